Background: an optimization exercise with open tools, aiming at small area. Do not read the settings as production practice.
RTL that was checked went through simulation tests only; none was proved equivalent to the original.
The runs stand in the order in which they began. Some may have run side by side, so a run need not build on the results above it, and the first need not be the original design.
Some runs may be left out. An edit can pass the tests and still lose a function that they never use.
Function not checked in runs 2 and 3: the RTL went through the layout flow alone.
No activity file was given, so power comes from the tool's default toggle rates.

==> config.mk <==
export PLATFORM = sky130hd
export DESIGN_NAME = prio_top
export DESIGN_NICKNAME = prio_top
export VERILOG_FILES = /design/flow/design.v
export SDC_FILE = /design/flow/constraint.sdc
export NUM_CORES = 4
export LEC_CHECK = 0
export CAP_MARGIN = 20
export CORE_MARGIN = 2
export CORE_UTILIZATION = 30
export GPL_ROUTABILITY_DRIVEN = 1
export PLACE_DENSITY = 0.4
export SLEW_MARGIN = 20
==> constraint.sdc <==
create_clock -name core_clock -period 7.5 [get_ports {c_clk}]
set_input_delay 1.5000 -clock core_clock [delete_from_list [all_inputs] [get_ports {c_clk}]]
set_output_delay 1.5000 -clock core_clock [all_outputs]
set_load 0.01 [all_outputs]
==> design.v <==
module cmd_decode (
   input  logic                                          c_clk,
   input  logic                                          rst,
   input  logic [4*70-1:0]        hold,
   output logic [4-1:0]                    add_sel,
   output logic [4-1:0]                    shift_sel,
   output logic [4*3-1:0]        invalid
);
   logic [4-1:0]   bad_op;
   logic [4-1:0]   inv_op_q;
   logic [2*4-1:0] inv_tag_q;
   genvar p;
   generate
      for (p = 0; p < 4; p++) begin : g_port
         logic [3:0] cmd;
         assign cmd = hold[p*70 + 66 +: 4];
         assign add_sel[p] = (cmd == 4'd1) ||
                             (cmd == 4'd2);
         assign shift_sel[p] = (cmd == 4'd5) ||
                               (cmd == 4'd6);
         assign bad_op[p] = (cmd != 4'd0) &&
                            !add_sel[p] && !shift_sel[p];
         assign invalid[p*3 +: 3] = {inv_op_q[p], inv_tag_q[2*p +: 2]};
      end
   endgenerate
   always_ff @(posedge c_clk) begin
      if (rst) begin
         inv_op_q <= '0;
      end else begin
         inv_op_q <= bad_op;
      end
   end
   always_ff @(posedge c_clk) begin
      for (int i = 0; i < 4; i++) begin
         inv_tag_q[2*i +: 2] <= hold[i*70 + 64 +: 2];
      end
   end
endmodule
module cmd_queue #(
   parameter logic [1:0] CMD_HI = 2'b00
) (
   input  logic                                    c_clk,
   input  logic                                    rst,
   input  logic [4*70-1:0]  hold,
   input  logic [4-1:0]              sel,
   input  logic                                    pop,
   output logic [72-1:0]                  head,
   output logic                                    head_vld
);
   localparam int SW = 69;     
   logic [4:0] hd;
   logic [4:0] tl;
   logic [SW-1:0] mem [16];
   logic [1:0]    pre  [4];
   logic [3:0]    pos  [4];
   logic [SW-1:0] ent  [4];
   logic [SW-1:0] lane [4];
   logic [15:0]   we;
   logic [2:0]    nsel;
   logic [SW-1:0] hq;
   assign head_vld = (hd != tl);
   assign hq       = mem[hd[3:0]];
   assign head     = {CMD_HI, hq[68], ~hq[68], hq[67:0]};
   always_comb begin
      logic [2:0] n;
      n = '0;
      for (int p = 0; p < 4; p++) begin
         pre[p] = n[1:0];
         pos[p] = tl[3:0] + 4'(n);
         ent[p] = {hold[p*70 + 67], 2'(p), hold[p*70 +: 66]};
         n      = n + 3'(sel[p]);
      end
      nsel = n;
   end
   always_comb begin
      for (int b = 0; b < 4; b++) begin
         lane[b] = '0;
         for (int p = 0; p < 4; p++) begin
            if (sel[p] && (pos[p][1:0] == 2'(b))) begin
               lane[b] = lane[b] | ent[p];
            end
         end
      end
      for (int k = 0; k < 16; k++) begin
         we[k] = 1'b0;
         for (int p = 0; p < 4; p++) begin
            if (sel[p] && (pos[p] == 4'(k))) begin
               we[k] = 1'b1;
            end
         end
      end
   end
   always_ff @(posedge c_clk) begin
      for (int k = 0; k < 16; k++) begin
         if (we[k]) begin
            mem[k] <= lane[k % 4];
         end
      end
   end
   always_ff @(posedge c_clk) begin
      if (rst) begin
         hd <= '0;
         tl <= '0;
      end else begin
         hd <= hd + 5'(pop && head_vld);
         tl <= tl + 5'(nsel);
      end
   end
endmodule
module port_arbiter (
   input  logic                    c_clk,
   input  logic                    rst,
   input  logic [72-1:0]  add_head,
   input  logic                    add_head_vld,
   input  logic [72-1:0]  shift_head,
   input  logic                    shift_head_vld,
   output logic                    add_pop,
   output logic                    shift_pop
);
   logic turn;
   logic conflict;
   assign conflict = add_head_vld && shift_head_vld &&
                     (add_head[67:66] == shift_head[67:66]);
   assign add_pop   = add_head_vld && (!conflict || (turn == 1'b0));
   assign shift_pop = shift_head_vld && (!conflict || (turn == 1'b1));
   always_ff @(posedge c_clk) begin
      if (rst) begin
         turn <= 1'b0;
      end else if (conflict) begin
         turn <= ~turn;
      end
   end
endmodule
module prio_top (
   input  logic                                      c_clk,
   input  logic                                      rst,
   input  logic [4*70-1:0]    hold,
   output logic                                      adder_out_vld,
   output logic [72-1:0]                    adder_out,
   output logic                                      shift_out_vld,
   output logic [72-1:0]                    shift_out,
   output logic [4*3-1:0]    invalid
);
   logic [4-1:0]             add_sel;
   logic [4-1:0]             shift_sel;
   logic [72-1:0] add_head;
   logic                   add_head_vld;
   logic                   add_pop;
   logic [72-1:0] shift_head;
   logic                   shift_head_vld;
   logic                   shift_pop;
   cmd_decode u_decode (
      .c_clk     (c_clk),
      .rst       (rst),
      .hold      (hold),
      .add_sel   (add_sel),
      .shift_sel (shift_sel),
      .invalid   (invalid)
   );
   cmd_queue #(
      .CMD_HI (2'b00)
   ) u_add_queue (
      .c_clk    (c_clk),
      .rst      (rst),
      .hold     (hold),
      .sel      (add_sel),
      .pop      (add_pop),
      .head     (add_head),
      .head_vld (add_head_vld)
   );
   cmd_queue #(
      .CMD_HI (2'b01)
   ) u_shift_queue (
      .c_clk    (c_clk),
      .rst      (rst),
      .hold     (hold),
      .sel      (shift_sel),
      .pop      (shift_pop),
      .head     (shift_head),
      .head_vld (shift_head_vld)
   );
   port_arbiter u_arbiter (
      .c_clk          (c_clk),
      .rst            (rst),
      .add_head       (add_head),
      .add_head_vld   (add_head_vld),
      .shift_head     (shift_head),
      .shift_head_vld (shift_head_vld),
      .add_pop        (add_pop),
      .shift_pop      (shift_pop)
   );
   assign adder_out_vld = add_pop;
   assign adder_out     = add_head;
   assign shift_out_vld = shift_pop;
   assign shift_out     = shift_head;
endmodule
==> run.sh <==
#!/bin/bash
# synth_recipe.tcl (not shown) runs the flow's synth.tcl, then flattens the netlist and writes it again
# the make line also repeats each setting of config.mk as NAME=value (left out here)
make -C /OpenROAD-flow-scripts/flow DESIGN_CONFIG=/design/flow/config.mk WORK_HOME=/design/flow/orfs CLKGATE_MAP_FILE= SYNTH_SCRIPT=/design/flow/synth_recipe.tcl finish
==> results of run 1 <==
[path summary, 6_finish.rpt]
path | to | slack (ns)
max | adder_out[53] | 0.40
min | u_shift_queue.hd[4] | 0.54
max reg2reg | u_add_queue.hd[4] | 2.25
min reg2reg | u_shift_queue.hd[4] | 0.54
[power by group through the flow]
| stage | clock network, uW | logic (uW) | registers [uW] |
|---|---|---|---|
| CTS | 13200 | 10700 | 14800 |
| floorplan | 0 | 4110 | 14900 |
| global placement | 0 | 10700 | 15000 |
| global route | 13700 | 11100 | 14800 |
| detailed placement | 0 | 10700 | 15000 |
| finish | 13100 | 10800 | 14800 |
[synthesized netlist by cell type, types with 35 or more instances]
library cell	number
sky130_fd_sc_hd__o21ai_0	85
sky130_fd_sc_hd__a222oi_1	650
sky130_fd_sc_hd__edfxtp_1	2208
sky130_fd_sc_hd__mux2_2	43
sky130_fd_sc_hd__nor2b_1	35
sky130_fd_sc_hd__a22o_1	146
sky130_fd_sc_hd__clkbuf_1	414
sky130_fd_sc_hd__a21oi_1	180
sky130_fd_sc_hd__nand2_1	1226
sky130_fd_sc_hd__mux2i_1	64
sky130_fd_sc_hd__buf_1	136
sky130_fd_sc_hd__nand3_1	107
sky130_fd_sc_hd__a22oi_1	426
sky130_fd_sc_hd__buf_4	57
sky130_fd_sc_hd__nor3_1	52
sky130_fd_sc_hd__buf_2	155
sky130_fd_sc_hd__a221oi_1	109
sky130_fd_sc_hd__o2111ai_1	44
sky130_fd_sc_hd__nor2_1	257
sky130_fd_sc_hd__o22a_1	47
[per-layer routing]
layer | part of all wire | up-vias | global-route usage | wire (um)
li1 | - | 28680 | - | -
met1 | 0.38 | 39540 | 0.4243 | 210600
met2 | 0.45 | 6248 | 0.5073 | 249900
met3 | 0.11 | 1223 | 0.08654 | 62860
met4 | 0.060 | 16 | 0.1919 | 33380
met5 | 0.00021 | - | 0 | 115
[stage by stage]
| step | instances | worst slack (ns) |
|---|---|---|
| 6_report | 11700 | 0.3989 |
| 4_1_cts | 11600 | 0.3695 |
| 2_1_floorplan | 6944 | -1.634 |
| 3_3_place_gp | 11130 | 0.7729 |
| 3_5_place_dp | 11130 | 0.7616 |
| 5_1_grt | 11680 | 0.4009 |
[area by class of cell]
cell class	instances	area share
sequential	2241	0.5809
multi-input combinational	3896	0.2267
timing repair buffer	785	0.06996
clock buffer	328	0.06204
tap	4180	0.04535
clock inverter	145	0.01214
antenna	95	0.002061
inverter	25	0.0008137
[flip-flops by register name, indices dropped and copies added, names as in the netlist]
register,flops
u_shift_queue.tl,5
u_arbiter.turn,1
u_add_queue.mem,1104
u_decode.inv_op_q,4
u_shift_queue.hd,5
u_decode.inv_tag_q,8
u_add_queue.tl,5
u_add_queue.hd,5
u_shift_queue.mem,1104
[worst register-to-register path, delay by kind of cell (launching register included)]
kind / cells / cell delay, ns
simple gates: 5 / 1.71
compound gates: 3 / 1.30
flops: 1 / 0.75
buf+inv: 2 / 0.54
xor+xnor: 2 / 0.42
fa+ha+maj: 2 / 0.41
[cells by family after synthesis]
kind of cell             synth area share
AO/OA/AOI/OAI                      0.1619
XOR/XNOR                         0.003902
adder cells (fa/ha/maj)          0.006264
buffers and inverters             0.03702
flip-flops                         0.6984
multiplexers                      0.01251
other                          0.00007832
AND/OR/NAND/NOR                   0.07995
==> metrics list, run 1 <==
- Clock Path Buffers: 4
- The synthesized design contains about 2200 enable-type register cells.
- Power, Total: between 30000 and 40000 uW
- In the layout the commonest cells are sky130_fd_sc_hd__edfxtp_1, sky130_fd_sc_hd__nand2_1, sky130_fd_sc_hd__a222oi_1, sky130_fd_sc_hd__clkdlybuf4s50_1, sky130_fd_sc_hd__a22oi_1.
* Fraction of final layout cells with drive strength greater than 1: 0.1263
* Worst supply voltage drop on vdd: approximately 190 uV
- Leaving out fill and tap cells, the most frequent cell in the layout is sky130_fd_sc_hd__edfxtp_1.
- STA puts the critical path data required time at ~6.0 ns.
* H-tree depth: 5
- Sequential group share of total power: 0.381
* Number of nets in the layout: ~7500
- Mean instance size in the synthesized netlist: ~14 um^2
- The most numerous cell type found on the critical path is sky130_fd_sc_hd__a21oi_1.
- STA classifies the critical path startpoint as a flop.
* GR Overflow Total: 0
- Summing all multi-input logic gate instances after layout gives roughly 0.026 mm^2.
- Derived from the worst setup path, the maximum achievable clock frequency is between 100 and 150 MHz.
* Later-pin clock latency in the skew report: 0.88 ns
* Origin of the critical flop-to-flop path: u_add_queue.hd[2]
- Die Outline Area: between 0.3 and 0.4 mm^2
- Number of cell instances on the worst register-to-register path: 14
- The clock period could shrink to 7.101 ns.
- The worst setup path is captured at an output pin.
* Number of antenna violations at the first check in global routing: 153
* Port Buf Inserts: 435
- Std-Cell Rows: between 200 and 250
* Data arrival time of the worst path: about 5.6 ns
- Of the synthesized area, sequential elements account for 0.6984.
* Post-place instance area: 0.1066 mm^2
- RSZ-0062 raised after global routing: false
- Part of the total power dissipated in the clock network: 0.339
- Synth Cell Area: 0.09588 mm^2
- The startpoint identified for the worst hold timing path is u_shift_queue.hd[4].
- Max-cap violation count: 0
- For this configuration, the core starts out at a cell density of 0.3015.
- Wire length per cell after detailed routing: approximately 48 um
- Dividing the final minimum period by the clock period gives 0.9468.
- Weighted congestion at the end of routability-driven global placement: 0.9384
- Largest clock skew in the final design: between 0.03 and 0.04 ns
* Count of cells along the worst hold path: 2
* CTS Root Buffer Type: sky130_fd_sc_hd__clkbuf_16
* Largest net degree at the start of global routing: 70
- At the pin with the least slew margin, the transition time is ~1.3 ns.
- After detailed routing, the number of remaining DRC violations is 0.
* Internal power: roughly 25000 uW
* Largest fanout of any net on the critical path: 30
- After clock tree synthesis, the clock-pin slew on the worst setup and hold paths is approximately 0.060 ns.
* PostCTS Resize Cnt: 0
- Total wire length: ~560000 um
- Number of sinks handled by clock tree synthesis: between 2000 and 2500
* Critical path launch point: u_add_queue.hd[2]
- In this design, the stage delay of the slowest critical-path cell is around 1.0 ns.
* Lkg Pwr: a little under 0.04 uW
- Synth Register Bits: around 2200
- Yosys warning total: 14
- Setup violations remaining at the end of the flow were counted as 0.
- Among cell families on the critical path, the largest total delay comes from simple AND/OR/NAND/NOR gates.
- Total half-perimeter wirelength after legalization and detailed placement: around 360000 um
- Switching component of the power: between 10000 and 15000 uW
* Combinational group share of total power: 0.279
- In the post-synthesis netlist, the biggest area contributors are sky130_fd_sc_hd__edfxtp_1, sky130_fd_sc_hd__a222oi_1, sky130_fd_sc_hd__nand2_1, sky130_fd_sc_hd__a22oi_1, sky130_fd_sc_hd__clkbuf_1.
- The die is 569.3 um wide.
* CTS buffer count: 268
- sky130_fd_sc_hd__edfxtp_1 takes more of the synthesized area than any other cell.
* Hold_buf cts: 0
- Global-route usage over all layers: 0.3318
- Area added between synthesis and finish: 20.28%
- In this run the standard cell core region covers ~0.32 mm^2.
- DRT Pass-1 Iters: 14
- The first global-routing pass estimated 714500 um of wire.
* Ordered cell list for the critical path: nand2b_1 > nor2_4 > buf_4 > a22o_1 > a221oi_1 > o2111ai_1 > a21oi_1 > a21oi_1 > clkdlybuf4s50_1
- Number of stages on the worst setup path: 9
- Total via count after detailed routing: 75700
* Layout filler cell count: between 30000 and 40000
- TritonCTS built the clock tree.
- For this design, the slowest cell found on the critical path is sky130_fd_sc_hd__nor2_4.
- In this run the tightest slew margin relative to its limit is 0.1617.
* Count of cell types in the netlist: 89
- The detail route stage leaves a number of antenna-violating nets equal to 0.
- Of the post-synthesis cell area, the dominant cell type holds 0.6915.
- Among all flip-flop cells after synthesis, the most frequent one is sky130_fd_sc_hd__edfxtp_1.
- Buffers inserted during post-CTS setup optimization: 0
* End-of-flow core utilization: 0.3626
* Worst hold slack: 0.5389 ns
- The number of global-route vias before repair came to between 70000 and 80000.
- First DRT Iteration DRCs: around 17000
- The worst setup path is of the flop to output pin kind.
* Fin area: roughly 0.12 mm^2
- Status: no timing/DRC/antenna violations
* Gate Count Post-Synth: approximately 6900
* Setup TNS: 0 ns
* Class of the tightest hold or removal check: flop to flop
- For this design the ratio of total power to cell area is roughly 340 mW/mm^2.
- The final hold violation count came to 0.
- Area occupied by registers: ~0.067 mm^2
- The number of buffers and inverters on the critical path is 2.
- Async set or reset register ratio after synthesis: 0
* Count of pins over their slew limit: 0
* Die Height: 569.3 um
- Of the total power, the share spent switching nets is 0.3430.
- 440 I/O pins were placed.
* Number of vias per cell after detailed routing: ~6.5
==> run 2: changes to the inputs <==
--- a/design.v
+++ b/design.v
@@ -59,7 +59,14 @@
    logic [2:0]    nsel;
    logic [SW-1:0] hq;
    assign head_vld = (hd != tl);
-   assign hq       = mem[hd[3:0]];
+   always_comb begin
+      hq = '0;
+      for (int k = 0; k < 16; k++) begin
+         if (hd[3:0] == 4'(k)) begin
+            hq = hq | mem[k];
+         end
+      end
+   end
    assign head     = {CMD_HI, hq[68], ~hq[68], hq[67:0]};
    always_comb begin
       logic [2:0] n;
--- a/config.mk
+++ b/config.mk
@@ -5,9 +5,10 @@
 export SDC_FILE = /design/flow/constraint.sdc
 export NUM_CORES = 4
 export LEC_CHECK = 0
+export ABC_AREA = 1
 export CAP_MARGIN = 20
 export CORE_MARGIN = 2
-export CORE_UTILIZATION = 30
+export CORE_UTILIZATION = 65
 export GPL_ROUTABILITY_DRIVEN = 1
-export PLACE_DENSITY = 0.4
+export PLACE_DENSITY = 0.75
 export SLEW_MARGIN = 20
==> metrics list, run 2 <==
- Status: no timing/DRC/antenna violations (unchanged)
* Post-place instance area: 0.1012 mm^2 (was 0.1066 mm^2)
* Area added between synthesis and finish: 15.17% (was 20.28%)
- The total of flip-flops plus latches after synthesis is 2241 (unchanged).
- Worst max-slew margin expressed relative to the limit: 0.05534 (was 0.1617)
- Data arrival time of the worst path: 5.10 ns (was 5.60 ns)
- The count of yosys warnings during synthesis was 14 (unchanged).
- Hold_buf cts: 0 (unchanged)
* Area share of fa/ha/maj cells after synthesis: 0.006395 (was 0.006264)
* Final period demand of the worst path: 6.598 ns (was 7.101 ns)
* Area share of the largest cell type after synthesis: 0.7060 (was 0.6915)
- The number of I/O port buffers was 435 (unchanged).
* Top post-synthesis cells by area: sky130_fd_sc_hd__edfxtp_1, sky130_fd_sc_hd__nand2_1, sky130_fd_sc_hd__a221oi_1, sky130_fd_sc_hd__o21ai_0, sky130_fd_sc_hd__o22ai_1 (was sky130_fd_sc_hd__edfxtp_1, sky130_fd_sc_hd__a222oi_1, sky130_fd_sc_hd__nand2_1, sky130_fd_sc_hd__a22oi_1, sky130_fd_sc_hd__clkbuf_1)
* Final setup slack of the worst path: 0.9025 ns (was 0.3989 ns)
- The remaining antenna violation count after routing was 0 (unchanged).
- Largest fanout of any net on the critical path: 24 (was 30)
- The overall overflow remaining after global route came to 0 (unchanged).
- The setup fix buffers added after clock tree synthesis came to 0 (unchanged).
- The leakage power figure was 0.03637 uW (was 0.03951 uW).
- The post-synthesis mux area share is 0 (was 0.01251).
- The sequential share of the synthesized area came to 0.7131 (was 0.6984).
- The post-layout instance count excluding filler cells came to 9715 (was 11700).
- Worst supply voltage drop on vdd: 285.5 uV (was 186.8 uV)
- The transition time at the pin with the least slew margin is 1.417 ns (was 1.253 ns).
- The total routing usage reported by global routing came to 0.5529 (was 0.3318).
- The worst-case setup slack after placement came to 1.048 ns (was 0.7616 ns).
- RSZ-0062 raised after global routing: false (unchanged)
* Areal power density over the cells: 300.6 mW/mm^2 (was 335.7 mW/mm^2)
* Mean instance size in the synthesized netlist: 12.85 um^2 (was 13.81 um^2)
- CTS Root Buffer Type: sky130_fd_sc_hd__clkbuf_16 (unchanged)
- Max-cap violation count: 0 (unchanged)
- Most common library cell in the layout ignoring fill and taps: sky130_fd_sc_hd__edfxtp_1 (unchanged)
- Power, Total: 32510 uW (was 38710 uW)
* Later-pin clock latency in the skew report: 0.86 ns (was 0.88 ns)
- The distinct cell type count after synthesis came to 45 (was 89).
* Number of nets in the layout: 7933 (was 7541)
- Gate Count Post-Synth: 7308 (was 6942)
- Post-synthesis share of cell area spent on and, or, nand and nor gates: 0.07394 (was 0.07995)
- Biggest area consumer among synthesized cells: sky130_fd_sc_hd__edfxtp_1 (unchanged)
- The maximum clock skew at final layout was 0.02372 ns (was 0.03395 ns).
- Std-Cell Rows: 139 (was 207)
- The number of I/O pins came to 440 (unchanged).
* Synthesized-area fraction occupied by ao, oa, aoi and oai cells: 0.1646 (was 0.1619)
- Via count of the first global-routing pass: 72430 (was 70560)
- Number of antenna violations at the first check in global routing: 43 (was 153)
* Fin area: 0.1082 mm^2 (was 0.1153 mm^2)
* Worst setup SP type: flop (unchanged)
- The CTS clock-pin slew for the worst setup and hold paths was 0.06 ns (about the same).
- Synth Cell Area: 0.09391 mm^2 (was 0.09588 mm^2)
- The deepest clock path buffer count was 3 (was 4).
* Count leader, synth: sky130_fd_sc_hd__edfxtp_1 (unchanged)
* Maximum clock frequency: 151.6 MHz (was 140.8 MHz)
* Worst Setup Path Type: flop to output pin (unchanged)
* Total via count after detailed routing: 77010 (was 75700)
* Prevailing post-synth register cell: sky130_fd_sc_hd__edfxtp_1 (unchanged)
- The fraction of final layout cells sized beyond drive strength 1 was 0.07374 (was 0.1263).
* Total wire length: 414400 um (was 556800 um)
* Count of endpoints failing setup in the final report: 0 (unchanged)
* H-tree depth: 4 (was 5)
- Xor/xnor share of the synthesized area: 0.001585 (was 0.003902)
- The CTS tree was done (unchanged).
- The proportion of register bits with asynchronous set or reset after synthesis is 0 (unchanged).
- Largest family of logic cells by synthesized area: compound AO/OA/AOI/OAI gates (unchanged)
- Count of pins over their slew limit: 0 (unchanged)
- Cell types with the highest counts after synthesis: sky130_fd_sc_hd__edfxtp_1, sky130_fd_sc_hd__nand2_1, sky130_fd_sc_hd__o21ai_0 (was sky130_fd_sc_hd__edfxtp_1, sky130_fd_sc_hd__nand2_1, sky130_fd_sc_hd__a222oi_1).
- The part of the cycle the worst path needs was 0.8797 (was 0.9468).
- Weighted congestion at the end of routability-driven global placement: 1.025 (was 0.9384)
* PostCTS Resize Cnt: 0 (unchanged)
- The TritonCTS buffer count came to 214 (was 268).
* Die Height: 384.1 um (was 569.3 um)
* Number of vias per cell after detailed routing: 7.927 (was 6.473)
* Largest registers in the final layout: u_add_queue.mem x1104, u_shift_queue.mem x1104, u_decode.inv_tag_q x8 (unchanged)
- The area of the core came to 0.1435 mm^2 (was 0.3181 mm^2).
- Wire length per cell after detailed routing: 42.66 um (was 47.61 um)
- The remaining routing DRC violations was 0 (unchanged).
- DRT Pass-1 Iters: 20 (was 14)
- Number of cells after detailed placement: 9295 (was 11130)
- The horizontal extent of the die came to 384.1 um (was 569.3 um).
- The number of DRC markers after the initial detailed-route iteration is 18440 (was 16510).
- Number of sinks handled by clock tree synthesis: 2241 (unchanged)
- The nature of the critical path endpoint was an output pin (unchanged).
* Total half-perimeter wirelength after legalization and detailed placement: 246600 um (was 362800 um)
- Largest net degree at the start of global routing: 70 (unchanged)
* Die Outline Area: 0.1475 mm^2 (was 0.3241 mm^2)
- Commonest non-fill, non-tap cells in the layout: sky130_fd_sc_hd__edfxtp_1, sky130_fd_sc_hd__nand2_1, sky130_fd_sc_hd__o21ai_0, sky130_fd_sc_hd__a21oi_1, sky130_fd_sc_hd__o22ai_1 (was sky130_fd_sc_hd__edfxtp_1, sky130_fd_sc_hd__nand2_1, sky130_fd_sc_hd__a222oi_1, sky130_fd_sc_hd__clkdlybuf4s50_1, sky130_fd_sc_hd__a22oi_1).
- The class of the most critical hold timing path is flop to flop (unchanged).
- The wire length of the first global-routing pass is 555400 um (was 714500 um).
- The number of flops mapped to enable cells by yosys is 2208 (unchanged).
* Initial core utilization: 0.6545 (was 0.3015)
* Hold Violations, Final: 0 (unchanged)
- WP data required: 6.00 ns (about the same)
## run 2: cell count changes after synthesis, moves of 64 or more
cell | previous run | this run
sky130_fd_sc_hd__mux2i_1 | 64 | 0
sky130_fd_sc_hd__inv_1 | 24 | 430
sky130_fd_sc_hd__a22o_1 | 146 | 312
sky130_fd_sc_hd__a221oi_1 | 109 | 390
sky130_fd_sc_hd__nand2_1 | 1226 | 999
sky130_fd_sc_hd__a22oi_1 | 426 | 5
sky130_fd_sc_hd__a222oi_1 | 650 | 0
sky130_fd_sc_hd__nand4_1 | 28 | 177
sky130_fd_sc_hd__o21ai_0 | 85 | 636
sky130_fd_sc_hd__a21oi_1 | 180 | 532
sky130_fd_sc_hd__o22ai_1 | 18 | 482
sky130_fd_sc_hd__clkbuf_1 | 414 | 341
sky130_fd_sc_hd__buf_1 | 136 | 63
## run 2: worst max-delay path: stages (launching register included)
cell	delay (ns)
sky130_fd_sc_hd__dfxtp_1	0.43
sky130_fd_sc_hd__nor2_2	0.49
sky130_fd_sc_hd__nand2_1	0.54
sky130_fd_sc_hd__inv_2	0.77
sky130_fd_sc_hd__buf_4	0.57
sky130_fd_sc_hd__a22o_1	0.22
sky130_fd_sc_hd__a221oi_1	0.05
sky130_fd_sc_hd__nand4_1	0.48
sky130_fd_sc_hd__clkdlybuf4s50_1	0.67
## run 2: layout make-up
type | count | area, um^2
fill | 9055 | 35330
clock buffer | 257 | 5602
clock inverter | 134 | 1247
tap | 1903 | 2381
timing repair buffer | 602 | 6336
multi-input combinational | 4101 | 23870
antenna | 28 | 70.07
sequential | 2241 | 66960
inverter | 449 | 1685
## run 2: logic make-up (layout without fill, tap and decap cells)
kind of cell | Yosys count | in the layout
buffers and inverters | 968 | 1442
XOR/XNOR | 17 | 17
other | 2 | 32
AND/OR/NAND/NOR | 1627 | 1627
adder cells (fa/ha/maj) | 42 | 42
flip-flops | 2241 | 2241
AO/OA/AOI/OAI | 2411 | 2411
## run 2: through the flow
step / utilization / hold WS, ns / setup TNS (ns)
after CTS: 0.7532 / 0.4909 / 0
after floorplan: - / 0.4414 / -242.89
after global placement: 0.7053 / 0.4570 / 0
after global routing: 0.7535 / 0.5249 / 0
after detailed placement: 0.7055 / 0.4812 / 0
final: 0.7538 / 0.4910 / 0
## run 2: final timing paths
kind / from / endpoint / slack, ns / depth (start not counted)
max: u_add_queue.hd[2] / adder_out[28] / 0.90 / 8
min reg2reg: u_shift_queue.hd[4] / u_shift_queue.hd[4] / 0.49 / 2
max reg2reg: u_shift_queue.hd[0] / u_shift_queue.hd[4] / 3.12 / 18
min: u_shift_queue.hd[4] / u_shift_queue.hd[4] / 0.49 / 2
## run 2: routing by layer
| layer | GRT usage | vias to the layer above | wire [um] |
|---|---|---|---|
| met3 | 0.2707 | 2270 | 84620 |
| met2 | 0.7263 | 9875 | 160700 |
| met4 | 0.4841 | 34 | 47040 |
| met5 | 0.007472 | - | 403 |
| li1 | - | 28870 | - |
| met1 | 0.6735 | 35960 | 121600 |
## run 2: power breakdown
group	total, uW	internal (uW)	switching [uW]
combinational	7000	2130	4870
clock	10800	6050	4750
sequential	14700	14500	177
total	32500	22700	9800
==> run 3: changes to the inputs <==
==> design.v (replaced) <==
module cmd_decode (
   input  logic [3:0] cmd,
   output logic       add_sel,
   output logic       shift_sel,
   output logic       bad_op
);
   assign add_sel = (cmd == 4'd1) ||
                    (cmd == 4'd2);
   assign shift_sel = (cmd == 4'd5) ||
                      (cmd == 4'd6);
   assign bad_op = (cmd != 4'd0) && !add_sel && !shift_sel;
endmodule
module prio_lane_bit (
   input  logic [3:0] s,
   input  logic [3:0] d,
   output logic       y
);
   logic n0, n1;
   prio_aoi222 u_a (.a0(s[0]), .b0(d[0]), .a1(s[1]), .b1(d[1]), .a2(s[2]), .b2(d[2]), .y(n0));
   prio_nand2  u_b (.a(s[3]), .b(d[3]), .y(n1));
   prio_nand2  u_o (.a(n0), .b(n1), .y(y));
endmodule
module prio_read_bit (
   input  logic [15:0] s,
   input  logic [15:0] d,
   output logic        y
);
   logic [5:0] n;
   logic       h0, h1;
   genvar i;
   generate
      for (i = 0; i < 5; i++) begin : g_a
         prio_aoi222 u_a (.a0(s[3*i]),   .b0(d[3*i]),
                          .a1(s[3*i+1]), .b1(d[3*i+1]),
                          .a2(s[3*i+2]), .b2(d[3*i+2]), .y(n[i]));
      end
   endgenerate
   prio_nand2 u_l (.a(s[15]), .b(d[15]), .y(n[5]));
   prio_nand3 u_h0 (.a(n[0]), .b(n[1]), .c(n[2]), .y(h0));
   prio_nand3 u_h1 (.a(n[3]), .b(n[4]), .c(n[5]), .y(h1));
   prio_or2   u_o (.a(h0), .b(h1), .y(y));
endmodule
module prio_aoi222 (
   input  logic a0, b0,
   input  logic a1, b1,
   input  logic a2, b2,
   output logic y
);
   assign y = ~((a0 & b0) | (a1 & b1) | (a2 & b2));
endmodule
module prio_nand2 (
   input  logic a,
   input  logic b,
   output logic y
);
   assign y = ~(a & b);
endmodule
module prio_nand3 (
   input  logic a,
   input  logic b,
   input  logic c,
   output logic y
);
   assign y = ~(a & b & c);
endmodule
module prio_or2 (
   input  logic a,
   input  logic b,
   output logic y
);
   assign y = a | b;
endmodule
module prio_top (
   input  logic                                      c_clk,
   input  logic                                      rst,
   input  logic [4*70-1:0]    hold,
   output logic                                      adder_out_vld,
   output logic [72-1:0]                    adder_out,
   output logic                                      shift_out_vld,
   output logic [72-1:0]                    shift_out,
   output logic [4*3-1:0]    invalid
);
   localparam int NP = 4;
   localparam int SW = 69;     
   logic [NP-1:0] q_sel [2];   
   logic [NP-1:0] bad_op;
   logic [SW-1:0] ent [NP];    
   genvar p, q, b, k, j;
   generate
      for (p = 0; p < NP; p++) begin : g_port
         cmd_decode u_decode (
            .cmd       (hold[p*70 + 66 +: 4]),
            .add_sel   (q_sel[0][p]),
            .shift_sel (q_sel[1][p]),
            .bad_op    (bad_op[p])
         );
         assign ent[p] = {hold[p*70 + 67], 2'(p), hold[p*70 +: 66]};
      end
   endgenerate
   logic [NP-1:0]   inv_op_q;
   logic [2*NP-1:0] inv_tag_q;
   always_ff @(posedge c_clk) begin
      if (rst) begin
         inv_op_q <= '0;
      end else begin
         inv_op_q <= bad_op;
      end
   end
   always_ff @(posedge c_clk) begin
      for (int i = 0; i < NP; i++) begin
         inv_tag_q[2*i +: 2] <= hold[i*70 + 64 +: 2];
      end
   end
   generate
      for (p = 0; p < NP; p++) begin : g_inv
         assign invalid[p*3 +: 3] = {inv_op_q[p], inv_tag_q[2*p +: 2]};
      end
   endgenerate
   logic [SW-1:0] hq   [2];    
   logic          hvld [2];
   logic          qpop [2];
   generate
      for (q = 0; q < 2; q++) begin : g_q
         logic [4:0] hd;
         logic [4:0] tl;
         logic [SW-1:0] mem [16];
         logic [3:0]    pos  [NP];
         logic [3:0]    lsel [4];     
         logic [SW-1:0] lane [4];
         logic [15:0]   we;
         logic [15:0]   rsel;
         logic [2:0]    nsel;
         always_comb begin
            logic [2:0] n;
            n = '0;
            for (int i = 0; i < NP; i++) begin
               pos[i] = tl[3:0] + 4'(n);
               n      = n + 3'(q_sel[q][i]);
            end
            nsel = n;
            for (int c = 0; c < 4; c++) begin
               for (int i = 0; i < NP; i++) begin
                  lsel[c][i] = q_sel[q][i] && (pos[i][1:0] == 2'(c));
               end
            end
            for (int s = 0; s < 16; s++) begin
               we[s] = 1'b0;
               for (int i = 0; i < NP; i++) begin
                  if (q_sel[q][i] && (pos[i] == 4'(s))) begin
                     we[s] = 1'b1;
                  end
               end
               rsel[s] = (hd[3:0] == 4'(s));
            end
         end
         for (b = 0; b < 4; b++) begin : g_lane
            for (j = 0; j < SW; j++) begin : g_bit
               prio_lane_bit u_lane (
                  .s (lsel[b]),
                  .d ({ent[3][j], ent[2][j], ent[1][j], ent[0][j]}),
                  .y (lane[b][j])
               );
            end
         end
         always_ff @(posedge c_clk) begin
            for (int s = 0; s < 16; s++) begin
               if (we[s]) begin
                  mem[s] <= lane[s % 4];
               end
            end
         end
         for (j = 0; j < SW; j++) begin : g_rd
            logic [15:0] col;
            for (k = 0; k < 16; k++) begin : g_col
               assign col[k] = mem[k][j];
            end
            prio_read_bit u_rd (
               .s (rsel),
               .d (col),
               .y (hq[q][j])
            );
         end
         assign hvld[q] = (hd != tl);
         always_ff @(posedge c_clk) begin
            if (rst) begin
               hd <= '0;
               tl <= '0;
            end else begin
               hd <= hd + 5'(qpop[q]);
               tl <= tl + 5'(nsel);
            end
         end
      end
   endgenerate
   logic turn;
   logic conflict;
   assign conflict = hvld[0] && hvld[1] && (hq[0][67:66] == hq[1][67:66]);
   assign qpop[0] = hvld[0] && (!conflict || (turn == 1'b0));
   assign qpop[1] = hvld[1] && (!conflict || (turn == 1'b1));
   always_ff @(posedge c_clk) begin
      if (rst) begin
         turn <= 1'b0;
      end else if (conflict) begin
         turn <= ~turn;
      end
   end
   assign adder_out_vld = qpop[0];
   assign adder_out     = {2'b00, hq[0][68], ~hq[0][68], hq[0][67:0]};
   assign shift_out_vld = qpop[1];
   assign shift_out     = {2'b01, hq[1][68], ~hq[1][68], hq[1][67:0]};
endmodule
==> config.mk (replaced) <==
export PLATFORM = sky130hd
export DESIGN_NAME = prio_top
export DESIGN_NICKNAME = prio_top
export VERILOG_FILES = /design/flow/design.v
export SDC_FILE = /design/flow/constraint.sdc
export NUM_CORES = 4
export LEC_CHECK = 0
export ABC_CLOCK_PERIOD_IN_PS = 7500
export CAP_MARGIN = 20
export CORE_MARGIN = 2
export CORE_UTILIZATION = 45
export GPL_ROUTABILITY_DRIVEN = 1
export PLACE_DENSITY = 0.55
export SLEW_MARGIN = 20
export SYNTH_HIERARCHICAL = 1
export SYNTH_MINIMUM_KEEP_SIZE = 0
==> metrics list, run 3 <==
* Synth Register Bits: 2241 (unchanged)
- Final cycle utilization of the critical path: 0.9054 (was 0.8797)
- The critical path launch point type is a flop (unchanged).
* Initial core utilization: 0.4537 (was 0.6545)
- Count leader, synth: sky130_fd_sc_hd__edfxtp_1 (unchanged)
- The post-synth design cell area was 0.08967 mm^2 (was 0.09391 mm^2).
* Std-Cell Rows: 163 (was 139)
* Portion of the post-synthesis area used by sequential elements: 0.7468 (was 0.7131)
- Setup TNS: 0 ns (unchanged)
* Number of cell instances on the worst register-to-register path: 14 (was 18)
* DRT Pass-1 Iters: 15 (was 20)
- The setup fix buffers added after clock tree synthesis is 0 (unchanged).
- Status: no timing/DRC/antenna violations (unchanged)
* Worst Setup Path Type: flop to output pin (unchanged)
- The fraction of final layout cells sized beyond drive strength 1 came to 0.09143 (was 0.07374).
- The top flip-flop cell by instance count after synthesis is sky130_fd_sc_hd__edfxtp_1 (unchanged).
* Critical path endpoint category: output pin (unchanged)
- Largest net degree at the start of global routing: 70 (unchanged)
- The required time of the critical path was 6.00 ns (about the same).
- The area added between synthesis and finish is 19.66% (was 15.17%).
- The CTS clock-pin slew for the worst setup and hold paths was 0.06 ns (about the same).
* Count of endpoints failing setup in the final report: 0 (unchanged)
- The combinational family with the most area after synthesis is compound AO/OA/AOI/OAI gates (unchanged).
* Remaining antenna violation count: 0 (unchanged)
- Top reg by flops: g_q.mem
- The count of maximum capacitance violations was 0 (unchanged).
- The number of clock sinks seen by CTS was 2241 (unchanged).
* TritonCTS clock tree: done (unchanged)
- The average cell area after synthesis was 15.86 um^2 (was 12.85 um^2).
- Top post-synthesis cells by area: sky130_fd_sc_hd__edfxtp_1, sky130_fd_sc_hd__a222oi_1, sky130_fd_sc_hd__nand2_1, sky130_fd_sc_hd__nand3_1, sky130_fd_sc_hd__or2_1 (was sky130_fd_sc_hd__edfxtp_1, sky130_fd_sc_hd__nand2_1, sky130_fd_sc_hd__a221oi_1, sky130_fd_sc_hd__o21ai_0, sky130_fd_sc_hd__o22ai_1)
- The post-synthesis mux area share was 0 (unchanged).
* Die Height: 450.4 um (was 384.1 um)
* Final setup slack of the worst path: 0.7092 ns (was 0.9025 ns)
* Internal reg-to-reg setup slack: 2.76 ns (was 3.12 ns)
- The final critical delay including setup and external delays came to 6.791 ns (was 6.598 ns).
- Cell types with the highest counts after synthesis: sky130_fd_sc_hd__edfxtp_1, sky130_fd_sc_hd__nand2_1, sky130_fd_sc_hd__a222oi_1 (was sky130_fd_sc_hd__edfxtp_1, sky130_fd_sc_hd__nand2_1, sky130_fd_sc_hd__o21ai_0).
- The register with the most flip-flops in the layout has approximately 2200 of them.
* Synthesized-area fraction occupied by ao, oa, aoi and oai cells: 0.1482 (was 0.1646)
* Most common library cell in the layout ignoring fill and taps: sky130_fd_sc_hd__edfxtp_1 (unchanged)
- The top-area cell type share of the netlist area is 0.7394 (was 0.7060).
- Commonest non-fill, non-tap cells in the layout: sky130_fd_sc_hd__edfxtp_1, sky130_fd_sc_hd__nand2_1, sky130_fd_sc_hd__a222oi_1, sky130_fd_sc_hd__clkdlybuf4s50_1, sky130_fd_sc_hd__nand3_1 (was sky130_fd_sc_hd__edfxtp_1, sky130_fd_sc_hd__nand2_1, sky130_fd_sc_hd__o21ai_0, sky130_fd_sc_hd__a21oi_1, sky130_fd_sc_hd__o22ai_1).
- The maximum clock skew at final layout was 0.04783 ns (was 0.02372 ns).
- The clock latency on the worst-skew pair came to 0.91 ns (was 0.86 ns).
- Xor/xnor share of the synthesized area: 0.005121 (was 0.001585)
* CTS Root Buffer Type: sky130_fd_sc_hd__clkbuf_16 (unchanged)
- Origin of the critical flop-to-flop path: g_q[1].hd[3] (was u_shift_queue.hd[0])
- Die Outline Area: 0.2029 mm^2 (was 0.1475 mm^2)
* Largest registers in the final layout: g_q.mem x2208, g_q.hd x10, g_q.tl x10 (was u_add_queue.mem x1104, u_shift_queue.mem x1104, u_decode.inv_tag_q x8)
* Total via count after detailed routing: 70060 (was 77010)
* Worst reg2reg endpoint: g_q[1].hd[4] (was u_shift_queue.hd[4])
- Worst hold slack: 0.5377 ns (was 0.4910 ns)
* H-tree depth: 4 (unchanged)
- Destination of the critical timing path: shift_out_vld (was adder_out[28])
* Port Buf Inserts: 435 (unchanged)
- The via-per-instance ratio was 7.461 (was 7.927).
* Number of nets in the layout: 6870 (was 7933)
- The detailed placer's ending HPWL is 223300 um (was 246600 um).
- Yosys warning total: 29 (was 14)
- Global-route usage over all layers: 0.3837 (was 0.5529)
* Transition time of the tightest slew-check pin: 1.280 ns (was 1.417 ns)
* Gate Count Post-Synth: 5655 (was 7308)
- RSZ-0062 raised after global routing: false (unchanged).
- The area of the core came to 0.1976 mm^2 (was 0.1435 mm^2).
* Count of cell types in the netlist: 58 (was 45)
* First-pass GRT wire length: 541900 um (was 555400 um)
* Maximum clock frequency: 147.3 MHz (was 151.6 MHz)
* GR Overflow Total: 0 (unchanged)
- Lkg Pwr: 0.03705 uW (was 0.03637 uW)
* Count of pins over their slew limit: 0 (unchanged)
* Number of antenna violations at the first check in global routing: 7 (was 43)
- Layout filler cell count: 15910 (was 9055)
- Hold_buf cts: 0 (unchanged)
- The final estimated routing congestion in global placement was 0.8789 (was 1.025).
* Overall die width: 450.4 um (was 384.1 um)
- The arrival time at the worst endpoint is 5.29 ns (was 5.10 ns).
- The proportion of register bits with asynchronous set or reset after synthesis came to 0 (unchanged).
- Largest fanout of any net on the critical path: 19 (was 24)
- PostCTS Resize Cnt: 0 (unchanged)
- Hold Violations, Final: 0 (unchanged)
- Post-place instance area: 0.09986 mm^2 (was 0.1012 mm^2)
- Areal power density over the cells: 311.7 mW/mm^2 (was 300.6 mW/mm^2)
- The deepest clock path buffer count came to 3 (unchanged).
- The aggregate routed wire length came to 401900 um (was 414400 um).
- The number of I/O pins came to 440 (unchanged).
- First DRT Iteration DRCs: 19510 (was 18440)
- The post-synthesis share of cell area spent on full adders, half adders and majority gates came to 0.005944 (was 0.006395).
- The combined area of the multi-input logic cells is 0.02311 mm^2 (was 0.02387 mm^2).
* Wire length per cell after detailed routing: 42.80 um (was 42.66 um)
- The final instance area is 0.1073 mm^2 (was 0.1082 mm^2).
* Post-synthesis share of cell area spent on and, or, nand and nor gates: 0.09057 (was 0.07394)
- Area occupied by registers: 0.06696 mm^2 (unchanged)
- The overall power of the completed layout was 33450 uW (was 32510 uW).
* Critical path launch point: g_q[1].hd[3] (was u_add_queue.hd[2])
- Via count of the first global-routing pass: 67220 (was 72430)
- Worst slack after detailed placement: 1.203 ns (was 1.048 ns)
* Number of flops mapped to enable cells by yosys: 2208 (unchanged)
* Worst max-slew margin expressed relative to the limit: 0.1466 (was 0.05534)
- Biggest area consumer among synthesized cells: sky130_fd_sc_hd__edfxtp_1 (unchanged)
- The remaining routing DRC violations is 0 (unchanged).
- The TritonCTS buffer count came to 229 (was 214).
- The maximum resistive drop on vdd came to 265.5 uV (was 285.5 uV).
- Class of the tightest hold or removal check: flop to flop (unchanged)
run 3: cell count changes after synthesis, moves of 165 or more:
| cell | before | now |
|---|---|---|
| sky130_fd_sc_hd__a222oi_1 | 0 | 1242 |
| sky130_fd_sc_hd__o21ai_0 | 636 | 15 |
| sky130_fd_sc_hd__a21oi_1 | 532 | 16 |
| sky130_fd_sc_hd__o22ai_1 | 482 | 16 |
| sky130_fd_sc_hd__inv_1 | 430 | 36 |
| sky130_fd_sc_hd__a221oi_1 | 390 | 2 |
| sky130_fd_sc_hd__clkbuf_1 | 341 | 7 |
| sky130_fd_sc_hd__a22o_1 | 312 | 1 |
| sky130_fd_sc_hd__nand2_1 | 999 | 1309 |
| sky130_fd_sc_hd__nand4_1 | 177 | 0 |
| sky130_fd_sc_hd__nand3_1 | 138 | 303 |
run 3: worst min path at each step:
stage | start | end | depth (start not counted)
floorplan | g_q[0].tl[4] | g_q[0].tl[4] | 2
global placement | g_q[1].tl[4] | g_q[1].tl[4] | 2
detailed placement | g_q[1].tl[4] | g_q[1].tl[4] | 2
CTS | g_q[1].tl[4] | g_q[1].tl[4] | 2
global route | g_q[0].hd[4] | g_q[0].hd[4] | 2
finish | g_q[0].tl[4] | g_q[0].tl[4] | 2
run 3: stage by stage:
step / instances / utilization
floorplan: 5721 / -
global placement: 8958 / 0.5053
detailed placement: 8958 / 0.5053
CTS: 9388 / 0.5429
global route: 9388 / 0.5429
finish: 9390 / 0.5430
run 3: logic make-up after synthesis:
| family | after synthesis |
|---|---|
| compound gates | 1368 |
| xor+xnor | 46 |
| fa+ha+maj | 39 |
| buf+inv | 64 |
| flops | 2241 |
| other cells | 2 |
| simple gates | 1895 |
run 3: per-layer routing:
layer,GRT usage,up-vias,routed length (um),part of all wire
li1,-,26770,-,-
met3,0.1023,1320,62990,0.16
met5,0.001420,-,23,0.000057
met2,0.5853,7175,178800,0.44
met4,0.1903,4,23650,0.059
met1,0.5086,34800,136500,0.34
run 3: critical path, stage by stage, from the launching register on:
cell and delay [ns]:
sky130_fd_sc_hd__dfxtp_1 0.68, sky130_fd_sc_hd__nand2_1 0.35, sky130_fd_sc_hd__nor2_4 0.89, sky130_fd_sc_hd__a222oi_1 0.25, sky130_fd_sc_hd__nand3_1 0.12, sky130_fd_sc_hd__or2_1 0.55, sky130_fd_sc_hd__xor2_1 0.20, sky130_fd_sc_hd__nor2_1 0.09
sky130_fd_sc_hd__o41ai_1 0.10, sky130_fd_sc_hd__o21a_1 0.50, sky130_fd_sc_hd__clkdlybuf4s50_1 0.64
run 3: final cells by class:
type | instances | share of cell area
Timing Repair Buffer | 624 | 0.05858
Antenna cell | 2 | 0.00004664
Multi-Input combinational cell | 3416 | 0.2153
Sequential cell | 2241 | 0.6241
Inverter | 37 | 0.001877
Tap cell | 2640 | 0.03078
Clock buffer | 280 | 0.05538
Clock inverter | 150 | 0.01391
run 3: power by group:
| group | internal [uW] | switching, uW | total, uW |
|---|---|---|---|
| registers | 14500 | 192 | 14700 |
| clock network | 6370 | 5020 | 11400 |
| logic | 2550 | 4800 | 7340 |
run 3: Yosys stat by module, one instance, submodules excluded, a selection:
module,times used,flip-flops and latches,cells
prio_top,1,2241,2733
cmd_decode,4,0,6
prio_aoi222,1242,0,1
prio_or2,138,0,1
prio_nand3,276,0,1
prio_nand2,1242,0,1
==> run 4: changes to the inputs <==
--- a/design.v
+++ b/design.v
@@ -11,34 +11,33 @@
    assign bad_op = (cmd != 4'd0) && !add_sel && !shift_sel;
 endmodule
 module prio_lane_bit (
-   input  logic [3:0] s,
+   input  logic [3:0] ns,
    input  logic [3:0] d,
    output logic       y
 );
    logic n0, n1;
-   prio_aoi222 u_a (.a0(s[0]), .b0(d[0]), .a1(s[1]), .b1(d[1]), .a2(s[2]), .b2(d[2]), .y(n0));
-   prio_nand2  u_b (.a(s[3]), .b(d[3]), .y(n1));
-   prio_nand2  u_o (.a(n0), .b(n1), .y(y));
+   prio_oai22 u_a (.a0(d[0]), .b0(ns[0]), .a1(d[1]), .b1(ns[1]), .y(n0));
+   prio_oai22 u_b (.a0(d[2]), .b0(ns[2]), .a1(d[3]), .b1(ns[3]), .y(n1));
+   prio_nor2  u_o (.a(n0), .b(n1), .y(y));
 endmodule
 module prio_read_bit (
    input  logic [15:0] s,
    input  logic [15:0] d,
    output logic        y
 );
-   logic [5:0] n;
-   logic       h0, h1;
+   logic [3:0] n;
+   logic       h, r;
    genvar i;
    generate
-      for (i = 0; i < 5; i++) begin : g_a
+      for (i = 0; i < 4; i++) begin : g_a
          prio_aoi222 u_a (.a0(s[3*i]),   .b0(d[3*i]),
                           .a1(s[3*i+1]), .b1(d[3*i+1]),
                           .a2(s[3*i+2]), .b2(d[3*i+2]), .y(n[i]));
       end
    endgenerate
-   prio_nand2 u_l (.a(s[15]), .b(d[15]), .y(n[5]));
-   prio_nand3 u_h0 (.a(n[0]), .b(n[1]), .c(n[2]), .y(h0));
-   prio_nand3 u_h1 (.a(n[3]), .b(n[4]), .c(n[5]), .y(h1));
-   prio_or2   u_o (.a(h0), .b(h1), .y(y));
+   prio_nand4 u_h (.a(n[0]), .b(n[1]), .c(n[2]), .d(n[3]), .y(h));
+   prio_ao221 u_r (.a0(s[12]), .b0(d[12]), .a1(s[13]), .b1(d[13]), .c(h), .y(r));
+   prio_ao221 u_o (.a0(s[14]), .b0(d[14]), .a1(s[15]), .b1(d[15]), .c(r), .y(y));
 endmodule
 module prio_aoi222 (
    input  logic a0, b0,
@@ -48,27 +47,36 @@
 );
    assign y = ~((a0 & b0) | (a1 & b1) | (a2 & b2));
 endmodule
-module prio_nand2 (
-   input  logic a,
-   input  logic b,
-   output logic y
-);
-   assign y = ~(a & b);
-endmodule
-module prio_nand3 (
+module prio_ao221 (
+   input  logic a0, b0,
+   input  logic a1, b1,
+   input  logic c,
+   output logic y
+);
+   assign y = (a0 & b0) | (a1 & b1) | c;
+endmodule
+module prio_oai22 (
+   input  logic a0, b0,
+   input  logic a1, b1,
+   output logic y
+);
+   assign y = ~((a0 | b0) & (a1 | b1));
+endmodule
+module prio_nand4 (
    input  logic a,
    input  logic b,
    input  logic c,
-   output logic y
-);
-   assign y = ~(a & b & c);
-endmodule
-module prio_or2 (
+   input  logic d,
+   output logic y
+);
+   assign y = ~(a & b & c & d);
+endmodule
+module prio_nor2 (
    input  logic a,
    input  logic b,
    output logic y
 );
-   assign y = a | b;
+   assign y = ~(a | b);
 endmodule
 module prio_top (
    input  logic                                      c_clk,
@@ -154,12 +162,15 @@
             end
          end
          for (b = 0; b < 4; b++) begin : g_lane
+            assign lane[b][67:66] = {lsel[b][3] | lsel[b][2], lsel[b][3] | lsel[b][1]};
             for (j = 0; j < SW; j++) begin : g_bit
-               prio_lane_bit u_lane (
-                  .s (lsel[b]),
-                  .d ({ent[3][j], ent[2][j], ent[1][j], ent[0][j]}),
-                  .y (lane[b][j])
-               );
+               if (j != 66 && j != 67) begin : g_sel
+                  prio_lane_bit u_lane (
+                     .ns (~lsel[b]),
+                     .d  ({ent[3][j], ent[2][j], ent[1][j], ent[0][j]}),
+                     .y  (lane[b][j])
+                  );
+               end
             end
          end
          always_ff @(posedge c_clk) begin
--- a/config.mk
+++ b/config.mk
@@ -9,6 +9,9 @@
 export CAP_MARGIN = 20
 export CORE_MARGIN = 2
 export CORE_UTILIZATION = 45
+export CTS_BUF_LIST = sky130_fd_sc_hd__clkbuf_16
+export CTS_CLUSTER_DIAMETER = 80
+export CTS_CLUSTER_SIZE = 30
 export GPL_ROUTABILITY_DRIVEN = 1
 export PLACE_DENSITY = 0.55
 export SLEW_MARGIN = 20
==> metrics list, run 4 <==
- Number of nets in the layout: 6411 (was 6870)
- The wire length of the first global-routing pass was 535600 um (was 541900 um).
* WP data required: 6.00 ns (about the same)
- Count of pins over their slew limit: 0 (unchanged)
- The worst reg2reg path depth is 15 (was 14).
- The hold buffer count at cts is 0 (unchanged).
* Status: no timing/DRC/antenna violations (unchanged)
* Internal reg-to-reg setup slack: 2.77 ns (was 2.76 ns)
- The worst-path cell with the longest stage delay was sky130_fd_sc_hd__dfxtp_1 (was sky130_fd_sc_hd__nor2_4).
- Cell types with the highest counts after synthesis: sky130_fd_sc_hd__edfxtp_1, sky130_fd_sc_hd__o22ai_1, sky130_fd_sc_hd__nor2_1 (was sky130_fd_sc_hd__edfxtp_1, sky130_fd_sc_hd__nand2_1, sky130_fd_sc_hd__a222oi_1).
* Later-pin clock latency in the skew report: 0.83 ns (was 0.91 ns)
* Kind of cell adding the most delay to the critical path: compound AO/OA/AOI/OAI gates (was simple AND/OR/NAND/NOR gates)
- Origin of the critical flop-to-flop path: g_q[1].hd[2] (was g_q[1].hd[3])
- Most common cell type on the critical path: sky130_fd_sc_hd__a221o_1
* Number of stages on the worst setup path: 11 (was 10)
- The destination of the critical timing path is adder_out_vld (was shift_out_vld).
* Worst max-slew margin expressed relative to the limit: 0.2142 (was 0.1466)
* Buf/Inv on CP: 2 (was 1)
- The placement-stage cell area came to 0.09925 mm^2 (was 0.09986 mm^2).
- Number of antenna violations at the first check in global routing: 22 (was 7)
- The TritonCTS buffer count was 130 (was 229).
- The maximum fanout along the worst path came to 48 (was 19).
* Synth Cell Area: 0.08834 mm^2 (was 0.08967 mm^2)
* Worst supply voltage drop on vdd: 207.6 uV (was 265.5 uV)
- The final hold slack was 0.5437 ns (was 0.5377 ns).
* TritonCTS clock tree: done (unchanged)
* Die Height: 447.1 um (was 450.4 um)
- CTS Root Buffer Type: sky130_fd_sc_hd__clkbuf_16 (unchanged)
- The critical path launch point type was a flop (unchanged).
- The total routing usage reported by global routing came to 0.3890 (was 0.3837).
* Setup TNS: 0 ns (unchanged)
- The via count was 68600 (was 70060).
- Count leader, synth: sky130_fd_sc_hd__edfxtp_1 (unchanged)
- Largest register FFs: 2208 (unchanged)
- Data arrival time of the worst path: 5.30 ns (was 5.29 ns)
* Number of flops mapped to enable cells by yosys: 2208 (unchanged)
- Largest clock skew in the final design: 0.04396 ns (was 0.04783 ns)
- Total wire length: 397700 um (was 401900 um)
- The post-synthesis cell count is 5330 (was 5655).
- The final instance area came to 0.1037 mm^2 (was 0.1073 mm^2).
* Critical path endpoint category: output pin (unchanged)
- Transition time of the tightest slew-check pin: 1.179 ns (was 1.280 ns)
- Top post-synthesis cells by area: sky130_fd_sc_hd__edfxtp_1, sky130_fd_sc_hd__o22ai_1, sky130_fd_sc_hd__a222oi_1, sky130_fd_sc_hd__a221o_1, sky130_fd_sc_hd__nor2_1 (was sky130_fd_sc_hd__edfxtp_1, sky130_fd_sc_hd__a222oi_1, sky130_fd_sc_hd__nand2_1, sky130_fd_sc_hd__nand3_1, sky130_fd_sc_hd__or2_1)
- The worst-case setup slack after placement is 1.026 ns (was 1.203 ns).
- The routed length per placed instance is 45.03 um (was 42.80 um).
- Overall die width: 447.1 um (was 450.4 um)
- The proportion of register bits with asynchronous set or reset after synthesis came to 0 (unchanged).
- Number of cells after detailed placement: 8582 (was 8958)
- Max-cap violation count: 0 (unchanged)
- Placeable core region: 0.1950 mm^2 (was 0.1976 mm^2)
* Count of cell types in the netlist: 68 (was 58)
- Std-Cell Rows: 162 (was 163)
- Clock transition at the registers of the reported paths: 0.09 ns (was 0.06 ns)
- The number of I/O port buffers is 435 (unchanged).
- The top flip-flop cell by instance count after synthesis is sky130_fd_sc_hd__edfxtp_1 (unchanged).
* Largest registers in the final layout: g_q.mem x2208, g_q.hd x10, g_q.tl x10 (unchanged)
- Ordered cell list for the critical path: nand2b_1 > nor3_2 > buf_12 > a222oi_1 > nand4_1 > a221o_1 > a221o_1 > xnor2_1 > and2_1 > a31oi_1 > clkdlybuf4s50_1 (was nand2_1 > nor2_4 > a222oi_1 > nand3_1 > or2_1 > xor2_1 > nor2_1 > o41ai_1 > o21a_1 > clkdlybuf4s50_1)
- RSZ-0062 raised after global routing: false (unchanged).
- The number of global-route vias before repair is 66020 (was 67220).
* Commonest non-fill, non-tap cells in the layout: sky130_fd_sc_hd__edfxtp_1, sky130_fd_sc_hd__o22ai_1, sky130_fd_sc_hd__nor2_1, sky130_fd_sc_hd__a222oi_1, sky130_fd_sc_hd__clkdlybuf4s50_1 (was sky130_fd_sc_hd__edfxtp_1, sky130_fd_sc_hd__nand2_1, sky130_fd_sc_hd__a222oi_1, sky130_fd_sc_hd__clkdlybuf4s50_1, sky130_fd_sc_hd__nand3_1)
- The top register by number of flip-flops was g_q.mem (unchanged).
- The count of yosys warnings during synthesis is 31 (was 29).
* Fraction of final layout cells with drive strength greater than 1: 0.08899 (was 0.09143)
- The remaining routing DRC violations is 0 (unchanged).
- Lkg Pwr: 0.03252 uW (was 0.03705 uW)
- The library cell with the largest summed area after synthesis was sky130_fd_sc_hd__edfxtp_1 (unchanged).
- The end of the worst register-to-register path was g_q[1].hd[4] (unchanged).
- The maximum number of pins on one net before global-route repair was 72 (was 70).
- Most common library cell in the layout ignoring fill and taps: sky130_fd_sc_hd__edfxtp_1 (unchanged)
* Synth Register Bits: 2241 (unchanged)
- GR Overflow Total: 0 (unchanged)
- Die Outline Area: 0.1999 mm^2 (was 0.2029 mm^2)
* Maximum clock frequency: 147.1 MHz (was 147.3 MHz)
- Final cycle utilization of the critical path: 0.9065 (was 0.9054)
* Number of sinks handled by clock tree synthesis: 2241 (unchanged)
- The final estimated routing congestion in global placement came to 0.8816 (was 0.8789).
- Area added between synthesis and finish: 17.43% (was 19.66%)
- The detailed-routing iteration count for the pre-antenna-repair pass was 8 (was 15).
* Total half-perimeter wirelength after legalization and detailed placement: 227700 um (was 223300 um)
* Area share of the largest cell type after synthesis: 0.7505 (was 0.7394)
* Buffers inserted during post-CTS setup optimization: 0 (unchanged)
* Count of endpoints failing setup in the final report: 0 (unchanged)
- PostCTS Resize Cnt: 0 (unchanged)
- Portion of the post-synthesis area used by sequential elements: 0.7580 (was 0.7468)
- Largest incremental delay on the critical path: 0.85 ns (was 0.89 ns)
- Final period demand of the worst path: 6.799 ns (was 6.791 ns)
- Clock Path Buffers: 3 (unchanged)
- First DRT Iteration DRCs: 15690 (was 19510)
* Final setup slack of the worst path: 0.7015 ns (was 0.7092 ns)
- The remaining antenna violation count after routing came to 0 (unchanged).
- The power density over cell area was 299.1 mW/mm^2 (was 311.7 mW/mm^2).
- The initial core utilization was 0.4531 (was 0.4537).
- Final non-filler cell total: 8832 (was 9390)
- The critical setup path kind is flop to output pin (unchanged).
* Class of the tightest hold or removal check: flop to flop (unchanged)
* Hold Violations, Final: 0 (unchanged)
- H-tree depth: 4 (unchanged)
- The average cell area after synthesis came to 16.57 um^2 (was 15.86 um^2).
- Critical path launch point: g_q[1].hd[2] (was g_q[1].hd[3])
- The number of I/O pins was 440 (unchanged).
* Number of vias per cell after detailed routing: 7.767 (was 7.461)
run 4: cell count changes after synthesis, sizes merged, moves of 24 or more:
cell / delta
nand3: -289
o221ai: +24
a221o: +276
or2: -136
nand4: +141
o22ai: +1058
a222oi: -674
nand2: -1267
nor2: +537
run 4: metal layers:
layer  track usage  vias to the layer above  wire (um)
li1              -                    25870          -
met1        0.5187                    34080     136300
met2        0.5791                     7236     173200
met3        0.1127                     1412      63180
met4        0.2027                        8      25040
met5      0.002198                        -         49
run 4: final cells by class:
cell class | instances | area (um^2)
Fill cell | 15830 | 91250
Sequential cell | 2241 | 66960
Multi-Input combinational cell | 3019 | 21850
Timing Repair Buffer | 661 | 6989
Clock buffer | 134 | 3353
Tap cell | 2624 | 3283
Clock inverter | 100 | 1102
Inverter | 37 | 162.7
Antenna cell | 16 | 40.04
run 4: worst register-to-register path, stage by stage (launching register included):
cell	delay (ns)
sky130_fd_sc_hd__dfxtp_1	0.85
sky130_fd_sc_hd__nand2b_1	0.47
sky130_fd_sc_hd__nor3_2	0.10
sky130_fd_sc_hd__buf_12	0.26
sky130_fd_sc_hd__a222oi_1	0.46
sky130_fd_sc_hd__nand4_1	0.14
sky130_fd_sc_hd__a221o_1	0.28
sky130_fd_sc_hd__a221o_1	0.55
sky130_fd_sc_hd__xnor2_1	0.33
sky130_fd_sc_hd__nand2_1	0.11
sky130_fd_sc_hd__o31a_1	0.31
sky130_fd_sc_hd__ha_1	0.24
sky130_fd_sc_hd__ha_1	0.20
sky130_fd_sc_hd__nand3_1	0.09
sky130_fd_sc_hd__xor2_1	0.16
sky130_fd_sc_hd__nor2_1	0.05
run 4: kinds of logic after synthesis:
group,Yosys count,synth area share
DFF,2241,0.7580
AOI/OAI and AO/OA,2026,0.1814
and+or+nand+nor,913,0.04696
buffers and inverters,72,0.003597
adders and majority gates,39,0.006033
xor gates and xnor gates,31,0.003243
muxes,6,0.0006798
other,2,0.00008501
run 4: worst min path at each step:
stage / from / to / slack, ns / cells past startpoint
final: g_q[1].hd[4] / g_q[1].hd[4] / 0.54 / 2
after global routing: g_q[1].tl[4] / g_q[1].tl[4] / 0.58 / 2
after CTS: g_q[1].hd[4] / g_q[1].hd[4] / 0.55 / 2
after detailed placement: g_q[1].hd[4] / g_q[1].hd[4] / 0.53 / 2
after global placement: g_q[1].hd[4] / g_q[1].hd[4] / 0.52 / 2
after floorplan: g_q[1].hd[4] / g_q[1].hd[4] / 0.50 / 2
run 4: power by group:
part	internal (uW)	switching [uW]	total [uW]
combinational	3140	5050	8190
clock	3690	4530	8220
sequential	14400	189	14600
total	21300	9770	31000
run 4: Yosys stat by module (local to each module, per instance), a selection:
module       cells inside  area [um^2]  copies in the design
prio_oai22              1        6.256                  1072
prio_nand4              1        6.256                   138
prio_ao221              1        10.01                   276
prio_top             2732        70300                     1
prio_nor2               1        3.754                   536
cmd_decode              6        42.54                     4
prio_aoi222             1        10.01                   552
run 4: stage by stage:
| stage | power (uW) | utilization |
|---|---|---|
| final | 31030 | 0.5321 |
| after global routing | 31670 | 0.5320 |
| after floorplan | 18480 | - |
| after CTS | 30830 | 0.5319 |
| after detailed placement | 22840 | 0.5090 |
| after global placement | 22840 | 0.5090 |
==> run 5: changes to the inputs <==
==> flow/run.sh (new file) <==
#!/bin/bash
# The standard layout (standard.sh, standard synthesis unchanged) with
# two changes:
#  - the input and output ports are buffered with buf_1 cells instead of the
#    default clkdlybuf4s50_1, which is larger and not needed at this period;
#  - the clock tree is built from clkbuf_8 cells over clusters of at most 16
#    sinks within 60 um, without CTS's dummy balancing loads.
# Each ORFS step writes its full log under orfs/logs/; the make output as a
# whole goes to standard.log in this folder.
set -uo pipefail

CTS="-sink_clustering_enable -repair_clock_nets"
CTS="$CTS -buf_list sky130_fd_sc_hd__clkbuf_8"
CTS="$CTS -sink_clustering_size 16 -sink_clustering_max_diameter 60"
CTS="$CTS -dont_use_dummy_load"

bash standard.sh \
   BUFFER_PORTS_ARGS="-buffer_cell sky130_fd_sc_hd__buf_1" \
   CTS_ARGS="$CTS" \
   finish > standard.log 2>&1
status=$?
tail -n 20 standard.log
exit $status
==> standard.sh (new file) <==
#!/bin/bash
# synth_recipe.tcl (not shown) runs the flow's synth.tcl, then flattens the netlist and writes it again
# the make line also repeats each setting of config.mk as NAME=value (left out here)
make -C /OpenROAD-flow-scripts/flow DESIGN_CONFIG=/design/flow/config.mk WORK_HOME=/design/flow/orfs CLKGATE_MAP_FILE= SYNTH_SCRIPT=/design/flow/synth_recipe.tcl "${@:-finish}"
==> config.mk (replaced) <==
export PLATFORM = sky130hd
export DESIGN_NAME = prio_top
export DESIGN_NICKNAME = prio_top
export VERILOG_FILES = /design/flow/design.v
export SDC_FILE = /design/flow/constraint.sdc
export NUM_CORES = 4
export LEC_CHECK = 0
export ABC_CLOCK_PERIOD_IN_PS = 7500
export CAP_MARGIN = 20
export CORE_MARGIN = 2
export CORE_UTILIZATION = 60
export GPL_ROUTABILITY_DRIVEN = 1
export PLACE_DENSITY = 0.68
export SLEW_MARGIN = 20
export SYNTH_HIERARCHICAL = 1
export SYNTH_MINIMUM_KEEP_SIZE = 0
removed: run.sh
==> metrics list, run 5 <==
- Overall die width: 387.7 um (was 447.1 um)
* Via count of the first global-routing pass: 67100 (was 66020)
- The library cell with the largest summed area after synthesis is sky130_fd_sc_hd__edfxtp_1 (unchanged).
- The largest stage delay on the critical path was 1.04 ns (was 0.85 ns).
- First DRT Iteration DRCs: 17840 (was 15690)
- The placement-stage cell area was 0.09478 mm^2 (was 0.09925 mm^2).
- Buffers inserted during post-CTS setup optimization: 0 (unchanged)
* Total wire length: 370100 um (was 397700 um)
- Clock Path Buffers: 3 (unchanged)
- Largest fanout of any net on the critical path: 48 (unchanged)
- Worst setup SP type: flop (unchanged)
* Worst Setup Path Type: flop to output pin (unchanged)
- The gate family responsible for the most delay along the worst path was simple AND/OR/NAND/NOR gates (was compound AO/OA/AOI/OAI gates).
- WP data required: 6.00 ns (about the same)
* Port Buf Inserts: 435 (unchanged)
- Fin area: 0.09718 mm^2 (was 0.1037 mm^2)
- CTS buffer count: 171 (was 130)
- The part of the cycle the worst path needs is 0.8623 (was 0.9065).
- Number of antenna violations at the first check in global routing: 26 (was 22)
- The die height is 387.7 um (was 447.1 um).
- RSZ-0062 raised after global routing: false (unchanged).
- Commonest non-fill, non-tap cells in the layout: sky130_fd_sc_hd__edfxtp_1, sky130_fd_sc_hd__o22ai_1, sky130_fd_sc_hd__nor2_1, sky130_fd_sc_hd__a222oi_1, sky130_fd_sc_hd__buf_1 (was sky130_fd_sc_hd__edfxtp_1, sky130_fd_sc_hd__o22ai_1, sky130_fd_sc_hd__nor2_1, sky130_fd_sc_hd__a222oi_1, sky130_fd_sc_hd__clkdlybuf4s50_1).
- Maximum clock frequency: 154.6 MHz (was 147.1 MHz)
- The transition time at the pin with the least slew margin came to 1.316 ns (was 1.179 ns).
- Class of the tightest hold or removal check: flop to flop (unchanged)
- The remaining max-slew budget at the tightest pin is 0.1226 (was 0.2142).
- Area share of the largest cell type after synthesis: 0.7505 (unchanged)
* Largest register FFs: 2208 (unchanged)
- The count of maximum capacitance violations is 0 (unchanged).
- The total of flip-flops plus latches after synthesis is 2241 (unchanged).
- The distinct cell type count after synthesis was 68 (unchanged).
* Initial core utilization: 0.6055 (was 0.4531)
* Mean instance size in the synthesized netlist: 16.57 um^2 (unchanged)
- GR Overflow Total: 0 (unchanged)
- Top post-synthesis cells by area: sky130_fd_sc_hd__edfxtp_1, sky130_fd_sc_hd__o22ai_1, sky130_fd_sc_hd__a222oi_1, sky130_fd_sc_hd__a221o_1, sky130_fd_sc_hd__nor2_1 (unchanged)
* Std-Cell Rows: 140 (was 162)
- The master cell of the clock root buffer is sky130_fd_sc_hd__clkbuf_8 (was sky130_fd_sc_hd__clkbuf_16).
- The number of clock sinks seen by CTS came to 2241 (unchanged).
* Worst supply voltage drop on vdd: 394.0 uV (was 207.6 uV)
- Areal power density over the cells: 283.8 mW/mm^2 (was 299.1 mW/mm^2)
- Portion of the post-synthesis area used by sequential elements: 0.7580 (unchanged)
- Count of endpoints failing setup in the final report: 0 (unchanged)
- Ordered cell list for the critical path: nand2_1 > nor2_4 > buf_4 > a221o_1 > buf_1 (was nand2b_1 > nor3_2 > buf_12 > a222oi_1 > nand4_1 > a221o_1 > a221o_1 > xnor2_1 > and2_1 > a31oi_1 > clkdlybuf4s50_1).
* Largest clock skew in the final design: 0.08468 ns (was 0.04396 ns)
- Number of vias per cell after detailed routing: 8.749 (was 7.767)
- DRC Markers: 0 (unchanged)
- The maximum number of pins on one net before global-route repair is 71 (was 72).
* Count of pins over their slew limit: 0 (unchanged)
- Hold_buf cts: 0 (unchanged)
* Area added between synthesis and finish: 10.00% (was 17.43%)
- Number of nets in the layout: 6407 (was 6411)
* Async set or reset register ratio after synthesis: 0 (unchanged)
- Total half-perimeter wirelength after legalization and detailed placement: 205200 um (was 227700 um)
- The post-synth design cell area is 0.08834 mm^2 (unchanged).
- Global-route usage over all layers: 0.4813 (was 0.3890)
* Gate Count Post-Synth: 5330 (unchanged)
- Largest registers in the final layout: g_q.mem x2208, g_q.hd x10, g_q.tl x10 (unchanged)
- The fraction of final layout cells sized beyond drive strength 1 came to 0.07544 (was 0.08899).
- Prevailing post-synth register cell: sky130_fd_sc_hd__edfxtp_1 (unchanged)
* Final period demand of the worst path: 6.467 ns (was 6.799 ns)
- Final setup slack of the worst path: 1.033 ns (was 0.7015 ns)
- The count of yosys warnings during synthesis was 31 (unchanged).
* Wire length per cell after detailed routing: 46.14 um (was 45.03 um)
- The nature of the critical path endpoint was an output pin (unchanged).
- First-pass GRT wire length: 504100 um (was 535600 um)
- Weighted congestion at the end of routability-driven global placement: 0.9367 (was 0.8816)
- The arrival time at the worst endpoint was 4.97 ns (was 5.30 ns).
- The number of I/O pins was 440 (unchanged).
* Worst slack after detailed placement: 1.225 ns (was 1.026 ns)
- The total negative slack came to 0 ns (unchanged).
* Clock transition at the registers of the reported paths: 0.09 ns (about the same)
- Placeable core region: 0.1459 mm^2 (was 0.1950 mm^2)
* Count leader, synth: sky130_fd_sc_hd__edfxtp_1 (unchanged)
* Die Outline Area: 0.1503 mm^2 (was 0.1999 mm^2)
- PostCTS Resize Cnt: 0 (unchanged)
- Remaining antenna violation count: 0 (unchanged)
* Later-pin clock latency in the skew report: 0.97 ns (was 0.83 ns)
- DRT Pass-1 Iters: 15 (was 8)
* Buf/Inv on CP: 2 (unchanged)
* Hold Violations, Final: 0 (unchanged)
- Number of flops mapped to enable cells by yosys: 2208 (unchanged)
* Cell types with the highest counts after synthesis: sky130_fd_sc_hd__edfxtp_1, sky130_fd_sc_hd__o22ai_1, sky130_fd_sc_hd__nor2_1 (unchanged)
- The leakage power figure came to 0.03000 uW (was 0.03252 uW).
- The most common cell after layout, fill and taps aside is sky130_fd_sc_hd__edfxtp_1 (unchanged).
- Slowest cell on the critical path: sky130_fd_sc_hd__buf_4 (was sky130_fd_sc_hd__dfxtp_1)
- Status: no timing/DRC/antenna violations (unchanged)
* Top reg by flops: g_q.mem (unchanged)
- Total via count after detailed routing: 70180 (was 68600)
- TritonCTS clock tree: done (unchanged)
- The H-tree depth is 4 (unchanged).
[run 5: cell count changes in the layout (fill, tap and decap cells not counted), moves of 6 or more]
cell	before	now
sky130_fd_sc_hd__inv_8	10	0
sky130_fd_sc_hd__buf_12	75	33
sky130_fd_sc_hd__clkbuf_8	0	171
sky130_fd_sc_hd__inv_12	9	0
sky130_fd_sc_hd__inv_1	24	17
sky130_fd_sc_hd__bufinv_16	6	0
sky130_fd_sc_hd__clkinv_8	7	0
sky130_fd_sc_hd__clkinv_4	12	0
sky130_fd_sc_hd__clkinvlp_4	7	0
sky130_fd_sc_hd__clkdlybuf4s50_1	435	0
sky130_fd_sc_hd__inv_6	24	0
sky130_fd_sc_hd__buf_1	0	435
sky130_fd_sc_hd__clkinv_1	9	0
sky130_fd_sc_hd__clkbuf_16	134	0
[run 5: modules after synthesis, one instance, submodules excluded, excerpt]
module | cells inside | cell area (um^2) | flops+latches | copies in the design
prio_nor2 | 1 | 3.754 | 0 | 536
prio_nand4 | 1 | 6.256 | 0 | 138
cmd_decode | 6 | 42.54 | 0 | 4
prio_aoi222 | 1 | 10.01 | 0 | 552
prio_ao221 | 1 | 10.01 | 0 | 276
prio_top | 2732 | 70300 | 2241 | 1
[run 5: metrics by stage]
stage / util / instances / total power, uW / hold slack [ns]
after global routing: 0.6658 / 8009 / 28010 / 0.5710
after global placement: 0.6495 / 7830 / 21510 / 0.5194
final: 0.6660 / 8021 / 27580 / 0.5417
after floorplan: - / 5332 / 18480 / 0.4993
after CTS: 0.6657 / 8001 / 27090 / 0.5477
after detailed placement: 0.6495 / 7830 / 21580 / 0.5247
[run 5: final timing paths]
kind	start	to	slack, ns	depth (start not counted)
setup / recovery	g_q[1].hd[2]	shift_out[37]	1.03	5
hold / removal	g_q[0].hd[4]	g_q[0].hd[4]	0.54	2
setup reg to reg	g_q[1].hd[0]	g_q[1].hd[4]	2.77	15
hold reg to reg	g_q[0].hd[4]	g_q[0].hd[4]	0.54	2
[run 5: area by class of cell]
| type | instances | area, um^2 |
|---|---|---|
| Inverter | 37 | 158.9 |
| Tap cell | 1917 | 2399 |
| Antenna cell | 20 | 50.05 |
| Timing Repair Buffer | 616 | 3405 |
| Clock buffer | 171 | 2354 |
| Fill cell | 10170 | 48730 |
| Sequential cell | 2241 | 66960 |
| Multi-Input combinational cell | 3019 | 21850 |
[run 5: where the power goes]
part	switching (uW)	leakage, uW	internal (uW)	total, uW
clock network	3790	0.00123	2040	5820
registers	187	0.0214	14400	14600
logic	4920	0.00733	2200	7130
[run 5: cell families after synthesis]
| kind of cell | count (synthesis) | share of synthesized area |
|---|---|---|
| fa+ha+maj | 39 | 0.006033 |
| compound gates | 2026 | 0.1814 |
| buf+inv | 72 | 0.003597 |
| mux | 6 | 0.0006798 |
| flops | 2241 | 0.7580 |
| xor+xnor | 31 | 0.003243 |
| simple gates | 913 | 0.04696 |
| other cells | 2 | 0.00008501 |
[run 5: tightest hold or removal path, stage by stage (launching register included)]
cell,delay (ns)
sky130_fd_sc_hd__dfxtp_1,0.36
sky130_fd_sc_hd__xor2_1,0.08
sky130_fd_sc_hd__nor2_1,0.07
[run 5: layer usage]
layer,up-vias,share of wire,GRT usage
met5,-,0.00061,0.01053
met4,18,0.074,0.2594
met3,2058,0.21,0.2248
met2,9025,0.41,0.6748
met1,33390,0.31,0.6234
li1,25690,-,-
==> run 6: changes to the inputs <==
--- a/design.v
+++ b/design.v
@@ -132,33 +132,39 @@
          logic [4:0] hd;
          logic [4:0] tl;
          logic [SW-1:0] mem [16];
-         logic [3:0]    pos  [NP];
          logic [3:0]    lsel [4];     
          logic [SW-1:0] lane [4];
          logic [15:0]   we;
          logic [15:0]   rsel;
          logic [2:0]    nsel;
+         logic [1:0] pre  [NP];       
+         logic [1:0] kb   [4];
+         logic [3:0] rowa;            
+         logic [3:0] rowb;            
          always_comb begin
             logic [2:0] n;
             n = '0;
             for (int i = 0; i < NP; i++) begin
-               pos[i] = tl[3:0] + 4'(n);
+               pre[i] = n[1:0];
                n      = n + 3'(q_sel[q][i]);
             end
             nsel = n;
+            for (int r = 0; r < 4; r++) begin
+               rowa[r] = (tl[3:2] == 2'(r));
+            end
+            rowb = {rowa[2:0], rowa[3]};
             for (int c = 0; c < 4; c++) begin
+               kb[c] = 2'(c) - tl[1:0];
                for (int i = 0; i < NP; i++) begin
-                  lsel[c][i] = q_sel[q][i] && (pos[i][1:0] == 2'(c));
-               end
-            end
-            for (int s = 0; s < 16; s++) begin
-               we[s] = 1'b0;
-               for (int i = 0; i < NP; i++) begin
-                  if (q_sel[q][i] && (pos[i] == 4'(s))) begin
-                     we[s] = 1'b1;
-                  end
-               end
-               rsel[s] = (hd[3:0] == 4'(s));
+                  lsel[c][i] = q_sel[q][i] && (pre[i] == kb[c]);
+               end
+               for (int r = 0; r < 4; r++) begin
+                  we[4*r + c] = (3'(kb[c]) < nsel) &&
+                                ((2'(c) < tl[1:0]) ? rowb[r] : rowa[r]);
+               end
+            end
+            for (int t = 0; t < 16; t++) begin
+               rsel[t] = (hd[3:0] == 4'(t));
             end
          end
          for (b = 0; b < 4; b++) begin : g_lane
==> metrics list, run 6 <==
* Buffers inserted during post-CTS setup optimization: 0 (unchanged)
- The end of the worst register-to-register path was g_q[1].hd[4] (unchanged).
- The number of stages on the worst hold path was 2 (unchanged).
- The overall power of the completed layout was 30060 uW (was 27580 uW).
- Count of cell types in the netlist: 46 (was 68)
* Mean instance size in the synthesized netlist: 16.78 um^2 (was 16.57 um^2)
* Top reg by flops: g_q.mem (unchanged)
- The remaining max-slew budget at the tightest pin came to 0.1583 (was 0.1226).
* Count of endpoints failing setup in the final report: 0 (unchanged)
- The area of the core was 0.1452 mm^2 (was 0.1459 mm^2).
- Fraction of final layout cells with drive strength greater than 1: 0.07548 (was 0.07544)
- WP data required: 6.00 ns (about the same)
- Cell types with the highest counts after synthesis: sky130_fd_sc_hd__edfxtp_1, sky130_fd_sc_hd__o22ai_1, sky130_fd_sc_hd__nor2_1 (unchanged).
- RSZ-0062 raised after global routing: false (unchanged).
- Origin of the critical flop-to-flop path: g_q[1].hd[0] (unchanged)
- The via count was 67570 (was 70180).
- The via-per-instance ratio was 8.551 (was 8.749).
- The post-synthesis cell count was 5213 (was 5330).
* Async set or reset register ratio after synthesis: 0 (unchanged)
- The final instance area was 0.09643 mm^2 (was 0.09718 mm^2).
- Data arrival time of the worst path: 5.06 ns (was 4.97 ns)
* Status: no timing/DRC/antenna violations (unchanged)
* Total half-perimeter wirelength after legalization and detailed placement: 206400 um (was 205200 um)
* Area added between synthesis and finish: 10.27% (was 10.00%)
* Biggest area consumer among synthesized cells: sky130_fd_sc_hd__edfxtp_1 (unchanged)
* Commonest non-fill, non-tap cells in the layout: sky130_fd_sc_hd__edfxtp_1, sky130_fd_sc_hd__o22ai_1, sky130_fd_sc_hd__nor2_1, sky130_fd_sc_hd__a222oi_1, sky130_fd_sc_hd__buf_1 (unchanged)
* Final setup slack of the worst path: 0.9361 ns (was 1.033 ns)
- Largest registers in the final layout: g_q.mem x2208, g_q.hd x10, g_q.tl x10 (unchanged)
- The initial core utilization is 0.6022 (was 0.6055).
- The critical path launch point type is a flop (unchanged).
- Critical path endpoint category: output pin (unchanged)
- Remaining antenna violation count: 0 (unchanged)
- Later-pin clock latency in the skew report: 0.98 ns (was 0.97 ns)
- Final period demand of the worst path: 6.564 ns (was 6.467 ns)
- The maximum number of pins on one net before global-route repair was 70 (was 71).
- The master cell of the clock root buffer was sky130_fd_sc_hd__clkbuf_8 (unchanged).
- PostCTS Resize Cnt: 0 (unchanged)
- Synth Cell Area: 0.08745 mm^2 (was 0.08834 mm^2)
* Max-cap violation count: 0 (unchanged)
- Die Outline Area: 0.1488 mm^2 (was 0.1503 mm^2)
- Largest clock skew in the final design: 0.1021 ns (was 0.08468 ns)
- GR Overflow Total: 0 (unchanged)
* Worst Setup Path Type: flop to output pin (unchanged)
- The maximum fanout along the worst path came to 22 (was 48).
- DRC Markers: 0 (unchanged)
- The worst-case register-to-register setup slack is 2.54 ns (was 2.77 ns).
- Post-place instance area: 0.09408 mm^2 (was 0.09478 mm^2)
- The TritonCTS buffer count is 167 (was 171).
- The final estimated routing congestion in global placement came to 0.9197 (was 0.9367).
- Worst slack after detailed placement: 1.036 ns (was 1.225 ns)
- Std-Cell Rows: 140 (unchanged)
- The final net count came to 6307 (was 6407).
- The top achievable clock speed was 152.3 MHz (was 154.6 MHz).
- The total routing usage reported by global routing is 0.4622 (was 0.4813).
* Final cycle utilization of the critical path: 0.8752 (was 0.8623)
* Hold Violations, Final: 0 (unchanged)
- The wire length of the first global-routing pass was 477900 um (was 504100 um).
- Yosys warning total: 35 (was 31)
- The maximum resistive drop on vdd was 317.0 uV (was 394.0 uV).
- Overall die width: 385.8 um (was 387.7 um)
- Areal power density over the cells: 311.8 mW/mm^2 (was 283.8 mW/mm^2)
- The die height came to 385.8 um (was 387.7 um).
* Number of flops mapped to enable cells by yosys: 2208 (unchanged)
- Most common library cell in the layout ignoring fill and taps: sky130_fd_sc_hd__edfxtp_1 (unchanged)
- Wire length per cell after detailed routing: 44.22 um (was 46.14 um)
- Total wire length: 349400 um (was 370100 um)
* Number of primary I/O pins: 440 (unchanged)
- The worst reg2reg path depth came to 14 (was 15).
- Synth Register Bits: 2241 (unchanged)
* Portion of the post-synthesis area used by sequential elements: 0.7657 (was 0.7580)
* Transition time of the tightest slew-check pin: 1.263 ns (was 1.316 ns)
* Largest register FFs: 2208 (unchanged)
- The final number of max-transition violations was 0 (unchanged).
* Clock transition at the registers of the reported paths: 0.11 ns (was 0.09 ns)
* Lkg Pwr: 0.02851 uW (was 0.03000 uW)
* Count leader, synth: sky130_fd_sc_hd__edfxtp_1 (unchanged)
- The CTS tree is done (unchanged).
* Min-Delay Endpoint: g_q[0].hd[4] (unchanged)
- Via count of the first global-routing pass: 64810 (was 67100)
- Number of sinks handled by clock tree synthesis: 2241 (unchanged)
* Port Buf Inserts: 435 (unchanged)
- The H-tree depth was 4 (unchanged).
- The top flip-flop cell by instance count after synthesis is sky130_fd_sc_hd__edfxtp_1 (unchanged).
* DRT Pass-1 Iters: 10 (was 15)
- The number of DRC markers after the initial detailed-route iteration was 16440 (was 17840).
- The top-area cell type share of the netlist area is 0.7582 (was 0.7505).
- The class of the most critical hold timing path is flop to flop (unchanged).
- The deepest clock path buffer count is 3 (unchanged).
- The startpoint of the lowest-slack hold path is g_q[0].hd[4] (unchanged).
- Top post-synthesis cells by area: sky130_fd_sc_hd__edfxtp_1, sky130_fd_sc_hd__o22ai_1, sky130_fd_sc_hd__a222oi_1, sky130_fd_sc_hd__a221o_1, sky130_fd_sc_hd__nor2_1 (unchanged)
- The hold buffer count at cts came to 0 (unchanged).
- The number of antenna violations at the first check in global routing came to 21 (was 26).
-- run 6: cell types whose count changed after synthesis, sizes merged, moves of 8 or more --
cell,before,now
a222oi,568,552
a22oi,16,1
clkbuf,17,7
ha,33,42
inv,37,18
nand2,43,34
nand2b,27,14
nand3,14,24
nor2,590,604
nor2b,25,16
o211ai,9,0
o221ai,24,0
or3,0,8
xor2,11,27
-- run 6: where the power goes --
group / switching (uW) / internal [uW] / leakage [uW]
registers: 281 / 15100 / 0.0200
clock network: 3710 / 1990 / 0.00120
logic: 6250 / 2720 / 0.00729
-- run 6: area by class of cell --
cell class / count / area [um^2]
sequential: 2241 / 66960
clock buffer: 167 / 2298
tap: 1917 / 2399
timing repair buffer: 620 / 3567
fill: 10090 / 48790
multi-input combinational: 2929 / 21110
inverter: 18 / 67.56
antenna: 10 / 25.02
-- run 6: kinds of logic after synthesis --
| family | share of synthesized area |
|---|---|
| multiplexers | 0.0002289 |
| other | 0.00008588 |
| buffers and inverters | 0.002418 |
| flip-flops | 0.7657 |
| AO/OA/AOI/OAI | 0.1738 |
| adder cells (fa/ha/maj) | 0.007383 |
| AND/OR/NAND/NOR | 0.04524 |
| XOR/XNOR | 0.005108 |
-- run 6: routing by layer --
| layer | vias up | track usage | share of wire |
|---|---|---|---|
| li1 | 25110 | - | - |
| met1 | 32210 | 0.5930 | 0.31 |
| met2 | 8223 | 0.6747 | 0.43 |
| met3 | 1994 | 0.1806 | 0.19 |
| met4 | 28 | 0.2648 | 0.076 |
| met5 | - | 0.002599 | 0.00066 |
-- run 6: per-module statistics from Yosys (local to each module, per instance), excerpt --
| module | area (um^2) | times used | cells inside |
|---|---|---|---|
| prio_top | 69410 | 1 | 2615 |
| cmd_decode | 42.54 | 4 | 6 |
| prio_nand4 | 6.256 | 138 | 1 |
| prio_aoi222 | 10.01 | 552 | 1 |
| prio_ao221 | 10.01 | 276 | 1 |
| prio_nor2 | 3.754 | 536 | 1 |
-- run 6: worst max-delay path: stages (launching register included) --
cell and delay, ns:
sky130_fd_sc_hd__dfxtp_1 0.72, sky130_fd_sc_hd__nand2_1 0.37, sky130_fd_sc_hd__nor2_4 0.92, sky130_fd_sc_hd__a222oi_1 0.21, sky130_fd_sc_hd__nand4_1 0.16, sky130_fd_sc_hd__a221o_1 0.12, sky130_fd_sc_hd__a221o_1 0.49, sky130_fd_sc_hd__xor2_1 0.18
sky130_fd_sc_hd__or2_2 0.34, sky130_fd_sc_hd__o31a_1 0.40, sky130_fd_sc_hd__buf_1 0.19
-- run 6: how the worst max path moves through the flow --
stage | slack [ns] | to | startpoint
3_5_place_dp | 1.04 | g_q[1].mem[10][4] | hold[137]
6_report | 0.94 | shift_out_vld | g_q[1].hd[0]
3_3_place_gp | 1.10 | g_q[1].mem[10][43] | hold[137]
4_1_cts | 1.09 | shift_out_vld | g_q[1].hd[2]
5_1_grt | 0.94 | shift_out_vld | g_q[1].hd[2]
2_1_floorplan | -0.09 | g_q[1].mem[1][0] | hold[137]
-- run 6: through the flow --
stage / cells / util / hold WS, ns / setup TNS (ns)
CTS: 7891 / 0.6637 / 0.5335 / 0
global route: 7898 / 0.6640 / 0.5500 / 0
finish: 7902 / 0.6640 / 0.5304 / 0
detailed placement: 7724 / 0.6479 / 0.5166 / 0
floorplan: 5215 / - / 0.4981 / -13.00
global placement: 7724 / 0.6479 / 0.5143 / 0
==> run 7: changes to the inputs <==
--- a/config.mk
+++ b/config.mk
@@ -10,7 +10,7 @@
 export CORE_MARGIN = 2
 export CORE_UTILIZATION = 60
 export GPL_ROUTABILITY_DRIVEN = 1
-export PLACE_DENSITY = 0.68
+export PLACE_DENSITY = 0.8
 export SLEW_MARGIN = 20
 export SYNTH_HIERARCHICAL = 1
 export SYNTH_MINIMUM_KEEP_SIZE = 0
==> metrics list, run 7 <==
- Status: no timing/DRC/antenna violations (unchanged)
- The arrival time at the worst endpoint was 5.09 ns (was 5.06 ns).
- Portion of the post-synthesis area used by sequential elements: 0.7657 (unchanged)
- The maximum number of pins on one net before global-route repair came to 70 (unchanged).
- The final critical delay including setup and external delays came to 6.585 ns (was 6.564 ns).
* Combinational group share of total power: 0.296 (was 0.298)
* Remaining antenna violation count: 0 (unchanged)
- The cell with the most instances after synthesis is sky130_fd_sc_hd__edfxtp_1 (unchanged).
- The fraction of final layout cells sized beyond drive strength 1 came to 0.07226 (was 0.07548).
* Total wire length: 332700 um (was 349400 um)
- The hold path endpoint is g_q[0].tl[4] (was g_q[0].hd[4]).
- Class of the tightest hold or removal check: flop to flop (unchanged)
* End-of-flow core utilization: 0.6620 (was 0.6640)
* Total via count after detailed routing: 68300 (was 67570)
- The end of the worst register-to-register path is g_q[0].hd[4] (was g_q[1].hd[4]).
- Largest registers in the final layout: g_q.mem x2208, g_q.hd x10, g_q.tl x10 (unchanged).
- The via-per-instance ratio was 8.660 (was 8.551).
- The number of flops mapped to enable cells by yosys came to 2208 (unchanged).
- The total number of placement rows came to 140 (unchanged).
- Top reg by flops: g_q.mem (unchanged)
* Internal power: 19790 uW (was 19830 uW)
- The switching power summed over all nets was 10130 uW (was 10240 uW).
* GR Overflow Total: 0 (unchanged)
- Commonest non-fill, non-tap cells in the layout: sky130_fd_sc_hd__edfxtp_1, sky130_fd_sc_hd__o22ai_1, sky130_fd_sc_hd__nor2_1, sky130_fd_sc_hd__a222oi_1, sky130_fd_sc_hd__buf_1 (unchanged)
- TritonCTS clock tree: done (unchanged)
- Worst setup SP type: flop (unchanged)
- Top post-synthesis cells by area: sky130_fd_sc_hd__edfxtp_1, sky130_fd_sc_hd__o22ai_1, sky130_fd_sc_hd__a222oi_1, sky130_fd_sc_hd__a221o_1, sky130_fd_sc_hd__nor2_1 (unchanged).
- Mean instance size in the synthesized netlist: 16.78 um^2 (unchanged)
- The critical setup path kind was flop to output pin (unchanged).
* Sw frac: 0.3387 (was 0.3405)
- The count of yosys warnings during synthesis came to 35 (unchanged).
* First DRT Iteration DRCs: 18750 (was 16440)
- Clock transition at the registers of the reported paths: 0.09 ns (was 0.11 ns)
- The detailed-routing iteration count for the pre-antenna-repair pass was 17 (was 10).
- Number of cell instances on the worst register-to-register path: 15 (was 14)
- Fin area: 0.09614 mm^2 (was 0.09643 mm^2)
- Area occupied by registers: 0.06696 mm^2 (unchanged)
- RSZ-0062 raised after global routing: false (unchanged).
- Number of primary I/O pins: 440 (unchanged)
- The transition time at the pin with the least slew margin came to 1.182 ns (was 1.263 ns).
- Max-cap violation count: 0 (unchanged)
- Lkg Pwr: 0.02834 uW (was 0.02851 uW)
- The detailed placer's ending HPWL is 196400 um (was 206400 um).
- Worst slack after detailed placement: 0.9564 ns (was 1.036 ns)
- DRC Markers: 0 (unchanged)
- The final hold slack is 0.5497 ns (was 0.5304 ns).
- Later-pin clock latency in the skew report: 1.00 ns (was 0.98 ns)
- First-pass GRT wire length: 461000 um (was 477900 um)
- Internal reg-to-reg setup slack: 2.61 ns (was 2.54 ns)
- The total routing usage reported by global routing is 0.4376 (was 0.4622).
- Worst max-slew margin expressed relative to the limit: 0.2118 (was 0.1583)
- Buffers inserted during post-CTS setup optimization: 0 (unchanged)
- WP data required: 6.00 ns (about the same)
- Cell types with the highest counts after synthesis: sky130_fd_sc_hd__edfxtp_1, sky130_fd_sc_hd__o22ai_1, sky130_fd_sc_hd__nor2_1 (unchanged)
* Origin of the critical flop-to-flop path: g_q[0].hd[0] (was g_q[1].hd[0])
- Port Buf Inserts: 435 (unchanged)
* Gate Count Post-Synth: 5213 (unchanged)
* Final cycle utilization of the critical path: 0.8781 (was 0.8752)
- Prevailing post-synth register cell: sky130_fd_sc_hd__edfxtp_1 (unchanged)
- The most common cell after layout, fill and taps aside is sky130_fd_sc_hd__edfxtp_1 (unchanged).
* Maximum clock frequency: 151.9 MHz (was 152.3 MHz)
- CTS buffer count: 165 (was 167)
- The clock network fraction of total power came to 0.189 (was 0.190).
- Post-place instance area: 0.09378 mm^2 (was 0.09408 mm^2)
* Multi-input combinational cell area: 0.02112 mm^2 (was 0.02111 mm^2)
- The startpoint of the lowest-slack hold path is g_q[0].tl[4] (was g_q[0].hd[4]).
- The proportion of register bits with asynchronous set or reset after synthesis was 0 (unchanged).
- Count of endpoints failing setup in the final report: 0 (unchanged)
* Count of pins over their slew limit: 0 (unchanged)
* Synth Cell Area: 0.08745 mm^2 (unchanged)
* Via count of the first global-routing pass: 66950 (was 64810)
- The final estimated routing congestion in global placement is 0.9625 (was 0.9197).
- Hold_buf cts: 0 (unchanged)
* Die Height: 385.8 um (unchanged)
* Layout filler cell count: 9420 (was 10090)
- Number of antenna violations at the first check in global routing: 19 (was 21)
- Synth Register Bits: 2241 (unchanged)
- The routed length per placed instance came to 42.18 um (was 44.22 um).
- Count of cell types in the netlist: 46 (unchanged)
- The sequential share of power came to 0.516 (was 0.512).
- The H-tree depth came to 4 (unchanged).
- Clock Path Buffers: 3 (unchanged)
- Biggest area consumer among synthesized cells: sky130_fd_sc_hd__edfxtp_1 (unchanged)
- The master cell of the clock root buffer was sky130_fd_sc_hd__clkbuf_8 (unchanged).
- Die Outline Area: 0.1488 mm^2 (unchanged)
- Worst supply voltage drop on vdd: 262.6 uV (was 317.0 uV)
- The number of clock sinks seen by CTS was 2241 (unchanged).
* Placeable core region: 0.1452 mm^2 (unchanged)
- The maximum fanout along the worst path is 34 (was 22).
* Final setup slack of the worst path: 0.9146 ns (was 0.9361 ns)
- The power density over cell area was 311.3 mW/mm^2 (was 311.8 mW/mm^2).
- The area added between synthesis and finish was 9.931% (was 10.27%).
* Area share of the largest cell type after synthesis: 0.7582 (unchanged)
- The nature of the critical path endpoint is an output pin (unchanged).
- Initial core utilization: 0.6022 (unchanged)
- Number of nets in the layout: 6283 (was 6307)
- Overall die width: 385.8 um (unchanged)
* Largest clock skew in the final design: 0.1131 ns (was 0.1021 ns)
- Count of cells along the worst hold path: 2 (unchanged)
- The number of gates given a new drive strength after cts is 0 (unchanged).
- Largest register FFs: 2208 (unchanged)
- Hold Violations, Final: 0 (unchanged)
-- run 7: cell counts after synthesis --
No cell type changed its count.
-- run 7: layout make-up --
cell class,instances,area share
repair buffers,598,0.03396
multi-input cells,2929,0.2197
diodes,19,0.0004946
inverters,18,0.0007028
well taps,1917,0.02495
flip-flops and latches,2241,0.6966
clock buffers,165,0.02362
-- run 7: per-stage QoR --
stage / instances / total power, uW / setup TNS [ns]
6_report: 7887 / 29930 / 0
5_1_grt: 7873 / 30390 / 0
4_1_cts: 7867 / 29310 / 0
3_5_place_dp: 7702 / 23990 / 0
3_3_place_gp: 7701 / 23780 / 0
2_1_floorplan: 5215 / 20160 / -13.00
-- run 7: cells by family (layout without fill, tap and decap cells) --
logic type,Yosys count,after routing,share of synthesized area
AOI/OAI and AO/OA,1935,1935,0.1738
muxes,2,2,0.0002289
and+or+nand+nor,889,889,0.04524
buffers and inverters,45,781,0.002418
other,2,23,0.00008588
xor gates and xnor gates,51,51,0.005108
adders and majority gates,48,48,0.007383
DFF,2241,2241,0.7657
-- run 7: how the worst max path moves through the flow --
stage,start,to,slack [ns]
3_5_place_dp,hold[207],g_q[0].mem[0][60],0.96
6_report,g_q[0].hd[0],adder_out_vld,0.91
4_1_cts,g_q[1].hd[1],adder_out_vld,0.95
2_1_floorplan,hold[137],g_q[1].mem[1][0],-0.09
3_3_place_gp,hold[207],g_q[0].mem[6][53],1.04
5_1_grt,g_q[1].hd[1],adder_out_vld,0.76
-- run 7: Yosys stat by module (local to each module, per instance), excerpt --
module       flops+latches  times used  cells  cell area, um^2
prio_top              2241           1   2615            69410
prio_oai22               0        1072      1            6.256
prio_nand4               0         138      1            6.256
prio_ao221               0         276      1            10.01
prio_nor2                0         536      1            3.754
cmd_decode               0           4      6            42.54
prio_aoi222              0         552      1            10.01
-- run 7: power groups by stage --
stage / Sequential, uW / Combinational (uW) / Clock, uW
2_1_floorplan: 15700 / 4500 / 0
3_3_place_gp: 15700 / 8130 / 0
3_5_place_dp: 15700 / 8300 / 0
4_1_cts: 15400 / 8340 / 5560
5_1_grt: 15500 / 8940 / 5980
6_report: 15400 / 8850 / 5650
-- run 7: per-layer routing --
metal	wire length [um]	share of wire	vias up	GRT usage
met4	27880	0.084	34	0.2586
met5	442	0.0013	-	0.01137
met3	70440	0.21	2299	0.2022
met2	138100	0.42	9351	0.6318
li1	-	-	25040	-
met1	95800	0.29	31580	0.5416
-- run 7: worst max-delay path: stages (launching register included) --
cell                       delay (ns)
sky130_fd_sc_hd__dfxtp_1         0.67
sky130_fd_sc_hd__nand2b_1        0.37
sky130_fd_sc_hd__nor3_2          0.62
sky130_fd_sc_hd__buf_4           0.65
sky130_fd_sc_hd__a222oi_1        0.15
sky130_fd_sc_hd__nand4_1         0.14
sky130_fd_sc_hd__a221o_1         0.14
sky130_fd_sc_hd__a221o_1         0.35
sky130_fd_sc_hd__xor2_1          0.26
sky130_fd_sc_hd__nor2_1          0.10
sky130_fd_sc_hd__a31oi_1         0.38
sky130_fd_sc_hd__buf_1           0.26

==> separate check: timing with driven ports <==
No port has a modelled driver above. Below, the same layouts with a new extraction and two added sets of constraints. Step 1, drivers: a clkbuf_16 drives c_clk and a buf_2 each remaining input, both assumed. Step 2 moves the port delays by t, midway between the first and last clock arrival at a register: inputs arrive t later, outputs are due t later. That takes back most of the time a late clock gives input paths. Slacks: no drivers / after step 1 / after step 2; pairs: no drivers / after step 1.
| run | shift t [ns] | slack for setup (ns) | worst setup path after step 2 |
|---|---|---|---|
| run 1 | 0.961 | 0.399 / 0.299 / 0.574 | input to register |
| run 2 | 0.940 | 0.902 / 0.812 / 0.856 | input to register |
| run 3 | 0.979 | 0.709 / 0.611 / 1.056 | input to register |
| run 4 | 0.910 | 0.701 / 0.603 / 0.910 | input to register |
| run 5 | 1.000 | 1.033 / 0.949 / 1.032 | input to register |
| run 6 | 1.014 | 0.936 / 0.852 / 0.865 | input to register |
| run 7 | 1.025 | 0.915 / 0.830 / 0.893 | input to register |
After both steps setup and hold are still met in every run listed. For run 6, which loses most, drivers alone change the setup slack by -0.084 ns; drivers and shift together by -0.071 ns.
